Background: an optimization exercise with open tools, aiming at small area, a short achievable clock period and few clock cycles per item. Do not read the settings as production practice. The RTL was checked by simulation tests, not by an equivalence proof against the original design. Order is by start time. A run may have started before the one above it ended, and the first run may already hold edits. Some runs may be left out. An edit can pass the tests and still lose a function that they never use. The clock port is modelled as an ideal driver; clocking choices that lean on that would not hold on a real chip. Power figures rest on the tool's default switching activity, not on a simulated workload.

`flow/run.sh`:
```
#!/bin/bash
# synth_recipe.tcl (not shown) runs the flow's synth.tcl, then flattens the netlist and writes it again
# the make line also repeats each setting of config.mk as NAME=value (left out here)
make -C /OpenROAD-flow-scripts/flow DESIGN_CONFIG=/design/flow/config.mk WORK_HOME=/design/flow/orfs CLKGATE_MAP_FILE= SYNTH_SCRIPT=/design/flow/synth_recipe.tcl finish
```
`flow/config.mk`:
```
export PLATFORM = sky130hd
export DESIGN_NAME = owned_byte_fifo_with_flush_mark
export DESIGN_NICKNAME = owned_byte_fifo_with_flush_mark
export VERILOG_FILES = /design/flow/design.v
export SDC_FILE = /design/flow/constraint.sdc
export NUM_CORES = 4
export LEC_CHECK = 0
export CAP_MARGIN = 20
export CORE_MARGIN = 2
export CORE_UTILIZATION = 40
export SLEW_MARGIN = 20
```
`flow/constraint.sdc`:
```
create_clock -name core_clock -period 8.0 [get_ports {clk}]
set_input_delay 1.6000 -clock core_clock [delete_from_list [all_inputs] [get_ports {clk}]]
set_output_delay 1.6000 -clock core_clock [all_outputs]
set_load 0.01 [all_outputs]
```
`flow/design.v`:
```
`default_nettype none
package obfifo_pkg;
  localparam int DATA_W = 8;
  localparam int FUNC_W = 3;
  localparam int STAT_W = 32;
  typedef enum logic [FUNC_W-1:0] {
    FN_PUSH      = 3'd0,
    FN_POP       = 3'd1,
    FN_QUERY     = 3'd2,
    FN_ADOPT     = 3'd3,
    FN_CLOSE     = 3'd4,
    FN_TAKE_LOST = 3'd5
  } func_t;
  typedef enum logic {
    S_IDLE,
    S_RDATA
  } fsm_t;
endpackage
`default_nettype wire
`default_nettype none
module owned_byte_fifo_with_flush_mark
#(
  parameter int DEPTH   = 256,    
  parameter int ID_BITS = 6       
) (
  input  wire logic                      clk,
  input  wire logic                      rst_n,
  input  wire logic                      in_valid,
  output logic                           in_stall,
  input  wire logic [obfifo_pkg::FUNC_W-1:0] in_func,
  input  wire logic [ID_BITS-1:0]        in_client_id,
  input  wire logic [obfifo_pkg::DATA_W-1:0] in_data_in,
  output logic                           out_valid,
  input  wire logic                      out_stall,
  output logic [obfifo_pkg::DATA_W-1:0]  out_read_data,
  output logic                           out_read_valid,
  output logic [$clog2(DEPTH)-1:0]       out_fill_level,
  output logic                           out_client_lost,
  output logic                           out_close_valid,
  output logic [ID_BITS-1:0]             out_close_id,
  output logic [obfifo_pkg::STAT_W-1:0]  out_handshakes,
  output logic [obfifo_pkg::STAT_W-1:0]  out_bytes_received,
  output logic [obfifo_pkg::STAT_W-1:0]  out_bytes_dropped,
  output logic [obfifo_pkg::STAT_W-1:0]  out_bytes_flushed
);
  localparam int                 PTR_W    = $clog2(DEPTH);
  localparam logic [PTR_W:0]     DEPTH_W  = (PTR_W+1)'(DEPTH);
  localparam logic [PTR_W-1:0]   LAST_IDX = PTR_W'(DEPTH - 1);
  function automatic logic [PTR_W-1:0] ring_next(input logic [PTR_W-1:0] p);
    ring_next = (p == LAST_IDX) ? '0 : p + 1'b1;
  endfunction
  function automatic logic [PTR_W-1:0] ring_dist(input logic [PTR_W-1:0] to_p,
                                                 input logic [PTR_W-1:0] from_p);
    logic [PTR_W:0] d;
    d = {1'b0, to_p} - {1'b0, from_p};
    if (to_p < from_p) begin
      d = d + DEPTH_W;
    end
    ring_dist = d[PTR_W-1:0];
  endfunction
  obfifo_pkg::fsm_t                state_r, state_nxt;
  logic [PTR_W-1:0]    wptr_r, wptr_nxt;
  logic [PTR_W-1:0]    rptr_r, rptr_nxt;
  logic [PTR_W-1:0]    flush_mark_r, flush_mark_nxt;
  logic                flush_pend_r, flush_pend_nxt;
  logic [ID_BITS-1:0]  owner_id_r, owner_id_nxt;
  logic                owner_valid_r, owner_valid_nxt;
  logic                lost_r, lost_nxt;
  logic [obfifo_pkg::STAT_W-1:0]   hs_cnt_r, hs_cnt_nxt;
  logic [obfifo_pkg::STAT_W-1:0]   rcv_cnt_r, rcv_cnt_nxt;
  logic [obfifo_pkg::STAT_W-1:0]   drop_cnt_r, drop_cnt_nxt;
  logic [obfifo_pkg::STAT_W-1:0]   flush_cnt_r, flush_cnt_nxt;
  logic                out_valid_r;
  logic [obfifo_pkg::DATA_W-1:0]   out_read_data_r;
  logic                out_read_valid_r;
  logic                out_client_lost_r;
  logic                out_close_valid_r;
  logic [ID_BITS-1:0]  out_close_id_r;
  logic [obfifo_pkg::DATA_W-1:0]   ring_mem [DEPTH];
  logic [obfifo_pkg::DATA_W-1:0]   mem_q_r;
  logic                mem_we;
  logic                mem_re;
  logic                in_xfer;
  logic                rdata_load;
  logic [PTR_W-1:0]    eff_rptr;
  logic [PTR_W-1:0]    wptr_inc;
  logic                adopt_req;
  logic                owner_match;
  logic                rvalid;
  logic                close_v;
  logic                lost_out;
  assign in_xfer     = in_valid && !in_stall;
  assign eff_rptr    = flush_pend_r ? flush_mark_r : rptr_r;
  assign wptr_inc    = ring_next(wptr_r);
  assign owner_match = owner_valid_r && (owner_id_r == in_client_id);
  always_comb begin
    case (state_r)
      obfifo_pkg::S_IDLE:  state_nxt = in_xfer ? obfifo_pkg::S_RDATA : obfifo_pkg::S_IDLE;
      obfifo_pkg::S_RDATA: state_nxt = obfifo_pkg::S_IDLE;
      default: state_nxt = obfifo_pkg::S_IDLE;
    endcase
  end
  always_comb begin
    case (state_r)
      obfifo_pkg::S_IDLE: begin
        in_stall   = out_valid_r && out_stall;
        rdata_load = 1'b0;
      end
      obfifo_pkg::S_RDATA: begin
        in_stall   = 1'b1;
        rdata_load = 1'b1;
      end
      default: begin
        in_stall   = 1'b1;
        rdata_load = 1'b0;
      end
    endcase
  end
  always_comb begin
    wptr_nxt        = wptr_r;
    rptr_nxt        = rptr_r;
    flush_mark_nxt  = flush_mark_r;
    flush_pend_nxt  = flush_pend_r;
    owner_id_nxt    = owner_id_r;
    owner_valid_nxt = owner_valid_r;
    lost_out        = lost_r;
    hs_cnt_nxt      = hs_cnt_r;
    rcv_cnt_nxt     = rcv_cnt_r;
    drop_cnt_nxt    = drop_cnt_r;
    flush_cnt_nxt   = flush_cnt_r;
    mem_we          = 1'b0;
    mem_re          = 1'b0;
    rvalid          = 1'b0;
    close_v         = 1'b0;
    adopt_req       = 1'b0;
    case (in_func)
      obfifo_pkg::FN_PUSH: begin
        adopt_req = !owner_match;
        if (wptr_inc != rptr_r) begin
          mem_we      = 1'b1;
          wptr_nxt    = wptr_inc;
          rcv_cnt_nxt = rcv_cnt_r + 1'b1;
        end else begin
          drop_cnt_nxt = drop_cnt_r + 1'b1;
        end
      end
      obfifo_pkg::FN_POP, obfifo_pkg::FN_QUERY: begin
        if (flush_pend_r) begin
          flush_pend_nxt = 1'b0;
          flush_cnt_nxt  = flush_cnt_r +
                           {{(obfifo_pkg::STAT_W-PTR_W){1'b0}}, ring_dist(flush_mark_r, rptr_r)};
        end
        rptr_nxt = eff_rptr;
        if ((in_func == obfifo_pkg::FN_POP) && (wptr_r != eff_rptr)) begin
          mem_re   = 1'b1;
          rvalid   = 1'b1;
          rptr_nxt = ring_next(eff_rptr);
        end
      end
      obfifo_pkg::FN_ADOPT: begin
        adopt_req = 1'b1;
      end
      obfifo_pkg::FN_CLOSE: begin
        if (owner_match) begin
          owner_valid_nxt = 1'b0;
          lost_out        = 1'b1;
        end
      end
      default: begin
      end
    endcase
    if (adopt_req) begin
      hs_cnt_nxt      = hs_cnt_r + 1'b1;
      close_v         = owner_valid_r && (owner_id_r != in_client_id);
      owner_id_nxt    = in_client_id;
      owner_valid_nxt = 1'b1;
      flush_mark_nxt  = wptr_r;   
      flush_pend_nxt  = 1'b1;
      lost_out        = 1'b1;
    end
    lost_nxt = (in_func == obfifo_pkg::FN_TAKE_LOST) ? 1'b0 : lost_out;
  end
  always_ff @(posedge clk) begin
    if (!rst_n) begin
      state_r       <= obfifo_pkg::S_IDLE;
      wptr_r        <= '0;
      rptr_r        <= '0;
      flush_mark_r  <= '0;
      flush_pend_r  <= 1'b0;
      owner_id_r    <= '0;
      owner_valid_r <= 1'b0;
      lost_r        <= 1'b0;
      hs_cnt_r      <= '0;
      rcv_cnt_r     <= '0;
      drop_cnt_r    <= '0;
      flush_cnt_r   <= '0;
      out_valid_r   <= 1'b0;
    end else begin
      state_r     <= state_nxt;
      out_valid_r <= rdata_load || (out_valid_r && out_stall);
      if (in_xfer) begin
        wptr_r        <= wptr_nxt;
        rptr_r        <= rptr_nxt;
        flush_mark_r  <= flush_mark_nxt;
        flush_pend_r  <= flush_pend_nxt;
        owner_id_r    <= owner_id_nxt;
        owner_valid_r <= owner_valid_nxt;
        lost_r        <= lost_nxt;
        hs_cnt_r      <= hs_cnt_nxt;
        rcv_cnt_r     <= rcv_cnt_nxt;
        drop_cnt_r    <= drop_cnt_nxt;
        flush_cnt_r   <= flush_cnt_nxt;
      end
    end
  end
  always_ff @(posedge clk) begin
    if (in_xfer) begin
      out_read_valid_r  <= rvalid;
      out_client_lost_r <= lost_out;
      out_close_valid_r <= close_v;
      out_close_id_r    <= close_v ? owner_id_r : '0;
    end
    if (rdata_load) begin
      out_read_data_r <= out_read_valid_r ? mem_q_r : '0;
    end
  end
  always_ff @(posedge clk) begin
    if (in_xfer && mem_we) begin
      ring_mem[wptr_r] <= in_data_in;
    end
    if (in_xfer && mem_re) begin
      mem_q_r <= ring_mem[eff_rptr];
    end
  end
  assign out_valid          = out_valid_r;
  assign out_read_data      = out_read_data_r;
  assign out_read_valid     = out_read_valid_r;
  assign out_fill_level     = ring_dist(wptr_r, rptr_r);
  assign out_client_lost    = out_client_lost_r;
  assign out_close_valid    = out_close_valid_r;
  assign out_close_id       = out_close_id_r;
  assign out_handshakes     = hs_cnt_r;
  assign out_bytes_received = rcv_cnt_r;
  assign out_bytes_dropped  = drop_cnt_r;
  assign out_bytes_flushed  = flush_cnt_r;
endmodule
`default_nettype wire
```
==> run notes, run 1 <==
Run:
- Max-cap violations in this run came to 0.

STA:
- The max-slew violation count is 0.
- The portion of the clock cycle consumed by the worst path in the final layout is 0.730.
- The pin slew with the least headroom to its limit is between 1 and 1.5 ns.
- Setup repair after global routing left no endpoint under its margin.
- Counting I/O delays and the setup requirement, the final critical path takes 5.84 ns.
- On the final layout, the worst clock skew is 0.0402 ns.
- The total of endpoints with negative setup slack in the final report is 0.
- In this run the tightest slew margin relative to its limit is 0.187.
- The setup TNS is 0 ns.
- The top achievable clock speed is between 0.15 and 0.2 GHz.
- The final critical-path setup slack is roughly 2.2 ns.
- The final-report hold violation count is 0.

Placed design:
- Before CTS, the worst setup slack after placement is approximately 1.5 ns.
- The instance area after placement is just under 100000 um2.
- The wire-length estimate of the detail-placed layout is 167000 um.
- The congestion estimate from routability-driven global placement came to around 0.88.
- The count of buffers added on input and output ports is between 150 and 200.

Synthesis:
- Among all flip-flop cells after synthesis, the most frequent one is sky130_fd_sc_hd__edfxtp_1.
- The count of flip-flops with a built-in enable after synthesis is 2073.
- Synthesis instantiated 75 different standard cells from the library.
- The synthesized area per cell is 13.1 um2.
- In this run the cell area of the synthesized design comes to 91200 um2.
- The adder and majority cell fraction of the synthesized area is 0.00477.
- For this run, the number of Yosys warnings is 1.
- The xor/xnor cell area share of the yosys netlist is 0.00778.
- The post-synthesis net count is 7002.
- The combinational family with the most area after synthesis is simple AND/OR/NAND/NOR gates.
- The simple-gate portion of the synthesized area is 0.138.
- After synthesis, the share of flip-flops with an asynchronous set or reset is 0.
- The register bit count reported by yosys is approximately 2.2k.
- For this run, the register share of the synthesized area comes to 0.718.
- The multiplexer share of the synthesized area is 0.0464.
- The fraction of the mapped netlist area in compound gates is 0.0619.
- After technology mapping, the gate count stands at 6948.

Power:
- The worst vdd rail ir drop is 254 uV.
- The total design power is 23500 uW.
- The total power divided by cell area is between 200 and 250 nW/um2.
- The static leakage is approximately 0.033 uW.

Layout:
- In the final layout, the share of cells above drive strength 1 is 0.0723.
- Once layout is done, the placed cells without fillers occupy just over 100000 um2.
- The leading cell type in the layout, fill and taps excluded is sky130_fd_sc_hd__edfxtp_1.
- Fill cells in the final layout number roughly 20k.
- The top cell types in the final layout, fill and taps aside, are 2073 x sky130_fd_sc_hd__edfxtp_1, 1498 x sky130_fd_sc_hd__nand2_1, 599 x sky130_fd_sc_hd__nand3_1, 350 x sky130_fd_sc_hd__mux2i_1, 333 x sky130_fd_sc_hd__nor2_1.
- The area growth from synthesis to final layout is 13.5%.
- After the last flow step, the layout net total stands at 7071.

Floorplan:
- The initial utilization of the core area, before any placement, comes to 0.402.
- between 150 and 200 I/O pins were placed.
- The die is just under 500 um tall.
- The cell row count is ~180.
- In this run the standard cell core region covers ~230000 um2.
- The floorplan step defined a die boundary enclosing around 230000 um2.
- In this run the horizontal extent of the chip is approximately 480 um.

Critical path:
- STA classifies the critical path startpoint as a flip-flop.
- The type of element capturing the critical path is a primary output.
- Traced cell by cell, the critical path runs through inv_1 -> ha_1 -> o21ai_0 -> a21boi_0 -> o21ai_0 -> nand2b_1 -> a21o_1 -> a21oi_1 -> xnor2_1 -> clkdlybuf4s50_1.
- The largest stage delay on the critical path is 0.80 ns.
- The worst path arrival time is between 4 and 5 ns.
- Among the stages of the critical path, the cell type that occurs most often is sky130_fd_sc_hd__o21ai_0.
- Along the worst path, the maximum fanout reaches 11.
- The master of the slowest instance on the critical path is sky130_fd_sc_hd__dfxtp_1.
- The critical path is of the flip-flop to primary output type.
- The required time of the worst setup path is around 6.4 ns.

GRT:
- The number of antenna violations at the first check in global routing is 9.
- The total routing resource utilization after global routing is 0.239.
- The pin count of the biggest net entering global routing is 166.
- The number of global-route vias before repair is approximately 57k.
- Global routing finished with a remaining overflow of 0.
- The first-pass GRT wire length is approximately 410000 um.

Detailed routing:
- In the routed design, unresolved DRC markers number 0.
- The count of nets left with antenna violations once routing finished came out at 0.
- In the routed layout, each cell is associated on average with a via count of about 6.
- The detailed router finished its first iteration with 7772 violations.
- The pre-antenna-repair detailed-routing pass consisted of 8 iterations.
- The total wirelength of the detailed-routed design is 284000 um.
- Dividing the detail-routed wire length by the instance count gives roughly 28 um.
- The via count is about 60k.

Clock network:
- The source-to-sink clock delay at the later pin of the worst-skew pair is roughly 0.89 ns.
- In this run the deepest clock path goes through 3 buffers.
- In this run, CTS created clock tree buffers numbering ~220.
- TritonCTS built the clock tree.
- Clock tree synthesis selected as its root buffer the cell sky130_fd_sc_hd__clkbuf_16.
- The count of cells resized by post-cts repair is 0.
- The total clock sinks is 2236.
- The number of levels in the clock H-tree is 4.
- The post-CTS setup buffer count is 0.
- The number of hold buffers added after CTS was 0.
- After clock tree synthesis, the clock-pin slew on the worst setup and hold paths is about 0.06 ns.

Worst hold path:
- The min-delay analysis places its worst path in the category flip-flop to flip-flop.

Status:
- The run finished with no timing, DRC or antenna violations.
-- where the power goes --
part | internal, uW | switching [uW]
sequential | 12800 | 9.10
combinational | 67.2 | 354
clock | 5830 | 4480
-- routing by layer --
metal	up-vias	part of all wire	track usage	wire length, um
met5	-	0.00012	0	34
met4	6	0.039	0.0929	11000
met3	518	0.10	0.0514	29400
met2	3323	0.44	0.359	126000
met1	30300	0.41	0.338	118000
li1	26100	-	-	-
-- state kept, by name (all words and copies together), names as in the netlist, 6 cells and up --
signal,cells
flush_cnt_r,32
owner_id_r,6
flush_mark_r,8
rptr_r,8
mem_q_r,8
rcv_cnt_r,32
out_close_id_r,6
drop_cnt_r,32
wptr_r,8
out_read_data_r,8
hs_cnt_r,32
ring_mem,2048
-- worst paths after layout --
check / cells past startpoint / slack, ns / endpoint / startpoint
worst min-delay path: 2 / 0.48 / drop_cnt_r[31] / drop_cnt_r[31]
worst max-delay path: 10 / 2.16 / out_fill_level[7] / rptr_r[2]
worst max register to register: 12 / 2.27 / ring_mem[43][6] / wptr_r[0]
worst min register to register: 2 / 0.48 / drop_cnt_r[31] / drop_cnt_r[31]
-- through the flow --
stage	util	cells	hold WS [ns]
2_1_floorplan	-	6948	0.457
3_3_place_gp	0.424	9800	0.452
3_5_place_dp	0.424	9802	0.474
4_1_cts	0.456	10200	0.482
5_1_grt	0.456	10200	0.499
6_report	0.456	10200	0.480
-- cells in the mapped netlist, drive strengths merged, types with 15 or more instances --
cell    count  area share
inv        41      0.0017
nor2      338       0.014
dfxtp     163       0.036
o21ai     103      0.0057
or4        23      0.0019
nand4      77      0.0053
and2       29      0.0020
or3        56      0.0038
a311oi     17      0.0016
a21oi     278       0.015
o22ai      30      0.0021
o41ai      16      0.0015
a211oi     18      0.0015
xor2       18      0.0017
a32oi      41      0.0039
nor4       24      0.0016
edfxtp   2073        0.68
o311ai     15      0.0014
o31ai      25      0.0021
clkbuf    213      0.0088
buf       232       0.012
ha         30      0.0041
mux4       27      0.0067
nand2b     43      0.0029
nand3     602       0.033
nand2    1499       0.062
mux2i     356       0.039
xnor2      63      0.0061
nor3       73      0.0041
and3       63      0.0043
a31oi     106      0.0073
o221ai     84      0.0081
-- area by class of cell --
class | instances | area (um2) | area share
antenna | 4 | 10.0 | 0.0000967
inverter | 41 | 171 | 0.00166
clock buffer | 268 | 5770 | 0.0557
timing repair buffer | 291 | 3020 | 0.0291
clock inverter | 141 | 1320 | 0.0128
sequential | 2236 | 65500 | 0.633
multi-input combinational | 4226 | 24000 | 0.231
tap | 3009 | 3760 | 0.0364
-- worst max-delay path, delay by kind of cell, from the launching register on --
kind / cells / cell delay (ns)
buf+inv: 2 / 1.09
compound gates: 5 / 0.81
flops: 1 / 0.80
fa+ha+maj: 1 / 0.43
xor+xnor: 1 / 0.13
simple gates: 1 / 0.10
-- kinds of logic after synthesis --
group	after synthesis
adders and majority gates	33
and+or+nand+nor	2871
AOI/OAI and AO/OA	853
buffers and inverters	486
muxes	388
xor gates and xnor gates	81
DFF	2236
Testbench counts, summed over its fixed seeds: cycles 32,008, items 16,000.
==> run 2: changes to the inputs <==
==> flow/design.v (replaced) <==
`default_nettype none
package obfifo_pkg;
  localparam int DATA_W = 8;
  localparam int FUNC_W = 3;
  localparam int STAT_W = 32;
  typedef enum logic [FUNC_W-1:0] {
    FN_PUSH      = 3'd0,
    FN_POP       = 3'd1,
    FN_QUERY     = 3'd2,
    FN_ADOPT     = 3'd3,
    FN_CLOSE     = 3'd4,
    FN_TAKE_LOST = 3'd5
  } func_t;
  typedef enum logic {
    S_IDLE,
    S_RDATA
  } fsm_t;
endpackage
`default_nettype wire
`default_nettype none
module owned_byte_fifo_with_flush_mark
#(
  parameter int DEPTH   = 256,
  parameter int ID_BITS = 6
) (
  input  wire logic                      clk,
  input  wire logic                      rst_n,
  input  wire logic                      in_valid,
  output logic                           in_stall,
  input  wire logic [obfifo_pkg::FUNC_W-1:0] in_func,
  input  wire logic [ID_BITS-1:0]        in_client_id,
  input  wire logic [obfifo_pkg::DATA_W-1:0] in_data_in,
  output logic                           out_valid,
  input  wire logic                      out_stall,
  output logic [obfifo_pkg::DATA_W-1:0]  out_read_data,
  output logic                           out_read_valid,
  output logic [$clog2(DEPTH)-1:0]       out_fill_level,
  output logic                           out_client_lost,
  output logic                           out_close_valid,
  output logic [ID_BITS-1:0]             out_close_id,
  output logic [obfifo_pkg::STAT_W-1:0]  out_handshakes,
  output logic [obfifo_pkg::STAT_W-1:0]  out_bytes_received,
  output logic [obfifo_pkg::STAT_W-1:0]  out_bytes_dropped,
  output logic [obfifo_pkg::STAT_W-1:0]  out_bytes_flushed
);
  localparam int PTR_W  = $clog2(DEPTH);
  localparam int DW     = obfifo_pkg::DATA_W;
  localparam int FW     = obfifo_pkg::FUNC_W;
  localparam int SW     = obfifo_pkg::STAT_W;
  logic              hv_r, sv_r;
  logic [FW-1:0]     hf_r, sf_r;
  logic [ID_BITS-1:0] hid_r, sid_r;
  logic [DW-1:0]     hd_r, sd_r;
  logic              ov_r;
  logic              go;
  logic              in_xfer;
  assign in_stall = sv_r;
  assign in_xfer  = in_valid && !sv_r;
  assign go       = hv_r && (!ov_r || !out_stall);
  always_ff @(posedge clk) begin
    if (!rst_n) begin
      hv_r <= 1'b0;
      sv_r <= 1'b0;
    end else if (!hv_r || go) begin
      hv_r <= sv_r || in_xfer;
      sv_r <= 1'b0;
    end else if (in_xfer) begin
      sv_r <= 1'b1;
    end
  end
  always_ff @(posedge clk) begin
    if (!hv_r || go) begin
      if (sv_r) begin
        hf_r  <= sf_r;
        hid_r <= sid_r;
        hd_r  <= sd_r;
      end else begin
        hf_r  <= in_func;
        hid_r <= in_client_id;
        hd_r  <= in_data_in;
      end
    end
    if (!sv_r) begin
      sf_r  <= in_func;
      sid_r <= in_client_id;
      sd_r  <= in_data_in;
    end
  end
  logic [15:0]        wlo_r;      
  logic [15:0]        whi_r;      
  logic [15:0]        rlo_r;      
  logic [15:0]        rhi_r;      
  logic [PTR_W-1:0]   level_r;    
  logic [PTR_W-1:0]   elevel_r;   
  logic [PTR_W-1:0]   fdist_r;    
  logic [ID_BITS-1:0] owner_r;
  logic               owned_r;
  logic               lost_r;
  logic [SW-1:0]      hs_r, rcv_r, drop_r, fl_r;
  logic [DW-1:0]      pf_r;
  logic [DW-1:0]      odata_r;
  logic               orvalid_r;
  logic               olost_r;
  logic               oclose_r;
  logic [ID_BITS-1:0] oclose_id_r;
  logic [DW-1:0]      ring_mem [DEPTH];
  logic [DW-1:0]      mem_q;
  logic is_push, is_pop, is_pq, is_adopt_op, is_close, is_take;
  logic id_match, owner_match, adopt, close_v, full, eempty, store, pop_ne;
  logic lost_out;
  assign is_push     = (hf_r == obfifo_pkg::FN_PUSH);
  assign is_pop      = (hf_r == obfifo_pkg::FN_POP);
  assign is_pq       = (hf_r == obfifo_pkg::FN_POP) || (hf_r == obfifo_pkg::FN_QUERY);
  assign is_adopt_op = (hf_r == obfifo_pkg::FN_ADOPT);
  assign is_close    = (hf_r == obfifo_pkg::FN_CLOSE);
  assign is_take     = (hf_r == obfifo_pkg::FN_TAKE_LOST);
  assign id_match    = (owner_r == hid_r);
  assign owner_match = owned_r && id_match;
  assign adopt       = is_adopt_op || (is_push && !owner_match);
  assign close_v     = adopt && owned_r && !id_match;
  assign full        = &level_r;
  assign eempty      = (elevel_r == '0);
  assign store       = is_push && !full;
  assign pop_ne      = is_pop && !eempty;
  assign lost_out    = lost_r || adopt || (is_close && owner_match);
  always_comb begin
    logic [DW-1:0] grp;
    mem_q = '0;
    for (int j = 0; j < 16; j++) begin
      grp = '0;
      for (int i = 0; i < 16; i++) begin
        grp = grp | ({DW{rlo_r[i]}} & ring_mem[j*16+i]);
      end
      mem_q = mem_q | ({DW{rhi_r[j]}} & grp);
    end
  end
  always_ff @(posedge clk) begin
    for (int i = 0; i < DEPTH; i++) begin
      if (wlo_r[i % 16] && whi_r[i / 16]) ring_mem[i] <= hd_r;
    end
  end
  always_ff @(posedge clk) begin
    if (go && adopt) begin
      pf_r <= hd_r;
    end else if (go && pop_ne) begin
      pf_r <= mem_q;
    end else if (eempty) begin
      pf_r <= hd_r;
    end
  end
  always_ff @(posedge clk) begin
    if (!rst_n) begin
      wlo_r    <= 16'h0001;
      whi_r    <= 16'h0001;
      rlo_r    <= 16'h0002;
      rhi_r    <= 16'h0001;
      level_r  <= '0;
      elevel_r <= '0;
      fdist_r  <= '0;
      owner_r  <= '0;
      owned_r  <= 1'b0;
      lost_r   <= 1'b0;
      hs_r     <= '0;
      rcv_r    <= '0;
      drop_r   <= '0;
      fl_r     <= '0;
      ov_r     <= 1'b0;
    end else begin
      ov_r <= go || (ov_r && out_stall);
      if (go) begin
        if (store) begin
          wlo_r  <= {wlo_r[14:0], wlo_r[15]};
          if (wlo_r[15]) whi_r <= {whi_r[14:0], whi_r[15]};
          rcv_r  <= rcv_r + 1'b1;
        end
        if (is_push && full) begin
          drop_r <= drop_r + 1'b1;
        end
        if (adopt) begin
          hs_r     <= hs_r + 1'b1;
          owner_r  <= hid_r;
          owned_r  <= 1'b1;
          rlo_r    <= {wlo_r[14:0], wlo_r[15]};
          rhi_r    <= wlo_r[15] ? {whi_r[14:0], whi_r[15]} : whi_r;
          fdist_r  <= level_r;
          elevel_r <= PTR_W'(store);
        end else if (store) begin
          elevel_r <= elevel_r + 1'b1;
        end
        if (store) begin
          level_r <= level_r + 1'b1;
        end
        if (is_pq) begin
          fl_r    <= fl_r + SW'(fdist_r);
          fdist_r <= '0;
          level_r <= elevel_r - PTR_W'(pop_ne);
        end
        if (pop_ne) begin
          rlo_r    <= {rlo_r[14:0], rlo_r[15]};
          if (rlo_r[15]) rhi_r <= {rhi_r[14:0], rhi_r[15]};
          elevel_r <= elevel_r - 1'b1;
        end
        if (is_close && owner_match) begin
          owned_r <= 1'b0;
        end
        lost_r <= is_take ? 1'b0 : lost_out;
      end
    end
  end
  always_ff @(posedge clk) begin
    if (go) begin
      odata_r     <= pop_ne ? pf_r : '0;
      orvalid_r   <= pop_ne;
      olost_r     <= lost_out;
      oclose_r    <= close_v;
      oclose_id_r <= close_v ? owner_r : '0;
    end
  end
  assign out_valid          = ov_r;
  assign out_read_data      = odata_r;
  assign out_read_valid     = orvalid_r;
  assign out_fill_level     = level_r;
  assign out_client_lost    = olost_r;
  assign out_close_valid    = oclose_r;
  assign out_close_id       = oclose_id_r;
  assign out_handshakes     = hs_r;
  assign out_bytes_received = rcv_r;
  assign out_bytes_dropped  = drop_r;
  assign out_bytes_flushed  = fl_r;
endmodule
`default_nettype wire
--- a/flow/config.mk
+++ b/flow/config.mk
@@ -9,3 +9,4 @@
 export CORE_MARGIN = 2
 export CORE_UTILIZATION = 40
+export SETUP_SLACK_MARGIN = 4.5
 export SLEW_MARGIN = 20
==> run notes, run 2 <==
Status:
- Outcome: complete, no violations (unchanged).

GRT:
- The number of antenna violations at the first check in global routing is 13 (was 9).
- The number of global-route vias before repair is 51.0k (was 56.9k).
- The total routing resource utilization after global routing is 0.234 (was 0.239).
- The first-pass GRT wire length is 378000 um (was 406000 um).
- The total congestion overflow after global routing is 0 (unchanged).
- The pin count of the biggest net entering global routing is 210 (was 166).

Critical path:
- The reg-to-reg startpoint is rlo_r[1] (was wptr_r[0]).
- The capture instance of the worst register-to-register path is pf_r[0] (was ring_mem[43][6]).
- Sequence of cells on the critical path: buf_4 -> a22o_1 -> a221oi_1 -> nand3_1 -> o21ai_0 -> nand4_1 -> o41a_1 (was inv_1 -> ha_1 -> o21ai_0 -> a21boi_0 -> o21ai_0 -> nand2b_1 -> a21o_1 -> a21oi_1 -> xnor2_1 -> clkdlybuf4s50_1).
- The largest delay contributor family on the critical path is compound AO/OA/AOI/OAI gates (was buffers and inverters).
- The register-to-register path setup slack is 4.43 ns (was 2.27 ns).
- The largest driver fanout on the critical path is 39 (was 11).
- The type of element capturing the critical path was a flip-flop (was primary output).
- The worst path arrival time was 4.19 ns (was 4.24 ns).
- The largest stage delay on the critical path came to 0.56 ns (was 0.80 ns).
- The number of cells on the worst reg-to-reg path is 7 (was 12).
- The combined buffer and inverter count along the critical path is 1 (was 2).
- The type of the worst setup path is flip-flop to flip-flop (was flip-flop to primary output).
- The required time of the worst setup path was 8.63 ns (was 6.40 ns).
- The master of the slowest instance on the critical path was sky130_fd_sc_hd__o21ai_0 (was sky130_fd_sc_hd__dfxtp_1).
- The nature of the critical path startpoint is a flip-flop (unchanged).

Layout:
- The leading cell type in the layout, fill and taps excluded is sky130_fd_sc_hd__edfxtp_1 (unchanged).
- Top library cells by usage in the layout, fill and taps aside: 2090 x sky130_fd_sc_hd__edfxtp_1, 460 x sky130_fd_sc_hd__a22oi_1, 293 x sky130_fd_sc_hd__a22o_1, 288 x sky130_fd_sc_hd__a221oi_1, 288 x sky130_fd_sc_hd__and2_1 (was 2073 x sky130_fd_sc_hd__edfxtp_1, 1498 x sky130_fd_sc_hd__nand2_1, 599 x sky130_fd_sc_hd__nand3_1, 350 x sky130_fd_sc_hd__mux2i_1, 333 x sky130_fd_sc_hd__nor2_1).
- The area growth from synthesis to final layout is 15.0% (was 13.5%).
- The fraction of layout instances using a drive strength above 1 is 0.0984 (was 0.0723).
- The register name with the most flops is ring_mem (unchanged).
- The net total in the final layout was 5572 (was 7071).
- The number of flip-flops under the largest register name is 2048 (unchanged).
- The final standard cell count with taps included and fillers excluded is 8611 (was 10.2k).

Detailed routing:
- The number of remaining DRC errors is 0 (unchanged).
- The antenna violation net count after detailed routing is 0 (unchanged).
- The via count is 53.2k (was 60.3k).
- The per-cell via count in the routed design is 6.17 (was 5.90).
- The number of DRC violations after detailed-routing iteration 0 is 7409 (was 7772).
- The routed length per instance is 31.3 um (was 27.8 um).
- The total wirelength of the detailed-routed design was 270000 um (was 284000 um).
- The total iterations of the first detailed-routing run is 6 (was 8).

Synthesis:
- The register bit count reported by yosys is 2334 (was 2236).
- The number of instances in the synthesized netlist was 5369 (was 6948).
- The most frequent cell after synthesis is sky130_fd_sc_hd__edfxtp_1 (unchanged).
- The dominant cell type by area after synthesis is sky130_fd_sc_hd__edfxtp_1 (unchanged).
- The area share of the largest cell type after synthesis is 0.720 (was 0.683).
- The distinct cell type count of the synthesized netlist is 77 (was 75).
- The flip-flop cell with the highest count after synthesis is sky130_fd_sc_hd__edfxtp_1 (unchanged).
- Leading cell types by count after synthesis: 2090 x sky130_fd_sc_hd__edfxtp_1, 464 x sky130_fd_sc_hd__a22oi_1, 294 x sky130_fd_sc_hd__a221oi_1 (was 2073 x sky130_fd_sc_hd__edfxtp_1, 1499 x sky130_fd_sc_hd__nand2_1, 602 x sky130_fd_sc_hd__nand3_1).
- Top cells by area, synth: sky130_fd_sc_hd__edfxtp_1 72%, sky130_fd_sc_hd__dfxtp_1 5.6%, sky130_fd_sc_hd__a22oi_1 4.0% (was sky130_fd_sc_hd__edfxtp_1 68%, sky130_fd_sc_hd__nand2_1 6.2%, sky130_fd_sc_hd__mux2i_1 3.9%).
- The share of flip-flops with an asynchronous set or reset after synthesis is 0 (unchanged).
- The Yosys warning count was 2 (was 1).
- The synthesized area per cell was 16.2 um2 (was 13.1 um2).
- The post-synthesis net count came to 5408 (was 7002).
- The total standard cell area after synthesis came to 87200 um2 (was 91200 um2).
- The sequential share of the synthesized area is 0.776 (was 0.718).
- The count of flip-flops with a built-in enable after synthesis is 2090 (was 2073).

Power:
- The worst vdd rail ir drop came to 189 uV (was 254 uV).
- The fraction of power consumed by the clock network was 0.421 (was 0.439).
- The register share of total power is 0.535 (was 0.543).
- The portion of total power attributed to combinational logic is 0.044 (was 0.018).
- The switching part of the total power is 0.222 (was 0.206).
- The static leakage is 0.0316 uW (was 0.0327 uW).
- The internal power contribution came to 19500 uW (was 18700 uW).
- The total power divided by cell area was 250 nW/um2 (was 227 nW/um2).
- The switching power came to 5560 uW (was 4850 uW).

Clock network:
- The source-to-sink clock delay at the later pin of the worst-skew pair came to 0.88 ns (was 0.89 ns).
- The TritonCTS clock tree is built (unchanged).
- The total clock sinks is 2334 (was 2236).
- The number of buffers inserted during clock tree synthesis is 229 (was 221).
- The number of levels in the clock H-tree came to 4 (unchanged).
- The maximum clock path buffer count is 3 (unchanged).
- The root buffer selected by CTS is sky130_fd_sc_hd__clkbuf_16 (unchanged).
- The register clock-pin slew on the reported worst setup and hold paths is 0.07 ns (was 0.06 ns).

Floorplan:
- The overall die height is 471 um (was 481 um).
- The I/O pin count came to 176 (unchanged).
- The core region area is 217000 um2 (was 227000 um2).
- The initial standard-cell utilization of the core is 0.402 (about the same).
- The cell row count is 171 (was 175).
- The overall die area is 222000 um2 (was 232000 um2).
- The die width came to 471 um (was 481 um).

STA:
- The setup TNS was 0 ns (unchanged).
- The total of endpoints with negative setup slack in the final report was 0 (unchanged).
- The pin slew with the least headroom to its limit came to 1.24 ns (was 1.22 ns).
- The worst clock skew is 0.0517 ns (was 0.0402 ns).
- The final-report hold violation count is 0 (unchanged).
- The max-slew violation count is 0 (unchanged).
- The relative max-transition margin came to 0.173 (was 0.187).
- The top achievable clock speed is 0.280 GHz (was 0.171 GHz).
- The post-layout minimum cycle time is 3.57 ns (was 5.84 ns).
- Setup repair after global routing missed its margin: yes (was no).
- The portion of the clock cycle consumed by the worst path in the final layout was 0.446 (was 0.730).

Worst hold path:
- The source of the worst hold timing path is wlo_r[15] (was drop_cnt_r[31]).
- The hold path endpoint is wlo_r[15] (was drop_cnt_r[31]).
- The class of the tightest hold or removal check is flip-flop to flip-flop (unchanged).
- The number of stages on the worst hold path is 2 (unchanged).

Placed design:
- The half-perimeter wire length after detailed placement came to 148000 um (was 167000 um).
- The total instance count after detailed placement is 8130 (was 9802).
- The global placer's final weighted congestion is 0.837 (was 0.883).
- The number of buffers added on ports is 175 (unchanged).

Run:
- The max-capacitance violation count was 0 (unchanged).
==> run 2: cell count changes in the layout (fill, tap and decap cells not counted), moves of 147 or more <==
cell / previous run / this run
sky130_fd_sc_hd__a21oi_1: 276 / 99
sky130_fd_sc_hd__and2_1: 29 / 288
sky130_fd_sc_hd__nand2_1: 1498 / 180
sky130_fd_sc_hd__a221oi_1: 6 / 288
sky130_fd_sc_hd__nor2_1: 333 / 186
sky130_fd_sc_hd__mux2i_1: 350 / 3
sky130_fd_sc_hd__a22o_1: 4 / 293
sky130_fd_sc_hd__nand3_1: 599 / 189
sky130_fd_sc_hd__a22oi_1: 5 / 460
==> run 2: how the worst max path moves through the flow <==
stage,startpoint,endpoint,slack [ns],cells past startpoint
floorplan,hd_r[1],ring_mem[0][1],3.94,0
global placement,out_stall,elevel_r[2],2.25,9
detailed placement,out_stall,elevel_r[2],2.18,9
CTS,hs_r[1],out_handshakes[1],4.50,1
global route,rlo_r[14],pf_r[4],4.43,8
finish,rlo_r[1],pf_r[0],4.43,7
==> run 2: worst reg2reg max path, stage by stage (launching register included) <==
cell                       delay (ns)
sky130_fd_sc_hd__dfxtp_4         0.47
sky130_fd_sc_hd__buf_4           0.41
sky130_fd_sc_hd__a22o_1          0.35
sky130_fd_sc_hd__a221oi_1        0.24
sky130_fd_sc_hd__nand3_1         0.21
sky130_fd_sc_hd__o21ai_0         0.56
sky130_fd_sc_hd__nand4_1         0.54
sky130_fd_sc_hd__o41a_1          0.53
==> run 2: area by class of cell <==
type	instances	area, um2
fillers	18600	117000
flip-flops and latches	2334	67800
multi-input cells	2662	18400
clock buffers	293	6010
well taps	2854	3570
repair buffers	282	2990
clock inverters	127	1260
inverters	24	114
diodes	35	87.6
==> run 2: repair_timing <==
action | in CTS | in global routing
setup buffers | 12 | 9
hold buffers | 0 | 0
cloned | 2 | 2
resized for setup | 177 | 56
setup endpoints to repair | 245 | 136
pin swaps | 11 | 10
==> run 2: power groups by stage <==
stage               clock [uW]  combinational (uW)  sequential (uW)
floorplan                    0                 468            13700
global placement             0                 996            13700
detailed placement           0                1010            13700
CTS                      10600                1050            13400
global route             11100                1150            13400
finish                   10500                1100            13400
==> run 2: cell families after synthesis <==
logic type / share of synthesized area
AO/OA/AOI/OAI: 0.121
XOR/XNOR: 0.0122
adder cells (fa/ha/maj): 0.00267
buffers and inverters: 0.0165
flip-flops: 0.776
multiplexers: 0.00267
AND/OR/NAND/NOR: 0.0695
==> run 2: stage by stage <==
step	power [uW]	hold slack [ns]	instance area (um2)	utilization	setup slack [ns]
floorplan	14200	0.446	87200	-	3.94
global placement	14700	0.440	92100	0.424	2.25
detailed placement	14700	0.448	92100	0.424	2.18
CTS	25100	0.458	99700	0.460	4.50
global route	25600	0.489	100000	0.462	4.43
finish	25000	0.465	100000	0.462	4.43
==> run 2: metal layers <==
layer	part of all wire	track usage	vias to the layer above
li1	-	-	22100
met1	0.40	0.326	27400
met2	0.46	0.364	3207
met3	0.11	0.0554	434
met4	0.026	0.0724	8
met5	0.00020	0	-
Testbench counts for the RTL of run 2, summed over its fixed seeds: cycles 16,016, items 16,000.
==> run 3: changes to the inputs <==
==> flow/flow/run.sh (new file) <==
#!/bin/bash
# The standard layout (standard.sh: synthesis to routed layout), with two
# changes: plain buf_2 cells as the port buffers instead of the delay cells
# buffer_ports picks by default, and a clock tree without dummy loads.
# Each ORFS step keeps its own log under orfs/logs; standard.sh's own output
# goes to standard.log here.
export BUFFER_PORTS_ARGS="-buffer_cell sky130_fd_sc_hd__buf_2"
export CTS_ARGS="-sink_clustering_enable -repair_clock_nets -sink_clustering_size 25 -sink_clustering_max_diameter 80 -dont_use_dummy_load"
cp standard.sh standard.sh.txt
bash standard.sh > standard.log 2>&1
==> flow/standard.sh (new file) <==
#!/bin/bash
# synth_recipe.tcl (not shown) runs the flow's synth.tcl, then flattens the netlist and writes it again
# the make line also repeats each setting of config.mk as NAME=value (left out here)
make -C /OpenROAD-flow-scripts/flow DESIGN_CONFIG=/design/flow/config.mk WORK_HOME=/design/flow/orfs CLKGATE_MAP_FILE= SYNTH_SCRIPT=/design/flow/synth_recipe.tcl "${@:-finish}"
--- a/flow/config.mk
+++ b/flow/config.mk
@@ -9,4 +9,6 @@
 export CORE_MARGIN = 2
 export CORE_UTILIZATION = 40
-export SETUP_SLACK_MARGIN = 4.5
+export CTS_CLUSTER_DIAMETER = 80
+export CTS_CLUSTER_SIZE = 25
+export SETUP_SLACK_MARGIN = 4.6
 export SLEW_MARGIN = 20
removed: flow/run.sh
==> run notes, run 3 <==
Status:
- Outcome: complete, no violations (unchanged).

Layout:
- The fraction of layout instances using a drive strength above 1 is 0.0928 (was 0.0984).
- The number of flip-flops under the largest register name came to 2048 (unchanged).
- The register name with the most flops is ring_mem (unchanged).
- The area growth from synthesis to final layout came to 8.97% (was 15.0%).
- The leading cell type in the layout, fill and taps excluded was sky130_fd_sc_hd__edfxtp_1 (unchanged).
- The net total in the final layout is 5453 (was 5572).
- Top library cells by usage in the layout, fill and taps aside: 2090 x sky130_fd_sc_hd__edfxtp_1, 457 x sky130_fd_sc_hd__a22oi_1, 293 x sky130_fd_sc_hd__a22o_1, 288 x sky130_fd_sc_hd__and2_1, 284 x sky130_fd_sc_hd__a221oi_1 (was 2090 x sky130_fd_sc_hd__edfxtp_1, 460 x sky130_fd_sc_hd__a22oi_1, 293 x sky130_fd_sc_hd__a22o_1, 288 x sky130_fd_sc_hd__a221oi_1, 288 x sky130_fd_sc_hd__and2_1).
- The final standard cell count with taps included and fillers excluded came to 8303 (was 8611).

Detailed routing:
- The antenna violation net count after detailed routing is 0 (unchanged).
- The via count is 52.1k (was 53.2k).
- The per-cell via count in the routed design is 6.28 (was 6.17).
- The number of remaining DRC errors is 0 (unchanged).
- The routed length per instance was 32.4 um (was 31.3 um).
- The total wirelength of the detailed-routed design is 269000 um (was 270000 um).
- The total iterations of the first detailed-routing run is 6 (unchanged).
- The number of DRC violations after detailed-routing iteration 0 was 7378 (was 7409).

Critical path:
- The type of element capturing the critical path was a flip-flop (unchanged).
- Sequence of cells on the critical path: buf_12 -> a22o_1 -> a221oi_1 -> nand4_1 -> a221oi_2 -> nand4_1 -> o41a_1 (was buf_4 -> a22o_1 -> a221oi_1 -> nand3_1 -> o21ai_0 -> nand4_1 -> o41a_1).
- The master of the slowest instance on the critical path was sky130_fd_sc_hd__o41a_1 (was sky130_fd_sc_hd__o21ai_0).
- The combined buffer and inverter count along the critical path is 1 (unchanged).
- The reg-to-reg startpoint is rlo_r[8] (was rlo_r[1]).
- The type of the worst setup path is flip-flop to flip-flop (unchanged).
- The required time of the worst setup path is 8.50 ns (was 8.63 ns).
- The largest driver fanout on the critical path is 72 (was 39).
- The largest delay contributor family on the critical path is compound AO/OA/AOI/OAI gates (unchanged).
- The worst path arrival time came to 3.96 ns (was 4.19 ns).
- The startpoint of the worst setup timing path is rlo_r[8] (was rlo_r[1]).
- The nature of the critical path startpoint is a flip-flop (unchanged).
- The largest stage delay on the critical path is 0.50 ns (was 0.56 ns).
- The cell occurring most often along the worst timing path is sky130_fd_sc_hd__nand4_1.

Placed design:
- The total instance count after detailed placement came to 8120 (was 8130).
- The global placer's final weighted congestion was 0.855 (was 0.837).
- The number of buffers added on ports is 175 (unchanged).
- The worst setup slack after placement is 2.61 ns (was 2.18 ns).
- The half-perimeter wire length after detailed placement came to 146000 um (was 148000 um).

Power:
- The static leakage was 0.0292 uW (was 0.0316 uW).
- The worst vdd rail ir drop was 188 uV (was 189 uV).
- The total power divided by cell area was 218 nW/um2 (was 250 nW/um2).
- The total design power is 20700 uW (was 25000 uW).

GRT:
- The pin count of the biggest net entering global routing is 218 (was 210).
- The total routing resource utilization after global routing was 0.234 (about the same).
- The total congestion overflow after global routing came to 0 (unchanged).
- The number of global-route vias before repair was 49.9k (was 51.0k).
- The first-pass GRT wire length came to 378000 um (about the same).
- The number of antenna violations at the first check in global routing is 25 (was 13).

Run:
- The max-capacitance violation count is 0 (unchanged).

STA:
- The top achievable clock speed is 0.289 GHz (was 0.280 GHz).
- The worst slack on hold paths came to 0.474 ns (was 0.465 ns).
- The setup TNS is 0 ns (unchanged).
- Setup repair after global routing missed its margin: yes (unchanged).
- The final critical-path setup slack is 4.55 ns (was 4.43 ns).
- The pin slew with the least headroom to its limit is 1.40 ns (was 1.24 ns).
- The post-layout minimum cycle time is 3.45 ns (was 3.57 ns).
- The worst clock skew is 0.0932 ns (was 0.0517 ns).
- The final-report hold violation count is 0 (unchanged).
- The relative max-transition margin is 0.0699 (was 0.173).
- The portion of the clock cycle consumed by the worst path in the final layout is 0.432 (was 0.446).
- The total of endpoints with negative setup slack in the final report is 0 (unchanged).
- The max-slew violation count was 0 (unchanged).

Synthesis:
- The number of instances in the synthesized netlist is 5369 (unchanged).
- The flip-flop cell with the highest count after synthesis is sky130_fd_sc_hd__edfxtp_1 (unchanged).
- The simple-gate portion of the synthesized area was 0.0695 (unchanged).
- The multiplexer share of the synthesized area came to 0.00267 (unchanged).
- The area share of the largest cell type after synthesis came to 0.720 (unchanged).
- The combinational family with the most area after synthesis was compound AO/OA/AOI/OAI gates (unchanged).
- The synthesized area per cell was 16.2 um2 (unchanged).
- The xor/xnor cell area share of the yosys netlist came to 0.0122 (unchanged).
- Top cells by area, synth: sky130_fd_sc_hd__edfxtp_1 72%, sky130_fd_sc_hd__dfxtp_1 5.6%, sky130_fd_sc_hd__a22oi_1 4.0% (unchanged).
- The dominant cell type by area after synthesis is sky130_fd_sc_hd__edfxtp_1 (unchanged).
- The count of flip-flops with a built-in enable after synthesis came to 2090 (unchanged).
- The Yosys warning count is 2 (unchanged).
- The share of flip-flops with an asynchronous set or reset after synthesis came to 0 (unchanged).
- The most frequent cell after synthesis is sky130_fd_sc_hd__edfxtp_1 (unchanged).
- The total standard cell area after synthesis is 87200 um2 (unchanged).
- The fraction of the mapped netlist area in compound gates is 0.121 (unchanged).
- The adder and majority cell fraction of the synthesized area was 0.00267 (unchanged).
- The distinct cell type count of the synthesized netlist is 77 (unchanged).
- The sequential share of the synthesized area is 0.776 (unchanged).
- The register bit count reported by yosys is 2334 (unchanged).
- The post-synthesis net count came to 5408 (unchanged).
- Leading cell types by count after synthesis: 2090 x sky130_fd_sc_hd__edfxtp_1, 464 x sky130_fd_sc_hd__a22oi_1, 294 x sky130_fd_sc_hd__a221oi_1 (unchanged).

Floorplan:
- The initial standard-cell utilization of the core is 0.402 (unchanged).
- The cell row count is 171 (unchanged).
- The core region area is 217000 um2 (unchanged).
- The I/O pin count is 176 (unchanged).
- The overall die area is 222000 um2 (unchanged).
- The die width is 471 um (unchanged).
- The overall die height was 471 um (unchanged).

Clock network:
- The TritonCTS clock tree is built (unchanged).
- The source-to-sink clock delay at the later pin of the worst-skew pair is 0.79 ns (was 0.88 ns).
- The total clock sinks is 2334 (unchanged).
- The register clock-pin slew on the reported worst setup and hold paths was 0.08 ns (was 0.07 ns).
- The root buffer selected by CTS is sky130_fd_sc_hd__clkbuf_16 (unchanged).
- The number of buffers inserted during clock tree synthesis was 116 (was 229).
- The maximum clock path buffer count is 3 (unchanged).
- The number of levels in the clock H-tree is 3 (was 4).

Worst hold path:
- The source of the worst hold timing path is fdist_r[5] (was wlo_r[15]).
- The class of the tightest hold or removal check is flip-flop to flip-flop (unchanged).
run 3: cell counts after synthesis:
Identical to the previous run, type by type.
run 3: worst paths after layout:
kind / end / slack [ns] / cells after the start
max reg2reg: pf_r[0] / 4.55 / 7
min: fdist_r[5] / 0.47 / 2
max: pf_r[0] / 4.55 / 7
min reg2reg: fdist_r[5] / 0.47 / 2
run 3: tightest hold or removal path, cell delays in order, from the launching register on:
cell and delay (ns):
sky130_fd_sc_hd__dfxtp_1 0.31, sky130_fd_sc_hd__nand3_1 0.06, sky130_fd_sc_hd__a21oi_1 0.06
run 3: cell type report:
type	count	area [um2]
Fill cell	19000	122000
Sequential cell	2334	67700
Multi-Input combinational cell	2662	18300
Tap cell	2854	3570
Clock buffer	116	2900
Timing Repair Buffer	276	2260
Inverter	24	124
Antenna cell	37	92.6
run 3: where the power goes:
group	switching (uW)	internal (uW)	total (uW)
Clock	3670	2570	6250
Combinational	782	291	1070
Sequential	88.0	13300	13400
run 3: routing by layer:
metal,global-route usage,share of wire,up-vias
met5,0,0.00033,-
met4,0.0626,0.027,16
met3,0.0551,0.11,391
met2,0.367,0.46,2969
met1,0.327,0.40,27100
li1,-,-,21600
run 3: cells by family (layout without fill, tap and decap cells):
group	Yosys count	after routing
other	0	37
AOI/OAI and AO/OA	1366	1366
adders and majority gates	18	18
DFF	2334	2334
buffers and inverters	375	416
and+or+nand+nor	1134	1136
xor gates and xnor gates	121	121
muxes	21	21
run 3: stage by stage:
step	utilization	instance area, um2
floorplan	-	87200
global placement	0.420	91200
detailed placement	0.420	91200
CTS	0.437	94700
global route	0.438	94900
finish	0.438	95000
run 3: repair_timing:
| action | in CTS | in global routing |
|---|---|---|
| gates resized for setup | 57 | 22 |
| pin swaps | 11 | 8 |
| setup buffers | 18 | 4 |
| endpoints found under the hold margin | 0 | 0 |
| hold buffers | 0 | 0 |
| endpoints found under the setup margin | 139 | 77 |
| cloned | 6 | 2 |
==> run 4: changes to the inputs <==
--- a/flow/design.v
+++ b/flow/design.v
@@ -48,23 +48,44 @@
   localparam int FW     = obfifo_pkg::FUNC_W;
   localparam int SW     = obfifo_pkg::STAT_W;
-  logic              hv_r, sv_r;
-  logic [FW-1:0]     hf_r, sf_r;
+  localparam int OP_PUSH  = 0;
+  localparam int OP_POP   = 1;
+  localparam int OP_PQ    = 2;    
+  localparam int OP_ADOPT = 3;
+  localparam int OP_CLOSE = 4;
+  localparam int OP_TAKE  = 5;
+  function automatic logic [5:0] decode(input logic [FW-1:0] f);
+    decode[OP_PUSH]  = (f == obfifo_pkg::FN_PUSH);
+    decode[OP_POP]   = (f == obfifo_pkg::FN_POP);
+    decode[OP_PQ]    = (f == obfifo_pkg::FN_POP) || (f == obfifo_pkg::FN_QUERY);
+    decode[OP_ADOPT] = (f == obfifo_pkg::FN_ADOPT);
+    decode[OP_CLOSE] = (f == obfifo_pkg::FN_CLOSE);
+    decode[OP_TAKE]  = (f == obfifo_pkg::FN_TAKE_LOST);
+  endfunction
+  function automatic logic [15:0] rot(input logic [15:0] v);
+    rot = {v[14:0], v[15]};
+  endfunction
+  logic               hv_r, sv_r, in_stall_r;
+  logic [5:0]         hop_r;
+  logic [FW-1:0]      sf_r;
   logic [ID_BITS-1:0] hid_r, sid_r;
-  logic [DW-1:0]     hd_r, sd_r;
-  logic              ov_r;
-  logic              go;
-  logic              in_xfer;
-  assign in_stall = sv_r;
-  assign in_xfer  = in_valid && !sv_r;
+  logic [DW-1:0]      hd_r, sd_r;
+  logic               ov_r;
+  logic               go;
+  logic               in_xfer;
+  assign in_stall = in_stall_r;
+  assign in_xfer  = in_valid && !in_stall_r;
   assign go       = hv_r && (!ov_r || !out_stall);
   always_ff @(posedge clk) begin
     if (!rst_n) begin
-      hv_r <= 1'b0;
-      sv_r <= 1'b0;
+      hv_r       <= 1'b0;
+      sv_r       <= 1'b0;
+      in_stall_r <= 1'b1;
     end else if (!hv_r || go) begin
-      hv_r <= sv_r || in_xfer;
-      sv_r <= 1'b0;
+      hv_r       <= sv_r || in_xfer;
+      sv_r       <= 1'b0;
+      in_stall_r <= 1'b0;
     end else if (in_xfer) begin
-      sv_r <= 1'b1;
+      sv_r       <= 1'b1;
+      in_stall_r <= 1'b1;
     end
   end
@@ -72,9 +93,9 @@
     if (!hv_r || go) begin
       if (sv_r) begin
-        hf_r  <= sf_r;
+        hop_r <= decode(sf_r);
         hid_r <= sid_r;
         hd_r  <= sd_r;
       end else begin
-        hf_r  <= in_func;
+        hop_r <= decode(in_func);
         hid_r <= in_client_id;
         hd_r  <= in_data_in;
@@ -87,6 +108,7 @@
     end
   end
-  logic [15:0]        wlo_r;      
-  logic [15:0]        whi_r;      
+  logic [15:0]        wlo_n_r;    
+  logic [15:0]        whi_n_r;    
+  logic [15:0]        wlo, whi;
   logic [15:0]        rlo_r;      
   logic [15:0]        rhi_r;      
@@ -106,22 +128,26 @@
   logic [DW-1:0]      ring_mem [DEPTH];
   logic [DW-1:0]      mem_q;
-  logic is_push, is_pop, is_pq, is_adopt_op, is_close, is_take;
   logic id_match, owner_match, adopt, close_v, full, eempty, store, pop_ne;
   logic lost_out;
-  assign is_push     = (hf_r == obfifo_pkg::FN_PUSH);
-  assign is_pop      = (hf_r == obfifo_pkg::FN_POP);
-  assign is_pq       = (hf_r == obfifo_pkg::FN_POP) || (hf_r == obfifo_pkg::FN_QUERY);
-  assign is_adopt_op = (hf_r == obfifo_pkg::FN_ADOPT);
-  assign is_close    = (hf_r == obfifo_pkg::FN_CLOSE);
-  assign is_take     = (hf_r == obfifo_pkg::FN_TAKE_LOST);
+  logic [PTR_W-1:0]   level_inc, elevel_inc, elevel_dec;
+  logic [SW-1:0]      hs_inc, rcv_inc, drop_inc, fl_add;
+  assign level_inc  = level_r + 1'b1;
+  assign elevel_inc = elevel_r + 1'b1;
+  assign elevel_dec = elevel_r - 1'b1;
+  assign hs_inc     = hs_r + 1'b1;
+  assign rcv_inc    = rcv_r + 1'b1;
+  assign drop_inc   = drop_r + 1'b1;
+  assign fl_add     = fl_r + SW'(fdist_r);
+  assign wlo        = ~wlo_n_r;
+  assign whi        = ~whi_n_r;
+  assign full       = &level_r;
+  assign eempty     = (elevel_r == '0);
   assign id_match    = (owner_r == hid_r);
   assign owner_match = owned_r && id_match;
-  assign adopt       = is_adopt_op || (is_push && !owner_match);
+  assign adopt       = hop_r[OP_ADOPT] || (hop_r[OP_PUSH] && !owner_match);
   assign close_v     = adopt && owned_r && !id_match;
-  assign full        = &level_r;
-  assign eempty      = (elevel_r == '0);
-  assign store       = is_push && !full;
-  assign pop_ne      = is_pop && !eempty;
-  assign lost_out    = lost_r || adopt || (is_close && owner_match);
+  assign store       = hop_r[OP_PUSH] && !full;
+  assign pop_ne      = hop_r[OP_POP] && !eempty;
+  assign lost_out    = lost_r || adopt || (hop_r[OP_CLOSE] && owner_match);
   always_comb begin
     logic [DW-1:0] grp;
@@ -137,5 +163,5 @@
   always_ff @(posedge clk) begin
     for (int i = 0; i < DEPTH; i++) begin
-      if (wlo_r[i % 16] && whi_r[i / 16]) ring_mem[i] <= hd_r;
+      if (!(wlo_n_r[i % 16] || whi_n_r[i / 16])) ring_mem[i] <= hd_r;
     end
   end
@@ -151,6 +177,6 @@
   always_ff @(posedge clk) begin
     if (!rst_n) begin
-      wlo_r    <= 16'h0001;
-      whi_r    <= 16'h0001;
+      wlo_n_r  <= ~16'h0001;
+      whi_n_r  <= ~16'h0001;
       rlo_r    <= 16'h0002;
       rhi_r    <= 16'h0001;
@@ -170,39 +196,37 @@
       if (go) begin
         if (store) begin
-          wlo_r  <= {wlo_r[14:0], wlo_r[15]};
-          if (wlo_r[15]) whi_r <= {whi_r[14:0], whi_r[15]};
-          rcv_r  <= rcv_r + 1'b1;
-        end
-        if (is_push && full) begin
-          drop_r <= drop_r + 1'b1;
+          wlo_n_r <= rot(wlo_n_r);
+          if (wlo[15]) whi_n_r <= rot(whi_n_r);
+          rcv_r   <= rcv_inc;
+          level_r <= level_inc;
+        end
+        if (hop_r[OP_PUSH] && full) begin
+          drop_r <= drop_inc;
         end
         if (adopt) begin
-          hs_r     <= hs_r + 1'b1;
+          hs_r     <= hs_inc;
           owner_r  <= hid_r;
           owned_r  <= 1'b1;
-          rlo_r    <= {wlo_r[14:0], wlo_r[15]};
-          rhi_r    <= wlo_r[15] ? {whi_r[14:0], whi_r[15]} : whi_r;
+          rlo_r    <= rot(wlo);
+          rhi_r    <= wlo[15] ? rot(whi) : whi;
           fdist_r  <= level_r;
           elevel_r <= PTR_W'(store);
         end else if (store) begin
-          elevel_r <= elevel_r + 1'b1;
-        end
-        if (store) begin
-          level_r <= level_r + 1'b1;
-        end
-        if (is_pq) begin
-          fl_r    <= fl_r + SW'(fdist_r);
+          elevel_r <= elevel_inc;
+        end
+        if (hop_r[OP_PQ]) begin
+          fl_r    <= fl_add;
           fdist_r <= '0;
-          level_r <= elevel_r - PTR_W'(pop_ne);
+          level_r <= pop_ne ? elevel_dec : elevel_r;
         end
         if (pop_ne) begin
-          rlo_r    <= {rlo_r[14:0], rlo_r[15]};
-          if (rlo_r[15]) rhi_r <= {rhi_r[14:0], rhi_r[15]};
-          elevel_r <= elevel_r - 1'b1;
-        end
-        if (is_close && owner_match) begin
+          rlo_r    <= rot(rlo_r);
+          if (rlo_r[15]) rhi_r <= rot(rhi_r);
+          elevel_r <= elevel_dec;
+        end
+        if (hop_r[OP_CLOSE] && owner_match) begin
           owned_r <= 1'b0;
         end
-        lost_r <= is_take ? 1'b0 : lost_out;
+        lost_r <= hop_r[OP_TAKE] ? 1'b0 : lost_out;
       end
     end
--- a/flow/config.mk
+++ b/flow/config.mk
@@ -11,4 +11,4 @@
 export CTS_CLUSTER_DIAMETER = 80
 export CTS_CLUSTER_SIZE = 25
-export SETUP_SLACK_MARGIN = 4.6
+export SETUP_SLACK_MARGIN = 4.8
 export SLEW_MARGIN = 20
==> run notes, run 4 <==
STA:
- The relative max-transition margin came to 0.171 (was 0.0699).
- The final-report hold violation count is 0 (unchanged).
- The max-slew violation count is 0 (unchanged).
- The final critical-path setup slack came to 4.65 ns (was 4.55 ns).
- Setup repair after global routing missed its margin: yes (unchanged).
- The pin slew with the least headroom to its limit was 1.24 ns (was 1.40 ns).
- The post-layout minimum cycle time is 3.35 ns (was 3.45 ns).
- The portion of the clock cycle consumed by the worst path in the final layout is 0.419 (was 0.432).
- The setup TNS is 0 ns (unchanged).
- The total of endpoints with negative setup slack in the final report is 0 (unchanged).
- The worst clock skew is 0.123 ns (was 0.0932 ns).
- The top achievable clock speed is 0.298 GHz (was 0.289 GHz).

Floorplan:
- The I/O pin count came to 176 (unchanged).
- The overall die height is 472 um (was 471 um).
- The overall die area came to 222000 um2 (about the same).
- The core region area is 217000 um2 (about the same).
- The die width came to 472 um (was 471 um).
- The cell row count was 171 (unchanged).
- The initial standard-cell utilization of the core came to 0.403 (was 0.402).

Detailed routing:
- The number of DRC violations after detailed-routing iteration 0 came to 7877 (was 7378).
- The per-cell via count in the routed design is 6.38 (was 6.28).
- The via count is 52.4k (was 52.1k).
- The total wirelength of the detailed-routed design is 266000 um (was 269000 um).
- The number of remaining DRC errors came to 0 (unchanged).
- The antenna violation net count after detailed routing is 0 (unchanged).
- The total iterations of the first detailed-routing run is 6 (unchanged).
- The routed length per instance came to 32.4 um (about the same).

Synthesis:
- The share of flip-flops with an asynchronous set or reset after synthesis is 0 (unchanged).
- The sequential share of the synthesized area was 0.775 (was 0.776).
- The number of instances in the synthesized netlist came to 5360 (was 5369).
- The distinct cell type count of the synthesized netlist is 70 (was 77).
- The register bit count reported by yosys is 2338 (was 2334).
- The dominant cell type by area after synthesis is sky130_fd_sc_hd__edfxtp_1 (unchanged).
- The post-synthesis net count was 5397 (was 5408).
- The Yosys warning count is 2 (unchanged).
- The flip-flop cell with the highest count after synthesis is sky130_fd_sc_hd__edfxtp_1 (unchanged).
- Leading cell types by count after synthesis: 2096 x sky130_fd_sc_hd__edfxtp_1, 519 x sky130_fd_sc_hd__a22o_1, 514 x sky130_fd_sc_hd__a221oi_1 (was 2090 x sky130_fd_sc_hd__edfxtp_1, 464 x sky130_fd_sc_hd__a22oi_1, 294 x sky130_fd_sc_hd__a221oi_1).
- The synthesized area per cell came to 16.3 um2 (was 16.2 um2).
- The area share of the largest cell type after synthesis is 0.720 (about the same).
- The count of flip-flops with a built-in enable after synthesis is 2096 (was 2090).
- Top cells by area, synth: sky130_fd_sc_hd__edfxtp_1 72%, sky130_fd_sc_hd__dfxtp_1 5.5%, sky130_fd_sc_hd__a22o_1 5.2% (was sky130_fd_sc_hd__edfxtp_1 72%, sky130_fd_sc_hd__dfxtp_1 5.6%, sky130_fd_sc_hd__a22oi_1 4.0%).
- The most frequent cell after synthesis is sky130_fd_sc_hd__edfxtp_1 (unchanged).
- The total standard cell area after synthesis is 87400 um2 (was 87200 um2).

GRT:
- The number of antenna violations at the first check in global routing is 16 (was 25).
- The total congestion overflow after global routing is 0 (unchanged).
- The pin count of the biggest net entering global routing is 182 (was 218).
- The first-pass GRT wire length came to 374000 um (was 378000 um).
- The number of global-route vias before repair is 48.7k (was 49.9k).
- The total routing resource utilization after global routing came to 0.231 (was 0.234).

Critical path:
- The worst path arrival time is 3.87 ns (was 3.96 ns).
- The type of the worst setup path is flip-flop to flip-flop (unchanged).
- The largest driver fanout on the critical path is 105 (was 72).
- The required time of the worst setup path is 8.51 ns (was 8.50 ns).
- The type of element capturing the critical path is a flip-flop (unchanged).
- The nature of the critical path startpoint is a flip-flop (unchanged).

Placed design:
- The half-perimeter wire length after detailed placement is 149000 um (was 146000 um).
- The worst setup slack after placement is 3.45 ns (was 2.61 ns).
- The number of buffers added on ports is 175 (unchanged).
- The total instance count after detailed placement was 8073 (was 8120).
- The global placer's final weighted congestion came to 0.849 (was 0.855).
- The instance area after placement is 91400 um2 (was 91200 um2).

Power:
- The total power divided by cell area is 211 nW/um2 (was 218 nW/um2).
- The static leakage came to 0.0290 uW (was 0.0292 uW).
- The worst vdd rail ir drop came to 174 uV (was 188 uV).

Layout:
- The final standard cell count with taps included and fillers excluded is 8211 (was 8303).
- The net total in the final layout is 5388 (was 5453).
- The fraction of layout instances using a drive strength above 1 was 0.0981 (was 0.0928).
- The post-route cell area is 94800 um2 (was 95000 um2).
- Top library cells by usage in the layout, fill and taps aside: 2096 x sky130_fd_sc_hd__edfxtp_1, 519 x sky130_fd_sc_hd__a22o_1, 502 x sky130_fd_sc_hd__a221oi_1, 364 x sky130_fd_sc_hd__nor2_1, 228 x sky130_fd_sc_hd__nand2_1 (was 2090 x sky130_fd_sc_hd__edfxtp_1, 457 x sky130_fd_sc_hd__a22oi_1, 293 x sky130_fd_sc_hd__a22o_1, 288 x sky130_fd_sc_hd__and2_1, 284 x sky130_fd_sc_hd__a221oi_1).
- The leading cell type in the layout, fill and taps excluded is sky130_fd_sc_hd__edfxtp_1 (unchanged).
- The area growth from synthesis to final layout came to 8.45% (was 8.97%).
- The number of flip-flops under the largest register name is 2048 (unchanged).
- The register name with the most flops is ring_mem (unchanged).

Clock network:
- The hold buffer count at CTS came to 0 (unchanged).
- The root buffer selected by CTS is sky130_fd_sc_hd__clkbuf_16 (unchanged).
- The TritonCTS clock tree is built (unchanged).
- The source-to-sink clock delay at the later pin of the worst-skew pair is 0.80 ns (was 0.79 ns).
- The register clock-pin slew on the reported worst setup and hold paths is 0.08 ns (about the same).
- The number of buffers inserted during clock tree synthesis is 115 (was 116).
- The total clock sinks was 2338 (was 2334).
- The number of levels in the clock H-tree is 3 (unchanged).
- The maximum clock path buffer count was 3 (unchanged).

Status:
- Outcome: complete, no violations (unchanged).

Worst hold path:
- The class of the tightest hold or removal check is flip-flop to flip-flop (unchanged).

Run:
- The max-capacitance violation count came to 0 (unchanged).
## run 4: layout make-up
cell class | count | area [um2]
Tap cell | 2854 | 3570
Inverter | 34 | 130
Antenna cell | 8 | 20.0
Clock buffer | 115 | 2880
Fill cell | 18900 | 122000
Multi-Input combinational cell | 2587 | 18300
Sequential cell | 2338 | 67900
Timing Repair Buffer | 275 | 2020
## run 4: metrics by stage
step | utilization | power, uW | hold slack [ns]
2_1_floorplan | - | 13800 | 0.446
3_3_place_gp | 0.421 | 14000 | 0.453
3_5_place_dp | 0.421 | 14000 | 0.458
4_1_cts | 0.435 | 20000 | 0.477
5_1_grt | 0.437 | 20400 | 0.490
6_report | 0.437 | 20000 | 0.473
## run 4: final timing paths
path,startpoint,endpoint,slack (ns),depth (start not counted)
worst min register to register,sid_r[5],sid_r[5],0.47,1
worst max register to register,rlo_r[5],pf_r[0],4.65,7
worst min-delay path,sid_r[5],sid_r[5],0.47,1
worst max-delay path,rlo_r[5],pf_r[0],4.65,7
## run 4: cell families (layout without fill, tap and decap cells)
family / Yosys count / count (layout) / synth area share
mux: 74 / 74 / 0.00867
simple gates: 1047 / 1047 / 0.0576
fa+ha+maj: 16 / 16 / 0.00238
compound gates: 1368 / 1368 / 0.129
buf+inv: 435 / 424 / 0.0190
other cells: 0 / 8 / 0
xor+xnor: 82 / 82 / 0.00821
flops: 2338 / 2338 / 0.775
## run 4: repair_timing
action / in CTS / in global routing
setup buffers: 2 / 10
pin swaps: 9 / 12
resized for setup: 42 / 26
cloned: 1 / 1
endpoints found under the setup margin: 78 / 64
endpoints found under the hold margin: 0 / 0
## run 4: where the power goes
part / leakage (uW) / total [uW] / switching, uW / internal [uW]
registers: 0.0209 / 13300 / 32.9 / 13300
logic: 0.00674 / 422 / 346 / 75.7
clock network: 0.00142 / 6220 / 3670 / 2550
## run 4: worst max-delay path: stages (launching register included)
cell and delay (ns):
sky130_fd_sc_hd__dfxtp_4 0.49, sky130_fd_sc_hd__buf_12 0.31, sky130_fd_sc_hd__a22o_1 0.37, sky130_fd_sc_hd__a221oi_1 0.41
sky130_fd_sc_hd__nand4_1 0.60, sky130_fd_sc_hd__a22oi_1 0.35, sky130_fd_sc_hd__and4_1 0.24, sky130_fd_sc_hd__a31oi_1 0.09
## run 4: metal layers
| metal | wire [um] | GRT usage | vias up |
|---|---|---|---|
| li1 | - | - | 21700 |
| met1 | 108000 | 0.326 | 27400 |
| met2 | 119000 | 0.349 | 2909 |
| met3 | 30000 | 0.0612 | 386 |
| met4 | 8460 | 0.0708 | 16 |
| met5 | 92 | 0 | - |
Testbench counts for the RTL of run 4, summed over its fixed seeds: cycles 16,016, items 16,000.
==> run 5: changes to the inputs <==
--- a/flow/config.mk
+++ b/flow/config.mk
@@ -8,5 +8,5 @@
 export CAP_MARGIN = 20
 export CORE_MARGIN = 2
-export CORE_UTILIZATION = 40
+export CORE_UTILIZATION = 55
 export CTS_CLUSTER_DIAMETER = 80
 export CTS_CLUSTER_SIZE = 25
==> run notes, run 5 <==
Floorplan:
- The core region area came to 158000 um2 (was 217000 um2).
- The overall die height was 403 um (was 472 um).
- The I/O pin count is 176 (unchanged).
- The overall die area is 162000 um2 (was 222000 um2).
- The cell row count is 146 (was 171).
- The initial standard-cell utilization of the core came to 0.553 (was 0.403).
- The die width is 403 um (was 472 um).

Clock network:
- The number of buffers inserted during clock tree synthesis is 116 (was 115).
- The number of levels in the clock H-tree is 3 (unchanged).
- The register clock-pin slew on the reported worst setup and hold paths came to 0.10 ns (was 0.08 ns).
- The maximum clock path buffer count came to 3 (unchanged).
- The total clock sinks is 2338 (unchanged).
- The TritonCTS clock tree was built (unchanged).
- The source-to-sink clock delay at the later pin of the worst-skew pair is 0.79 ns (was 0.80 ns).
- The hold buffer count at CTS is 0 (unchanged).
- The root buffer selected by CTS is sky130_fd_sc_hd__clkbuf_16 (unchanged).

Synthesis:
- The flip-flop cell with the highest count after synthesis is sky130_fd_sc_hd__edfxtp_1 (unchanged).
- The share of flip-flops with an asynchronous set or reset after synthesis is 0 (unchanged).
- The total standard cell area after synthesis is 87400 um2 (unchanged).
- Leading cell types by count after synthesis: 2096 x sky130_fd_sc_hd__edfxtp_1, 519 x sky130_fd_sc_hd__a22o_1, 514 x sky130_fd_sc_hd__a221oi_1 (unchanged).
- The dominant cell type by area after synthesis is sky130_fd_sc_hd__edfxtp_1 (unchanged).
- The sequential share of the synthesized area is 0.775 (unchanged).
- The post-synthesis net count is 5397 (unchanged).
- The Yosys warning count came to 2 (unchanged).
- The register bit count reported by yosys is 2338 (unchanged).
- The count of flip-flops with a built-in enable after synthesis is 2096 (unchanged).
- The area share of the largest cell type after synthesis is 0.720 (unchanged).
- The number of instances in the synthesized netlist is 5360 (unchanged).
- The most frequent cell after synthesis is sky130_fd_sc_hd__edfxtp_1 (unchanged).
- Top cells by area, synth: sky130_fd_sc_hd__edfxtp_1 72%, sky130_fd_sc_hd__dfxtp_1 5.5%, sky130_fd_sc_hd__a22o_1 5.2% (unchanged).
- The distinct cell type count of the synthesized netlist is 70 (unchanged).
- The synthesized area per cell is 16.3 um2 (unchanged).

Critical path:
- The largest driver fanout on the critical path came to 68 (was 105).
- The worst path arrival time is 3.76 ns (was 3.87 ns).
- The type of the worst setup path is flip-flop to flip-flop (unchanged).
- The count of cell instances traversed by the critical path came to 7 (unchanged).
- Sequence of cells on the critical path: buf_12 -> a22o_1 -> a221oi_1 -> nand4_1 -> a22oi_1 -> and4_1 -> a31oi_1 (unchanged).
- The largest stage delay on the critical path was 0.52 ns (was 0.60 ns).
- The master of the slowest instance on the critical path was sky130_fd_sc_hd__a221oi_1 (was sky130_fd_sc_hd__nand4_1).
- The combined buffer and inverter count along the critical path is 1 (unchanged).
- The type of element capturing the critical path is a flip-flop (unchanged).
- The capture instance of the worst register-to-register path is pf_r[1] (was pf_r[0]).
- The nature of the critical path startpoint is a flip-flop (unchanged).
- The number of cells on the worst reg-to-reg path is 7 (unchanged).
- The largest delay contributor family on the critical path is compound AO/OA/AOI/OAI gates (unchanged).
- The required time of the worst setup path is 8.52 ns (was 8.51 ns).
- The reg-to-reg startpoint is rlo_r[7] (was rlo_r[5]).
- The register-to-register path setup slack is 4.75 ns (was 4.65 ns).

Detailed routing:
- The routed length per instance came to 34.3 um (was 32.4 um).
- The via count was 51.8k (was 52.4k).
- The total iterations of the first detailed-routing run is 8 (was 6).
- The number of DRC violations after detailed-routing iteration 0 is 7328 (was 7877).
- The per-cell via count in the routed design is 6.97 (was 6.38).
- The total wirelength of the detailed-routed design is 255000 um (was 266000 um).
- The number of remaining DRC errors was 0 (unchanged).
- The antenna violation net count after detailed routing came to 0 (unchanged).

STA:
- The pin slew with the least headroom to its limit is 1.21 ns (was 1.24 ns).
- Setup repair after global routing missed its margin: yes (unchanged).
- The portion of the clock cycle consumed by the worst path in the final layout is 0.406 (was 0.419).
- The top achievable clock speed is 0.308 GHz (was 0.298 GHz).
- The relative max-transition margin is 0.192 (was 0.171).
- The total of endpoints with negative setup slack in the final report was 0 (unchanged).
- The final-report hold violation count is 0 (unchanged).
- The post-layout minimum cycle time is 3.25 ns (was 3.35 ns).
- The worst clock skew is 0.0726 ns (was 0.123 ns).
- The setup TNS is 0 ns (unchanged).
- The max-slew violation count is 0 (unchanged).

Placed design:
- The half-perimeter wire length after detailed placement is 142000 um (was 149000 um).
- The total instance count after detailed placement came to 7298 (was 8073).
- The number of buffers added on ports was 175 (unchanged).
- The global placer's final weighted congestion was 0.851 (was 0.849).

Worst hold path:
- The number of stages on the worst hold path is 1 (unchanged).
- The hold path endpoint is sid_r[2] (was sid_r[5]).
- The source of the worst hold timing path was sid_r[2] (was sid_r[5]).
- The class of the tightest hold or removal check is flip-flop to flip-flop (unchanged).

Layout:
- The final standard cell count with taps included and fillers excluded is 7429 (was 8211).
- The fraction of layout instances using a drive strength above 1 is 0.0960 (was 0.0981).
- The share of the core filled with cells is 0.593 (was 0.437).
- Top library cells by usage in the layout, fill and taps aside: 2096 x sky130_fd_sc_hd__edfxtp_1, 519 x sky130_fd_sc_hd__a22o_1, 506 x sky130_fd_sc_hd__a221oi_1, 369 x sky130_fd_sc_hd__nor2_1, 228 x sky130_fd_sc_hd__nand2_1 (was 2096 x sky130_fd_sc_hd__edfxtp_1, 519 x sky130_fd_sc_hd__a22o_1, 502 x sky130_fd_sc_hd__a221oi_1, 364 x sky130_fd_sc_hd__nor2_1, 228 x sky130_fd_sc_hd__nand2_1).
- The register name with the most flops is ring_mem (unchanged).
- The number of inserted filler cells in the final layout came to 11.8k (was 18.9k).
- The leading cell type in the layout, fill and taps excluded is sky130_fd_sc_hd__edfxtp_1 (unchanged).
- The net total in the final layout came to 5391 (was 5388).
- The number of flip-flops under the largest register name is 2048 (unchanged).
- The area growth from synthesis to final layout came to 7.25% (was 8.45%).

Run:
- The max-capacitance violation count is 0 (unchanged).

GRT:
- The total congestion overflow after global routing is 0 (unchanged).
- The number of global-route vias before repair was 48.4k (was 48.7k).
- The number of antenna violations at the first check in global routing is 9 (was 16).
- The pin count of the biggest net entering global routing was 243 (was 182).
- The total routing resource utilization after global routing is 0.310 (was 0.231).
- The first-pass GRT wire length is 361000 um (was 374000 um).

Power:
- The total power divided by cell area is 213 nW/um2 (was 211 nW/um2).
- The static leakage came to 0.0290 uW (about the same).
- The worst vdd rail ir drop is 187 uV (was 174 uV).

Status:
- Outcome: complete, no violations (unchanged).
run 5: cell counts after synthesis:
Identical to the previous run, type by type.
run 5: what timing repair did:
item	CTS	global route
endpoints found under the setup margin	91	76
setup buffers	5	3
pin swaps	5	8
gates resized for setup	29	33
run 5: layout make-up:
cell class	instances	area (um2)	share of cell area
Antenna cell	5	12.5	0.000133
Inverter	34	133	0.00141
Timing Repair Buffer	277	1950	0.0208
Tap cell	2072	2590	0.0276
Multi-Input combinational cell	2587	18300	0.195
Clock buffer	116	2900	0.0310
Sequential cell	2338	67900	0.724
run 5: power by group:
| part | internal, uW | total (uW) | switching [uW] |
|---|---|---|---|
| clock | 2570 | 6210 | 3630 |
| sequential | 13300 | 13300 | 34.6 |
| combinational | 72.6 | 401 | 329 |
| total | 15900 | 19900 | 4000 |
run 5: how the worst max path moves through the flow:
stage              start             end  slack, ns
6_report        rlo_r[7]         pf_r[1]       4.75
5_1_grt         rlo_r[7]         pf_r[6]       4.78
4_1_cts        rlo_r[12]         pf_r[1]       4.66
3_5_place_dp   out_stall      whi_n_r[0]       3.19
3_3_place_gp   out_stall      whi_n_r[0]       3.21
2_1_floorplan    hd_r[0]  ring_mem[0][0]       3.94
run 5: stage by stage:
step	hold slack, ns	worst slack (ns)	power, uW	instance area [um2]
after floorplan	0.446	3.94	13800	87500
after global placement	0.452	3.21	14000	90400
after detailed placement	0.455	3.19	14000	90500
after CTS	0.477	4.66	20000	93600
after global routing	0.488	4.78	20400	93800
final	0.474	4.75	19900	93800
run 5: worst reg2reg max path, stage by stage (launching register included):
cell and delay (ns):
sky130_fd_sc_hd__dfxtp_4 0.50, sky130_fd_sc_hd__buf_12 0.34, sky130_fd_sc_hd__a22o_1 0.32, sky130_fd_sc_hd__a221oi_1 0.52
sky130_fd_sc_hd__nand4_1 0.40, sky130_fd_sc_hd__a22oi_1 0.51, sky130_fd_sc_hd__and4_1 0.32, sky130_fd_sc_hd__a31oi_1 0.10
run 5: logic make-up (layout without fill, tap and decap cells):
| family | after synthesis | in the layout | share of synthesized area |
|---|---|---|---|
| mux | 74 | 74 | 0.00867 |
| fa+ha+maj | 16 | 16 | 0.00238 |
| simple gates | 1047 | 1047 | 0.0576 |
| compound gates | 1368 | 1368 | 0.129 |
| other cells | 0 | 5 | 0 |
| flops | 2338 | 2338 | 0.775 |
| xor+xnor | 82 | 82 | 0.00821 |
| buf+inv | 435 | 427 | 0.0190 |
run 5: metal layers:
| layer | up-vias | track usage | wire (um) |
|---|---|---|---|
| met5 | - | 0 | 41 |
| met2 | 2702 | 0.478 | 116000 |
| met4 | 6 | 0.0898 | 8330 |
| li1 | 21700 | - | - |
| met3 | 374 | 0.0542 | 25400 |
| met1 | 27000 | 0.457 | 105000 |
==> run 6: changes to the inputs <==
==> flow/flow/run.sh (replaced) <==
#!/bin/bash
# The standard layout (standard.sh: synthesis to routed layout), with three
# changes: plain buf_2 cells as the port buffers instead of the delay cells
# buffer_ports picks by default, a clock tree without dummy loads, and extra
# setup-repair passes at the end of the CTS step (flow/post_cts.tcl).
# Each ORFS step keeps its own log under orfs/logs; standard.sh's own output
# goes to standard.log here.
export BUFFER_PORTS_ARGS="-buffer_cell sky130_fd_sc_hd__buf_2"
export CTS_ARGS="-sink_clustering_enable -repair_clock_nets -sink_clustering_size 25 -sink_clustering_max_diameter 80 -dont_use_dummy_load"
export POST_CTS_TCL="$PWD/flow/post_cts.tcl"
bash standard.sh > standard.log 2>&1
==> flow/flow/post_cts.tcl (new file) <==
# Runs at the end of the CTS step (ORFS's POST_CTS_TCL hook), after ORFS's own
# setup repair and legalization: two more setup-repair passes that aim for
# 5.0 ns of slack, then legalize the placement again.
estimate_parasitics -placement
repair_timing -setup -setup_margin 5.0 -match_cell_footprint -repair_tns 100 -verbose
repair_timing -setup -setup_margin 5.0 -match_cell_footprint -repair_tns 100 -verbose
detailed_placement
check_placement -verbose
estimate_parasitics -placement
report_worst_slack -max
==> run notes, run 6 <==
Synthesis:
- The share of flip-flops with an asynchronous set or reset after synthesis is 0 (unchanged).
- The synthesized area per cell came to 16.3 um2 (unchanged).
- The count of flip-flops with a built-in enable after synthesis was 2096 (unchanged).
- The most frequent cell after synthesis is sky130_fd_sc_hd__edfxtp_1 (unchanged).
- The post-synthesis net count is 5397 (unchanged).
- The register bit count reported by yosys is 2338 (unchanged).
- The sequential share of the synthesized area is 0.775 (unchanged).
- The number of instances in the synthesized netlist is 5360 (unchanged).
- The flip-flop cell with the highest count after synthesis is sky130_fd_sc_hd__edfxtp_1 (unchanged).
- The area share of the largest cell type after synthesis came to 0.720 (unchanged).
- Top cells by area, synth: sky130_fd_sc_hd__edfxtp_1 72%, sky130_fd_sc_hd__dfxtp_1 5.5%, sky130_fd_sc_hd__a22o_1 5.2% (unchanged).
- The distinct cell type count of the synthesized netlist is 70 (unchanged).
- The Yosys warning count was 2 (unchanged).
- The total standard cell area after synthesis is 87400 um2 (unchanged).
- Leading cell types by count after synthesis: 2096 x sky130_fd_sc_hd__edfxtp_1, 519 x sky130_fd_sc_hd__a22o_1, 514 x sky130_fd_sc_hd__a221oi_1 (unchanged).
- The dominant cell type by area after synthesis is sky130_fd_sc_hd__edfxtp_1 (unchanged).

Clock network:
- The total clock sinks is 2338 (unchanged).
- The source-to-sink clock delay at the later pin of the worst-skew pair came to 0.79 ns (about the same).
- The TritonCTS clock tree is built (unchanged).
- The register clock-pin slew on the reported worst setup and hold paths is 0.09 ns (was 0.10 ns).

Layout:
- The leading cell type in the layout, fill and taps excluded is sky130_fd_sc_hd__edfxtp_1 (unchanged).
- The final standard cell count with taps included and fillers excluded was 7439 (was 7429).
- The number of flip-flops under the largest register name is 2048 (unchanged).
- The net total in the final layout is 5404 (was 5391).
- The area growth from synthesis to final layout is 7.64% (was 7.25%).
- Top library cells by usage in the layout, fill and taps aside: 2096 x sky130_fd_sc_hd__edfxtp_1, 519 x sky130_fd_sc_hd__a22o_1, 501 x sky130_fd_sc_hd__a221oi_1, 369 x sky130_fd_sc_hd__nor2_1, 228 x sky130_fd_sc_hd__nand2_1 (was 2096 x sky130_fd_sc_hd__edfxtp_1, 519 x sky130_fd_sc_hd__a22o_1, 506 x sky130_fd_sc_hd__a221oi_1, 369 x sky130_fd_sc_hd__nor2_1, 228 x sky130_fd_sc_hd__nand2_1).
- The fraction of layout instances using a drive strength above 1 is 0.105 (was 0.0960).
- The register name with the most flops is ring_mem (unchanged).

STA:
- The portion of the clock cycle consumed by the worst path in the final layout is 0.392 (was 0.406).
- The final critical-path setup slack is 4.87 ns (was 4.75 ns).
- The top achievable clock speed is 0.319 GHz (was 0.308 GHz).
- The max-slew violation count is 0 (unchanged).
- The worst slack on hold paths is 0.474 ns (about the same).
- The pin slew with the least headroom to its limit came to 1.21 ns (about the same).
- Setup repair after global routing missed its margin: yes (unchanged).
- The relative max-transition margin was 0.190 (was 0.192).
- The final-report hold violation count is 0 (unchanged).
- The post-layout minimum cycle time is 3.13 ns (was 3.25 ns).
- The worst clock skew is 0.0758 ns (was 0.0726 ns).
- The total of endpoints with negative setup slack in the final report came to 0 (unchanged).
- The setup TNS came to 0 ns (unchanged).

GRT:
- The total congestion overflow after global routing was 0 (unchanged).
- The number of global-route vias before repair is 48.6k (was 48.4k).
- The number of antenna violations at the first check in global routing came to 10 (was 9).
- The first-pass GRT wire length is 365000 um (was 361000 um).
- The pin count of the biggest net entering global routing was 243 (unchanged).
- The total routing resource utilization after global routing is 0.313 (was 0.310).

Detailed routing:
- The total iterations of the first detailed-routing run is 6 (was 8).
- The number of DRC violations after detailed-routing iteration 0 is 7381 (was 7328).
- The routed metal-1 wirelength is 106000 um (was 105000 um).
- The number of remaining DRC errors was 0 (unchanged).
- The per-cell via count in the routed design came to 7.01 (was 6.97).
- The total length of routed met2 wires is 117000 um (was 116000 um).
- The highest routed metal layer is met5 (unchanged).
- The routed length per instance is 34.6 um (was 34.3 um).
- The antenna violation net count after detailed routing is 0 (unchanged).
- The via count is 52.1k (was 51.8k).
- The wire length on met3 is 26100 um (was 25400 um).
- The total wirelength of the detailed-routed design was 258000 um (was 255000 um).

Placed design:
- The total instance count after detailed placement came to 7298 (unchanged).
- The worst setup slack after placement was 3.19 ns (unchanged).
- The half-perimeter wire length after detailed placement is 142000 um (unchanged).
- The number of buffers added on ports is 175 (unchanged).
- The global placer's final weighted congestion is 0.851 (unchanged).

Power:
- The portion of total power attributed to combinational logic is 0.020 (about the same).
- The internal power contribution came to 15900 uW (unchanged).
- The static leakage is 0.0292 uW (was 0.0290 uW).
- The fraction of power consumed by the clock network is 0.312 (was 0.311).
- The switching part of the total power is 0.201 (was 0.200).
- The total design power is 20000 uW (was 19900 uW).
- The worst vdd rail ir drop is 188 uV (was 187 uV).
- The register share of total power is 0.668 (was 0.669).
- The switching power was 4020 uW (was 4000 uW).
- The total power divided by cell area is 212 nW/um2 (was 213 nW/um2).

Critical path:
- The register-to-register path setup slack is 4.87 ns (was 4.75 ns).
- The reg-to-reg startpoint is rlo_r[6] (was rlo_r[7]).
- The number of cells on the worst reg-to-reg path is 7 (unchanged).
- The worst path arrival time came to 3.60 ns (was 3.76 ns).
- The capture instance of the worst register-to-register path is pf_r[5] (was pf_r[1]).
- The type of element capturing the critical path is a flip-flop (unchanged).
- The type of the worst setup path is flip-flop to flip-flop (unchanged).
- The largest driver fanout on the critical path is 65 (was 68).
- The nature of the critical path startpoint is a flip-flop (unchanged).
- The required time of the worst setup path came to 8.47 ns (was 8.52 ns).

Floorplan:
- The die width came to 403 um (unchanged).
- The overall die area is 162000 um2 (unchanged).
- The core region area was 158000 um2 (unchanged).
- The cell row count is 146 (unchanged).
- The initial standard-cell utilization of the core was 0.553 (unchanged).
- The overall die height is 403 um (unchanged).
- The I/O pin count was 176 (unchanged).

Worst hold path:
- The hold path endpoint was sid_r[3] (was sid_r[2]).
- The number of stages on the worst hold path came to 1 (unchanged).
- The source of the worst hold timing path is sid_r[3] (was sid_r[2]).
- The class of the tightest hold or removal check is flip-flop to flip-flop (unchanged).

Status:
- Outcome: complete, no violations (unchanged).

Run:
- The max-capacitance violation count is 0 (unchanged).
run 6: how the worst max path moves through the flow:
| stage | start | to | slack, ns | cells after the start |
|---|---|---|---|---|
| finish | rlo_r[6] | pf_r[5] | 4.87 | 7 |
| global route | elevel_r[0] | rhi_r[0] | 4.79 | 9 |
| detailed placement | out_stall | whi_n_r[0] | 3.19 | 8 |
| global placement | out_stall | whi_n_r[0] | 3.21 | 8 |
| floorplan | hd_r[0] | ring_mem[0][0] | 3.94 | 0 |
run 6: critical path, stage by stage, from the launching register on:
cell,delay (ns)
sky130_fd_sc_hd__dfxtp_4,0.57
sky130_fd_sc_hd__buf_12,0.31
sky130_fd_sc_hd__a22o_1,0.31
sky130_fd_sc_hd__a221oi_1,0.31
sky130_fd_sc_hd__nand4_1,0.40
sky130_fd_sc_hd__a22oi_2,0.47
sky130_fd_sc_hd__and4_1,0.25
sky130_fd_sc_hd__a31oi_1,0.08
run 6: cell type report:
| cell class | instances | area, um2 |
|---|---|---|
| well taps | 2072 | 2590 |
| fillers | 11800 | 64100 |
| diodes | 2 | 5.00 |
| flip-flops and latches | 2338 | 67900 |
| multi-input cells | 2588 | 18400 |
| clock buffers | 116 | 2900 |
| repair buffers | 289 | 2180 |
| inverters | 34 | 133 |
run 6: metal layers:
metal / global-route usage / vias up
li1: - / 21700
met1: 0.463 / 27100
met2: 0.482 / 2906
met3: 0.0543 / 390
met4: 0.0916 / 6
met5: 0 / -
run 6: logic make-up (layout without fill, tap and decap cells):
kind of cell,count (synthesis),in the layout,synth area share
AO/OA/AOI/OAI,1368,1369,0.129
XOR/XNOR,82,82,0.00821
adder cells (fa/ha/maj),16,16,0.00238
buffers and inverters,435,439,0.0190
flip-flops,2338,2338,0.775
multiplexers,74,74,0.00867
other,0,2,0
AND/OR/NAND/NOR,1047,1047,0.0576
run 6: stage by stage:
stage	instance area (um2)	utilization
floorplan	87500	-
global placement	90400	0.572
detailed placement	90500	0.572
global route	94100	0.595
finish	94100	0.595
run 6: power by group through the flow:
stage               sequential (uW)  clock (uW)  combinational, uW
finish                        13300        6230                408
global route                  13300        6630                433
detailed placement            13600           0                395
global placement              13600           0                387
floorplan                     13700           0                128
==> run 7: changes to the inputs <==
--- a/flow/config.mk
+++ b/flow/config.mk
@@ -8,7 +8,8 @@
 export CAP_MARGIN = 20
 export CORE_MARGIN = 2
-export CORE_UTILIZATION = 55
+export CORE_UTILIZATION = 60
 export CTS_CLUSTER_DIAMETER = 80
 export CTS_CLUSTER_SIZE = 25
+export PLACE_DENSITY = 0.65
 export SETUP_SLACK_MARGIN = 4.8
 export SLEW_MARGIN = 20
==> run notes, run 7 <==
Status:
- Outcome: complete, no violations (unchanged).

STA:
- The portion of the clock cycle consumed by the worst path in the final layout is 0.393 (was 0.392).
- The pin slew with the least headroom to its limit is 1.33 ns (was 1.21 ns).
- The total of endpoints with negative setup slack in the final report is 0 (unchanged).
- The worst slack on hold paths is 0.477 ns (was 0.474 ns).
- Setup repair after global routing missed its margin: no (was yes).
- The post-layout minimum cycle time is 3.15 ns (was 3.13 ns).
- The worst clock skew is 0.0550 ns (was 0.0758 ns).
- The top achievable clock speed is 0.318 GHz (was 0.319 GHz).
- The max-slew violation count came to 0 (unchanged).
- The relative max-transition margin is 0.115 (was 0.190).
- The final-report hold violation count came to 0 (unchanged).
- The setup TNS is 0 ns (unchanged).

Power:
- The portion of total power attributed to combinational logic is 0.022 (was 0.020).
- The total power divided by cell area is 211 nW/um2 (was 212 nW/um2).
- The fraction of power consumed by the clock network is 0.306 (was 0.312).
- The static leakage was 0.0293 uW (was 0.0292 uW).
- The internal power contribution is 15900 uW (about the same).
- The worst vdd rail ir drop is 184 uV (was 188 uV).
- The switching part of the total power is 0.200 (was 0.201).
- The register share of total power is 0.672 (was 0.668).
- The switching power is 3970 uW (was 4020 uW).

Detailed routing:
- The antenna violation net count after detailed routing is 0 (unchanged).
- The total wirelength of the detailed-routed design is 263000 um (was 258000 um).
- The total iterations of the first detailed-routing run is 6 (unchanged).
- The per-cell via count in the routed design is 7.24 (was 7.01).
- The number of DRC violations after detailed-routing iteration 0 is 7647 (was 7381).
- The routed length per instance is 36.0 um (was 34.6 um).
- The via count is 52.8k (was 52.1k).
- The number of remaining DRC errors is 0 (unchanged).

GRT:
- The total congestion overflow after global routing came to 0 (unchanged).
- The first-pass GRT wire length was 367000 um (was 365000 um).
- The total routing resource utilization after global routing is 0.349 (was 0.313).
- The pin count of the biggest net entering global routing is 197 (was 243).
- The number of global-route vias before repair is 49.1k (was 48.6k).
- The number of antenna violations at the first check in global routing is 10 (unchanged).

Floorplan:
- The cell row count came to 140 (was 146).
- The overall die height came to 386 um (was 403 um).
- The overall die area was 149000 um2 (was 162000 um2).
- The core region area is 145000 um2 (was 158000 um2).
- The I/O pin count came to 176 (unchanged).
- The initial standard-cell utilization of the core was 0.602 (was 0.553).
- The die width is 386 um (was 403 um).

Layout:
- The register name with the most flops is ring_mem (unchanged).
- Top library cells by usage in the layout, fill and taps aside: 2096 x sky130_fd_sc_hd__edfxtp_1, 519 x sky130_fd_sc_hd__a22o_1, 497 x sky130_fd_sc_hd__a221oi_1, 374 x sky130_fd_sc_hd__nor2_1, 228 x sky130_fd_sc_hd__nand2_1 (was 2096 x sky130_fd_sc_hd__edfxtp_1, 519 x sky130_fd_sc_hd__a22o_1, 501 x sky130_fd_sc_hd__a221oi_1, 369 x sky130_fd_sc_hd__nor2_1, 228 x sky130_fd_sc_hd__nand2_1).
- The net total in the final layout was 5406 (was 5404).
- The fraction of layout instances using a drive strength above 1 is 0.102 (was 0.105).
- The number of inserted filler cells in the final layout is 10.1k (was 11.8k).
- The number of flip-flops under the largest register name came to 2048 (unchanged).
- The storage element area is 67900 um2 (about the same).
- The area growth from synthesis to final layout is 7.72% (was 7.64%).
- The combined area of the multi-input logic cells came to 18400 um2 (about the same).
- The leading cell type in the layout, fill and taps excluded is sky130_fd_sc_hd__edfxtp_1 (unchanged).

Critical path:
- The nature of the critical path startpoint is a flip-flop (unchanged).
- The largest stage delay on the critical path is 0.62 ns (was 0.57 ns).
- The type of element capturing the critical path is a flip-flop (unchanged).
- The worst path arrival time is 3.59 ns (was 3.60 ns).
- The master of the slowest instance on the critical path is sky130_fd_sc_hd__a221oi_1 (was sky130_fd_sc_hd__dfxtp_4).
- The type of the worst setup path is flip-flop to flip-flop (unchanged).
- The largest driver fanout on the critical path is 30 (was 65).
- Sequence of cells on the critical path: buf_6 -> a22o_1 -> a221oi_1 -> nand4_1 -> a22oi_1 -> and4_1 -> a31oi_1 (was buf_12 -> a22o_1 -> a221oi_1 -> nand4_1 -> a22oi_2 -> and4_1 -> a31oi_1).
- The register-to-register path setup slack is 4.85 ns (was 4.87 ns).
- The required time of the worst setup path came to 8.44 ns (was 8.47 ns).

Synthesis:
- The register bit count reported by yosys came to 2338 (unchanged).
- The fraction of the mapped netlist area in compound gates is 0.129 (unchanged).
- Top cells by area, synth: sky130_fd_sc_hd__edfxtp_1 72%, sky130_fd_sc_hd__dfxtp_1 5.5%, sky130_fd_sc_hd__a22o_1 5.2% (unchanged).
- The number of instances in the synthesized netlist is 5360 (unchanged).
- The total standard cell area after synthesis is 87400 um2 (unchanged).
- The multiplexer share of the synthesized area is 0.00867 (unchanged).
- Leading cell types by count after synthesis: 2096 x sky130_fd_sc_hd__edfxtp_1, 519 x sky130_fd_sc_hd__a22o_1, 514 x sky130_fd_sc_hd__a221oi_1 (unchanged).
- The post-synthesis net count is 5397 (unchanged).
- The combinational family with the most area after synthesis is compound AO/OA/AOI/OAI gates (unchanged).
- The dominant cell type by area after synthesis is sky130_fd_sc_hd__edfxtp_1 (unchanged).
- The adder and majority cell fraction of the synthesized area came to 0.00238 (unchanged).
- The sequential share of the synthesized area is 0.775 (unchanged).
- The Yosys warning count is 2 (unchanged).
- The xor/xnor cell area share of the yosys netlist is 0.00821 (unchanged).
- The share of flip-flops with an asynchronous set or reset after synthesis is 0 (unchanged).
- The flip-flop cell with the highest count after synthesis was sky130_fd_sc_hd__edfxtp_1 (unchanged).
- The most frequent cell after synthesis is sky130_fd_sc_hd__edfxtp_1 (unchanged).
- The count of flip-flops with a built-in enable after synthesis was 2096 (unchanged).
- The synthesized area per cell came to 16.3 um2 (unchanged).
- The distinct cell type count of the synthesized netlist is 70 (unchanged).
- The simple-gate portion of the synthesized area was 0.0576 (unchanged).
- The area share of the largest cell type after synthesis is 0.720 (unchanged).

Placed design:
- The number of buffers added on ports was 175 (unchanged).
- The half-perimeter wire length after detailed placement is 141000 um (was 142000 um).
- The global placer's final weighted congestion is 0.865 (was 0.851).

Clock network:
- The total clock sinks is 2338 (unchanged).
- The source-to-sink clock delay at the later pin of the worst-skew pair is 0.77 ns (was 0.79 ns).
- The TritonCTS clock tree was built (unchanged).
- The register clock-pin slew on the reported worst setup and hold paths came to 0.10 ns (was 0.09 ns).

Worst hold path:
- The class of the tightest hold or removal check is flip-flop to flip-flop (unchanged).

Run:
- The max-capacitance violation count is 0 (unchanged).
-- run 7: cell types whose count changed in the layout (fill, tap and decap cells not counted), sizes merged --
cell / delta
a21bo: -1
bufbuf: +9
diode: +1
buf: -2
clkbuf: -4
-- run 7: kinds of logic after synthesis --
| kind of cell | Yosys count |
|---|---|
| DFF | 2338 |
| AOI/OAI and AO/OA | 1368 |
| and+or+nand+nor | 1047 |
| buffers and inverters | 435 |
| xor gates and xnor gates | 82 |
| muxes | 74 |
| adders and majority gates | 16 |
-- run 7: per-layer routing --
| metal | vias up | routed length (um) | track usage |
|---|---|---|---|
| li1 | 21700 | - | - |
| met1 | 27100 | 100000 | 0.495 |
| met2 | 3396 | 119000 | 0.533 |
| met3 | 514 | 31400 | 0.0782 |
| met4 | 8 | 11600 | 0.136 |
| met5 | - | 53 | 0 |
-- run 7: final timing paths --
path,from,to,cells after the start
max,rlo_r[4],pf_r[1],7
min,rcv_r[31],rcv_r[31],2
max reg2reg,rlo_r[4],pf_r[1],7
min reg2reg,rcv_r[31],rcv_r[31],2
-- run 7: power by group through the flow --
stage / Clock [uW] / Sequential, uW / Combinational (uW)
after floorplan: 0 / 13700 / 128
after global routing: 6480 / 13300 / 448
after global placement: 0 / 13600 / 385
after detailed placement: 0 / 13600 / 396
final: 6080 / 13300 / 429
-- run 7: cell type report --
cell class,count,share of cell area
Timing Repair Buffer,296,0.0274
Sequential cell,2338,0.721
Multi-Input combinational cell,2587,0.195
Inverter,34,0.00141
Tap cell,1917,0.0255
Antenna cell,3,0.0000797
Clock buffer,112,0.0298
-- run 7: worst max-delay path: cells and delay by family, from the launching register on --
kind            cells  cell delay (ns)
flops               1             0.56
compound gates      4             1.22
simple gates        2             0.67
buf+inv             1             0.33
-- run 7: per-stage QoR --
stage	instance area, um2	utilization	instances	total power [uW]	setup slack [ns]
global placement	90200	0.621	7136	14000	3.26
floorplan	87500	-	5360	13800	3.94
finish	94200	0.649	7287	19800	4.85
detailed placement	90200	0.621	7137	14000	3.25
global route	94200	0.649	7284	20300	4.82
==> run 8: changes to the inputs <==
==> flow/flow/post_cts.tcl (replaced) <==
# Runs at the end of the CTS step (ORFS's POST_CTS_TCL hook), after ORFS's own
# setup repair and legalization: two more setup-repair passes that aim for
# 5.05 ns of slack, then legalize the placement again.
estimate_parasitics -placement
repair_timing -setup -setup_margin 5.05 -match_cell_footprint -repair_tns 100 -verbose
repair_timing -setup -setup_margin 5.05 -match_cell_footprint -repair_tns 100 -verbose
detailed_placement
check_placement -verbose
estimate_parasitics -placement
report_worst_slack -max
--- a/flow/config.mk
+++ b/flow/config.mk
@@ -8,8 +8,7 @@
 export CAP_MARGIN = 20
 export CORE_MARGIN = 2
-export CORE_UTILIZATION = 60
+export CORE_UTILIZATION = 55
 export CTS_CLUSTER_DIAMETER = 80
 export CTS_CLUSTER_SIZE = 25
-export PLACE_DENSITY = 0.65
-export SETUP_SLACK_MARGIN = 4.8
+export SETUP_SLACK_MARGIN = 5.0
 export SLEW_MARGIN = 20
==> run notes, run 8 <==
Status:
- Outcome: complete, no violations (unchanged).

Critical path:
- The type of element capturing the critical path is a flip-flop (unchanged).
- The largest stage delay on the critical path is 0.56 ns (was 0.62 ns).
- Sequence of cells on the critical path: buf_6 -> a22o_1 -> a221oi_1 -> nand4_1 -> a22oi_2 -> and4_1 -> a31oi_1 (was buf_6 -> a22o_1 -> a221oi_1 -> nand4_1 -> a22oi_1 -> and4_1 -> a31oi_1).
- The nature of the critical path startpoint is a flip-flop (unchanged).
- The type of the worst setup path is flip-flop to flip-flop (unchanged).
- The reg-to-reg startpoint is rlo_r[12] (was rlo_r[4]).
- The worst path arrival time came to 3.55 ns (was 3.59 ns).
- The master of the slowest instance on the critical path is sky130_fd_sc_hd__dfxtp_4 (was sky130_fd_sc_hd__a221oi_1).
- The startpoint of the worst setup timing path is rlo_r[12] (was rlo_r[4]).
- The largest driver fanout on the critical path is 34 (was 30).
- The required time of the worst setup path is 8.49 ns (was 8.44 ns).

Clock network:
- The register clock-pin slew on the reported worst setup and hold paths came to 0.09 ns (was 0.10 ns).
- The TritonCTS clock tree is built (unchanged).
- The total clock sinks is 2338 (unchanged).
- The source-to-sink clock delay at the later pin of the worst-skew pair is 0.79 ns (was 0.77 ns).

GRT:
- The total routing resource utilization after global routing is 0.318 (was 0.349).
- The first-pass GRT wire length is 368000 um (was 367000 um).
- The total congestion overflow after global routing came to 0 (unchanged).
- The met1 track demand over resource in global routing came to 0.466 (was 0.495).
- The number of global-route vias before repair is 48.4k (was 49.1k).
- The number of antenna violations at the first check in global routing is 13 (was 10).
- The global-route track usage on met2 is 0.485 (was 0.533).
- The busiest layer in global routing was met2 (unchanged).
- The pin count of the biggest net entering global routing is 196 (was 197).
- The global-route met3 utilization came to 0.0619 (was 0.0782).

Power:
- The static leakage is 0.0294 uW (was 0.0293 uW).
- The total power divided by cell area is 211 nW/um2 (about the same).
- The worst vdd rail ir drop is 239 uV (was 184 uV).

Layout:
- The number of inserted filler cells in the final layout is 11.8k (was 10.1k).
- The storage element area was 67900 um2 (about the same).
- The final standard cell count with taps included and fillers excluded came to 7449 (was 7287).
- The leading cell type in the layout, fill and taps excluded is sky130_fd_sc_hd__edfxtp_1 (unchanged).
- The number of flip-flops under the largest register name was 2048 (unchanged).
- The post-route cell area is 94600 um2 (was 94200 um2).
- The combined area of the multi-input logic cells came to 18700 um2 (was 18400 um2).
- Top library cells by usage in the layout, fill and taps aside: 2096 x sky130_fd_sc_hd__edfxtp_1, 519 x sky130_fd_sc_hd__a22o_1, 484 x sky130_fd_sc_hd__a221oi_1, 368 x sky130_fd_sc_hd__nor2_1, 228 x sky130_fd_sc_hd__nand2_1 (was 2096 x sky130_fd_sc_hd__edfxtp_1, 519 x sky130_fd_sc_hd__a22o_1, 497 x sky130_fd_sc_hd__a221oi_1, 374 x sky130_fd_sc_hd__nor2_1, 228 x sky130_fd_sc_hd__nand2_1).
- The register name with the most flops was ring_mem (unchanged).
- The area growth from synthesis to final layout is 8.23% (was 7.72%).
- The share of the core filled with cells came to 0.598 (was 0.649).
- The net total in the final layout is 5413 (was 5406).
- The fraction of layout instances using a drive strength above 1 is 0.116 (was 0.102).

Worst hold path:
- The source of the worst hold timing path is sid_r[1] (was rcv_r[31]).
- The class of the tightest hold or removal check is flip-flop to flip-flop (unchanged).

Floorplan:
- The overall die height is 403 um (was 386 um).
- The core region area was 158000 um2 (was 145000 um2).
- The initial standard-cell utilization of the core is 0.553 (was 0.602).
- The cell row count came to 146 (was 140).
- The die width is 403 um (was 386 um).
- The I/O pin count is 176 (unchanged).
- The overall die area came to 162000 um2 (was 149000 um2).

Synthesis:
- Leading cell types by count after synthesis: 2096 x sky130_fd_sc_hd__edfxtp_1, 519 x sky130_fd_sc_hd__a22o_1, 514 x sky130_fd_sc_hd__a221oi_1 (unchanged).
- The dominant cell type by area after synthesis is sky130_fd_sc_hd__edfxtp_1 (unchanged).
- The synthesized area per cell is 16.3 um2 (unchanged).
- The sequential share of the synthesized area is 0.775 (unchanged).
- The register bit count reported by yosys is 2338 (unchanged).
- Top cells by area, synth: sky130_fd_sc_hd__edfxtp_1 72%, sky130_fd_sc_hd__dfxtp_1 5.5%, sky130_fd_sc_hd__a22o_1 5.2% (unchanged).
- The total standard cell area after synthesis is 87400 um2 (unchanged).
- The distinct cell type count of the synthesized netlist is 70 (unchanged).
- The most frequent cell after synthesis is sky130_fd_sc_hd__edfxtp_1 (unchanged).
- The post-synthesis net count is 5397 (unchanged).
- The Yosys warning count is 2 (unchanged).
- The count of flip-flops with a built-in enable after synthesis is 2096 (unchanged).
- The area share of the largest cell type after synthesis came to 0.720 (unchanged).
- The flip-flop cell with the highest count after synthesis is sky130_fd_sc_hd__edfxtp_1 (unchanged).
- The number of instances in the synthesized netlist was 5360 (unchanged).
- The share of flip-flops with an asynchronous set or reset after synthesis is 0 (unchanged).

STA:
- The post-layout minimum cycle time came to 3.06 ns (was 3.15 ns).
- The portion of the clock cycle consumed by the worst path in the final layout came to 0.383 (was 0.393).
- The total of endpoints with negative setup slack in the final report came to 0 (unchanged).
- The setup TNS is 0 ns (unchanged).
- The max-slew violation count is 0 (unchanged).
- The worst clock skew came to 0.0817 ns (was 0.0550 ns).
- The relative max-transition margin came to 0.113 (was 0.115).
- The final-report hold violation count came to 0 (unchanged).
- Setup repair after global routing missed its margin: yes (was no).
- The top achievable clock speed is 0.327 GHz (was 0.318 GHz).
- The pin slew with the least headroom to its limit was 1.33 ns (about the same).
- The worst slack on hold paths is 0.474 ns (was 0.477 ns).

Detailed routing:
- The total wirelength of the detailed-routed design is 264000 um (was 263000 um).
- The via count is 52.3k (was 52.8k).
- The number of DRC violations after detailed-routing iteration 0 is 7491 (was 7647).
- The total iterations of the first detailed-routing run is 6 (unchanged).
- The number of remaining DRC errors is 0 (unchanged).
- The per-cell via count in the routed design is 7.02 (was 7.24).
- The routed length per instance is 35.4 um (was 36.0 um).
- The antenna violation net count after detailed routing is 0 (unchanged).

Placed design:
- The total instance count after detailed placement was 7301 (was 7137).
- The number of buffers added on ports is 175 (unchanged).
- The half-perimeter wire length after detailed placement is 145000 um (was 141000 um).
- The instance area after placement is 90700 um2 (was 90200 um2).
- The global placer's final weighted congestion is 0.876 (was 0.865).

Run:
- The max-capacitance violation count was 0 (unchanged).
run 8: cell counts after synthesis:
No cell type changed its count.
run 8: cell type report:
class                   count  share of cell area
diodes                      3           0.0000793
clock buffers             117              0.0309
inverters                  34             0.00145
multi-input cells        2588               0.197
flip-flops and latches   2338               0.718
well taps                2072              0.0274
repair buffers            297              0.0250
run 8: routing by layer:
metal / up-vias / part of all wire
li1: 21700 / -
met1: 27100 / 0.40
met2: 2990 / 0.45
met3: 451 / 0.11
met4: 12 / 0.038
met5: - / 0.00027
run 8: per-stage QoR:
| stage | worst slack [ns] | power (uW) |
|---|---|---|
| floorplan | 3.94 | 13800 |
| global route | 5.00 | 20400 |
| global placement | 3.19 | 14000 |
| finish | 4.94 | 20000 |
| detailed placement | 3.17 | 14000 |
run 8: critical path: cells and delay by family, from the launching register on:
kind,cells,cell delay [ns]
simple gates,2,0.60
compound gates,4,1.22
buf+inv,1,0.34
flops,1,0.56
run 8: path summary, 6_finish.rpt:
check,slack (ns),to,depth (start not counted)
max,4.94,pf_r[2],7
min,0.47,sid_r[1],1
max reg2reg,4.94,pf_r[2],7
min reg2reg,0.47,sid_r[1],1
run 8: cells by family after synthesis:
logic type,Yosys count,share of synthesized area
AOI/OAI and AO/OA,1368,0.129
buffers and inverters,435,0.0190
muxes,74,0.00867
adders and majority gates,16,0.00238
xor gates and xnor gates,82,0.00821
and+or+nand+nor,1047,0.0576
DFF,2338,0.775
run 8: power by group:
part	internal, uW	switching [uW]	leakage, uW
Combinational	78.1	345	0.00706
Clock	2590	3640	0.00144
Sequential	13300	36.0	0.0209
==> run 9: changes to the inputs <==
--- a/flow/config.mk
+++ b/flow/config.mk
@@ -8,7 +8,8 @@
 export CAP_MARGIN = 20
 export CORE_MARGIN = 2
-export CORE_UTILIZATION = 55
+export CORE_UTILIZATION = 60
 export CTS_CLUSTER_DIAMETER = 80
 export CTS_CLUSTER_SIZE = 25
+export PLACE_DENSITY = 0.65
 export SETUP_SLACK_MARGIN = 5.0
 export SLEW_MARGIN = 20
==> run notes, run 9 <==
Status:
- Outcome: complete, no violations (unchanged).

Placed design:
- The worst setup slack after placement was 3.64 ns (was 3.17 ns).
- The number of buffers added on ports came to 175 (unchanged).
- The global placer's final weighted congestion was 0.903 (was 0.876).
- The half-perimeter wire length after detailed placement is 141000 um (was 145000 um).
- The total instance count after detailed placement is 7138 (was 7301).
- The instance area after placement came to 90400 um2 (was 90700 um2).

Synthesis:
- The Yosys warning count is 2 (unchanged).
- The flip-flop cell with the highest count after synthesis is sky130_fd_sc_hd__edfxtp_1 (unchanged).
- The share of flip-flops with an asynchronous set or reset after synthesis is 0 (unchanged).
- The post-synthesis net count came to 5397 (unchanged).
- The number of instances in the synthesized netlist was 5360 (unchanged).
- The area share of the largest cell type after synthesis is 0.720 (unchanged).
- Leading cell types by count after synthesis: 2096 x sky130_fd_sc_hd__edfxtp_1, 519 x sky130_fd_sc_hd__a22o_1, 514 x sky130_fd_sc_hd__a221oi_1 (unchanged).
- The sequential share of the synthesized area is 0.775 (unchanged).
- Top cells by area, synth: sky130_fd_sc_hd__edfxtp_1 72%, sky130_fd_sc_hd__dfxtp_1 5.5%, sky130_fd_sc_hd__a22o_1 5.2% (unchanged).
- The distinct cell type count of the synthesized netlist is 70 (unchanged).
- The dominant cell type by area after synthesis is sky130_fd_sc_hd__edfxtp_1 (unchanged).
- The register bit count reported by yosys is 2338 (unchanged).
- The most frequent cell after synthesis is sky130_fd_sc_hd__edfxtp_1 (unchanged).
- The total standard cell area after synthesis came to 87400 um2 (unchanged).
- The synthesized area per cell is 16.3 um2 (unchanged).
- The count of flip-flops with a built-in enable after synthesis is 2096 (unchanged).

Floorplan:
- The core region area is 145000 um2 (was 158000 um2).
- The die width is 386 um (was 403 um).
- The cell row count is 140 (was 146).
- The I/O pin count is 176 (unchanged).
- The overall die area is 149000 um2 (was 162000 um2).
- The overall die height is 386 um (was 403 um).
- The initial standard-cell utilization of the core is 0.602 (was 0.553).

STA:
- The post-layout minimum cycle time was 3.11 ns (was 3.06 ns).
- The relative max-transition margin was 0.143 (was 0.113).
- The setup TNS was 0 ns (unchanged).
- The worst clock skew was 0.0686 ns (was 0.0817 ns).
- The final-report hold violation count was 0 (unchanged).
- The top achievable clock speed is 0.321 GHz (was 0.327 GHz).
- Setup repair after global routing missed its margin: yes (unchanged).
- The pin slew with the least headroom to its limit is 1.29 ns (was 1.33 ns).
- The final critical-path setup slack is 4.89 ns (was 4.94 ns).
- The max-slew violation count is 0 (unchanged).
- The total of endpoints with negative setup slack in the final report is 0 (unchanged).
- The portion of the clock cycle consumed by the worst path in the final layout was 0.389 (was 0.383).

Detailed routing:
- The per-cell via count in the routed design is 7.26 (was 7.02).
- The total wirelength of the detailed-routed design is 262000 um (was 264000 um).
- The total length of routed met2 wires is 121000 um (was 119000 um).
- The wire length on met3 is 30800 um (was 27800 um).
- The number of remaining DRC errors came to 0 (unchanged).
- The routed metal-1 wirelength is 99400 um (was 107000 um).
- The via count came to 53.0k (was 52.3k).
- The total iterations of the first detailed-routing run is 7 (was 6).
- The number of DRC violations after detailed-routing iteration 0 is 7308 (was 7491).
- The highest routed metal layer is met5 (unchanged).
- The routed length per instance is 35.9 um (was 35.4 um).
- The antenna violation net count after detailed routing is 0 (unchanged).

Power:
- The switching part of the total power is 0.200 (was 0.201).
- The portion of total power attributed to combinational logic is 0.021 (about the same).
- The worst vdd rail ir drop is 181 uV (was 239 uV).
- The static leakage came to 0.0295 uW (was 0.0294 uW).
- The total power divided by cell area came to 210 nW/um2 (was 211 nW/um2).
- The register share of total power is 0.672 (was 0.667).
- The switching power is 3960 uW (was 4020 uW).
- The internal power contribution was 15900 uW (was 16000 uW).
- The fraction of power consumed by the clock network is 0.306 (was 0.312).

Critical path:
- The register-to-register path setup slack came to 4.89 ns (was 4.94 ns).
- Sequence of cells on the critical path: buf_12 -> a22o_1 -> a221oi_1 -> nand4_1 -> a22oi_2 -> and4_1 -> a31oi_1 (was buf_6 -> a22o_1 -> a221oi_1 -> nand4_1 -> a22oi_2 -> and4_1 -> a31oi_1).
- The largest delay contributor family on the critical path is compound AO/OA/AOI/OAI gates (unchanged).
- The type of element capturing the critical path is a flip-flop (unchanged).
- The largest driver fanout on the critical path came to 67 (was 34).
- The type of the worst setup path is flip-flop to flip-flop (unchanged).
- The nature of the critical path startpoint is a flip-flop (unchanged).
- The largest stage delay on the critical path is 0.53 ns (was 0.56 ns).
- The reg-to-reg startpoint is rlo_r[11] (was rlo_r[12]).
- The number of cells on the worst reg-to-reg path is 7 (unchanged).
- The combined buffer and inverter count along the critical path is 1 (unchanged).
- The required time of the worst setup path was 8.49 ns (about the same).
- The master of the slowest instance on the critical path is sky130_fd_sc_hd__a22oi_2 (was sky130_fd_sc_hd__dfxtp_4).
- The capture instance of the worst register-to-register path is pf_r[1] (was pf_r[2]).
- The worst path arrival time came to 3.60 ns (was 3.55 ns).

GRT:
- The number of antenna violations at the first check in global routing came to 12 (was 13).
- The number of global-route vias before repair was 48.9k (was 48.4k).
- The total routing resource utilization after global routing is 0.349 (was 0.318).
- The pin count of the biggest net entering global routing is 194 (was 196).
- The total congestion overflow after global routing is 0 (unchanged).
- The first-pass GRT wire length was 367000 um (was 368000 um).

Layout:
- The fraction of layout instances using a drive strength above 1 is 0.119 (was 0.116).
- The area growth from synthesis to final layout is 8.18% (was 8.23%).
- The net total in the final layout is 5422 (was 5413).
- Top library cells by usage in the layout, fill and taps aside: 2096 x sky130_fd_sc_hd__edfxtp_1, 519 x sky130_fd_sc_hd__a22o_1, 484 x sky130_fd_sc_hd__a221oi_1, 373 x sky130_fd_sc_hd__nor2_1, 228 x sky130_fd_sc_hd__nand2_1 (was 2096 x sky130_fd_sc_hd__edfxtp_1, 519 x sky130_fd_sc_hd__a22o_1, 484 x sky130_fd_sc_hd__a221oi_1, 368 x sky130_fd_sc_hd__nor2_1, 228 x sky130_fd_sc_hd__nand2_1).
- The number of inserted filler cells in the final layout is 10.1k (was 11.8k).
- The number of flip-flops under the largest register name is 2048 (unchanged).
- The post-route cell area is 94600 um2 (about the same).
- The final standard cell count with taps included and fillers excluded came to 7306 (was 7449).
- The register name with the most flops is ring_mem (unchanged).
- The leading cell type in the layout, fill and taps excluded is sky130_fd_sc_hd__edfxtp_1 (unchanged).

Clock network:
- The source-to-sink clock delay at the later pin of the worst-skew pair is 0.77 ns (was 0.79 ns).
- The register clock-pin slew on the reported worst setup and hold paths is 0.08 ns (was 0.09 ns).
- The TritonCTS clock tree is built (unchanged).
- The total clock sinks came to 2338 (unchanged).

Run:
- The max-capacitance violation count came to 0 (unchanged).

Worst hold path:
- The number of stages on the worst hold path is 2 (was 1).
- The source of the worst hold timing path is fl_r[24] (was sid_r[1]).
- The hold path endpoint is fl_r[24] (was sid_r[1]).
- The class of the tightest hold or removal check is flip-flop to flip-flop (unchanged).
-- run 9: changes by cell type in the layout (fill, tap and decap cells not counted), moves of 5 or more --
cell / delta
sky130_fd_sc_hd__nor2_1: +5
sky130_fd_sc_hd__dfxtp_2: +15
sky130_fd_sc_hd__nor2_2: -5
sky130_fd_sc_hd__buf_12: +8
sky130_fd_sc_hd__dfxtp_4: -5
sky130_fd_sc_hd__dfxtp_1: -10
sky130_fd_sc_hd__clkbuf_16: -5
-- run 9: final cells by class --
type	count	area [um2]	share of cell area
antenna	6	15.0	0.000159
clock buffer	112	2800	0.0296
inverter	34	135	0.00143
multi-input combinational	2589	18700	0.197
sequential	2338	67900	0.718
tap	1917	2400	0.0254
timing repair buffer	310	2630	0.0278
-- run 9: routing by layer --
metal / up-vias / global-route usage
li1: 21800 / -
met1: 27300 / 0.492
met2: 3424 / 0.537
met3: 536 / 0.0814
met4: 10 / 0.125
met5: - / 0
-- run 9: cells by family (layout without fill, tap and decap cells) --
kind of cell    Yosys count  after routing  synth area share
flops                  2338           2338             0.775
compound gates         1368           1370             0.129
simple gates           1047           1047            0.0576
buf+inv                 435            456            0.0190
xor+xnor                 82             82           0.00821
mux                      74             74           0.00867
fa+ha+maj                16             16           0.00238
other cells               0              6                 0
-- run 9: worst max path at each step --
| stage | startpoint | endpoint | slack (ns) | cells after the start |
|---|---|---|---|---|
| 5_1_grt | fl_r[0] | fl_r[30] | 4.98 | 10 |
| 6_report | rlo_r[11] | pf_r[1] | 4.89 | 7 |
| 3_3_place_gp | out_stall | whi_n_r[0] | 3.72 | 9 |
| 3_5_place_dp | out_stall | whi_n_r[0] | 3.64 | 9 |
| 2_1_floorplan | hd_r[0] | ring_mem[0][0] | 3.94 | 0 |
-- run 9: power by group through the flow --
stage	registers (uW)	clock network [uW]	logic (uW)
floorplan	13700	0	130
global placement	13600	0	387
detailed placement	13600	0	397
global route	13300	6460	442
finish	13300	6070	421
-- run 9: worst register-to-register path: stages (launching register included) --
cell	delay, ns
sky130_fd_sc_hd__dfxtp_4	0.49
sky130_fd_sc_hd__buf_12	0.28
sky130_fd_sc_hd__a22o_1	0.53
sky130_fd_sc_hd__a221oi_1	0.29
sky130_fd_sc_hd__nand4_1	0.40
sky130_fd_sc_hd__a22oi_2	0.53
sky130_fd_sc_hd__and4_1	0.27
sky130_fd_sc_hd__a31oi_1	0.09
-- run 9: stage by stage --
| step | util | total power, uW | hold slack, ns |
|---|---|---|---|
| after floorplan | - | 13800 | 0.446 |
| after global placement | 0.622 | 14000 | 0.453 |
| after detailed placement | 0.622 | 14000 | 0.459 |
| after global routing | 0.651 | 20200 | 0.492 |
| final | 0.651 | 19800 | 0.474 |

[static timing again, ports no longer ideal]
No port has a modelled driver above. Below, the same layouts with a new extraction and two added sets of constraints.
Step 1 assumes that a clkbuf_16 drives the clock port and a buf_2 every other input.
Step 2 moves the port delays by t, midway between the first and last clock arrival at a register: inputs arrive t later, outputs are due t later. That takes back most of the time a late clock gives input paths.
Three values: ideal ports, drivers, drivers and shift; two values: the first two.
run | t, ns | setup slack, ns | worst setup path at the end
run 1 | 0.968 | 2.156 / 2.059 / 1.397 | input to register
run 2 | 0.956 | 4.432 / 4.432 / 3.784 | input to register
run 3 | 0.851 | 4.546 / 4.546 / 3.979 | input to register
run 4 | 0.843 | 4.649 / 4.649 / 4.090 | input to register
run 5 | 0.843 | 4.754 / 4.754 / 4.118 | input to register
run 6 | 0.833 | 4.866 / 4.866 / 4.134 | input to register
run 7 | 0.831 | 4.853 / 4.853 / 4.175 | input to register
run 8 | 0.824 | 4.937 / 4.937 / 4.311 | input to register
run 9 | 0.834 | 4.889 / 4.889 / 4.324 | input to register
After both steps every run listed still meets setup and hold. The setup slack of run 1, which loses most, moves by -0.097 ns with the drivers and by -0.759 ns with both steps.
